Source: an optimization exercise on an open RTL-to-GDS flow (aim: small area). Production flows keep margins and buffers that such runs may drop. The RTL was checked by simulation tests, not by an equivalence proof against the original design. Runs are listed by start time; runs that overlapped did not see each other's results, and the first one shown may already differ from the original design. Some runs may be left out. An edit can pass the tests and still lose a function that they never use. Power is estimated from default activity; no workload was simulated.

**design/flow/run.sh**
```bash
#!/bin/bash
# synth_recipe.tcl (not shown) runs the flow's synth.tcl, then flattens the netlist and writes it again
# the make line also repeats each setting of config.mk as NAME=value (left out here)
make -C /OpenROAD-flow-scripts/flow DESIGN_CONFIG=/design/flow/config.mk WORK_HOME=/design/flow/orfs CLKGATE_MAP_FILE= SYNTH_SCRIPT=/design/flow/synth_recipe.tcl finish
```
**design/flow/config.mk**
```make
export PLATFORM = sky130hd
export DESIGN_NAME = aes_top
export DESIGN_NICKNAME = aes_top
export VERILOG_FILES = /design/flow/design.v
export SDC_FILE = /design/flow/constraint.sdc
export NUM_CORES = 4
export LEC_CHECK = 0
export CAP_MARGIN = 20
export CORE_MARGIN = 2
export CORE_UTILIZATION = 30
export SLEW_MARGIN = 20
```
**design/flow/constraint.sdc**
```tcl
create_clock -name core_clock -period 10.0 [get_ports {clk_i}]
set_input_delay 2.0000 -clock core_clock [delete_from_list [all_inputs] [get_ports {clk_i}]]
set_output_delay 2.0000 -clock core_clock [all_outputs]
set_load 0.01 [all_outputs]
```
**design/flow/design.v**
```verilog
`default_nettype none
package aes_pkg;
  typedef logic [128-1:0] aes_block_t;
  typedef logic [128-1:0]   aes_key_t;
  typedef logic [32-1:0]  aes_word_t;
  typedef logic [3:0]              aes_round_t;
  typedef enum logic [1:0] {
    AES_ECB = 2'b00,
    AES_CBC = 2'b01,
    AES_CTR = 2'b10
  } aes_mode_e;
  localparam logic [2047:0] SBOX_TABLE = {
    128'h637c777bf26b6fc53001672bfed7ab76,
    128'hca82c97dfa5947f0add4a2af9ca472c0,
    128'hb7fd9326363ff7cc34a5e5f171d83115,
    128'h04c723c31896059a071280e2eb27b275,
    128'h09832c1a1b6e5aa0523bd6b329e32f84,
    128'h53d100ed20fcb15b6acbbe394a4c58cf,
    128'hd0efaafb434d338545f9027f503c9fa8,
    128'h51a3408f929d38f5bcb6da2110fff3d2,
    128'hcd0c13ec5f974417c4a77e3d645d1973,
    128'h60814fdc222a908846eeb814de5e0bdb,
    128'he0323a0a4906245cc2d3ac629195e479,
    128'he7c8376d8dd54ea96c56f4ea657aae08,
    128'hba78252e1ca6b4c6e8dd741f4bbd8b8a,
    128'h703eb5664803f60e613557b986c11d9e,
    128'he1f8981169d98e949b1e87e9ce5528df,
    128'h8ca1890dbfe6426841992d0fb054bb16
  };
  function automatic logic [7:0] sbox(input logic [7:0] b);
    sbox = SBOX_TABLE[2047 - 8 * b -: 8];
  endfunction
  function automatic logic [7:0] xtime(input logic [7:0] b);
    xtime = {b[6:0], 1'b0} ^ (b[7] ? 8'h1b : 8'h00);
  endfunction
  function automatic aes_block_t sub_bytes(input aes_block_t s);
    aes_block_t o;
    for (int i = 0; i < 16; i++) begin
      o[8*i +: 8] = sbox(s[8*i +: 8]);
    end
    sub_bytes = o;
  endfunction
  function automatic aes_block_t shift_rows(input aes_block_t s);
    aes_block_t o;
    for (int c = 0; c < 4; c++) begin
      for (int r = 0; r < 4; r++) begin
        o[127 - 8 * (4 * c + r) -: 8] = s[127 - 8 * (4 * ((c + r) % 4) + r) -: 8];
      end
    end
    shift_rows = o;
  endfunction
  function automatic aes_block_t mix_columns(input aes_block_t s);
    aes_block_t o;
    aes_word_t  w;
    logic [7:0] a0, a1, a2, a3;
    for (int c = 0; c < 4; c++) begin
      w  = s[127 - 32 * c -: 32];
      a0 = w[31:24];
      a1 = w[23:16];
      a2 = w[15:8];
      a3 = w[7:0];
      o[127 - 32 * c -: 32] = {
        xtime(a0) ^ xtime(a1) ^ a1 ^ a2 ^ a3,
        a0 ^ xtime(a1) ^ xtime(a2) ^ a2 ^ a3,
        a0 ^ a1 ^ xtime(a2) ^ xtime(a3) ^ a3,
        xtime(a0) ^ a0 ^ a1 ^ a2 ^ xtime(a3)
      };
    end
    mix_columns = o;
  endfunction
  function automatic aes_word_t sub_word(input aes_word_t w);
    aes_word_t o;
    for (int i = 0; i < 4; i++) begin
      o[8*i +: 8] = sbox(w[8*i +: 8]);
    end
    sub_word = o;
  endfunction
  function automatic aes_word_t rot_word(input aes_word_t w);
    rot_word = {w[23:0], w[31:24]};
  endfunction
endpackage
`default_nettype wire
`default_nettype none
module aes_block_in (
  input  logic               clk_i,
  input  logic               reset_i,
  input  logic               cfg_we_i,
  input  logic [1:0]         mode_i,
  input  aes_pkg::aes_key_t  key_i,
  input  aes_pkg::aes_block_t iv_i,
  input  logic               start_i,
  input  aes_pkg::aes_block_t data_i,
  input  logic               res_valid_i,
  input  aes_pkg::aes_block_t res_data_i,
  output logic               ready_o,
  output logic               blk_valid_o,
  output aes_pkg::aes_block_t blk_state_o,
  output aes_pkg::aes_block_t blk_mask_o,
  output aes_pkg::aes_key_t  key_o
);
  aes_pkg::aes_mode_e mode_q;
  aes_pkg::aes_mode_e mode_d;
  aes_pkg::aes_key_t   key_q;
  aes_pkg::aes_block_t iv_q, iv_cur;
  logic       busy_q, start_acc, cfg_acc;
  logic       blk_valid_q;
  aes_pkg::aes_block_t blk_state_q, blk_mask_q;
  assign ready_o   = ~busy_q | res_valid_i;
  assign start_acc = start_i & ready_o;
  assign cfg_acc   = cfg_we_i & ready_o & ~start_i;
  always_comb begin
    unique case (mode_i)
      2'b01:   mode_d = aes_pkg::AES_CBC;
      2'b10:   mode_d = aes_pkg::AES_CTR;
      default: mode_d = aes_pkg::AES_ECB;
    endcase
  end
  assign iv_cur = (res_valid_i && mode_q == aes_pkg::AES_CBC) ? res_data_i : iv_q;
  always_ff @(posedge clk_i) begin
    if (reset_i) begin
      mode_q      <= aes_pkg::AES_ECB;
      key_q       <= '0;
      iv_q        <= '0;
      busy_q      <= 1'b0;
      blk_valid_q <= 1'b0;
    end else begin
      blk_valid_q <= start_acc;
      if (start_acc) begin
        busy_q <= 1'b1;
      end else if (res_valid_i) begin
        busy_q <= 1'b0;
      end
      if (cfg_acc) begin
        mode_q <= mode_d;
        key_q  <= key_i;
        iv_q   <= iv_i;
      end else if (start_acc && mode_q == aes_pkg::AES_CTR) begin
        iv_q <= iv_q + 1'b1;
      end else if (res_valid_i && mode_q == aes_pkg::AES_CBC) begin
        iv_q <= res_data_i;
      end
    end
  end
  always_ff @(posedge clk_i) begin
    if (start_acc) begin
      unique case (mode_q)
        aes_pkg::AES_CBC: begin
          blk_state_q <= data_i ^ iv_cur;
          blk_mask_q  <= '0;
        end
        aes_pkg::AES_CTR: begin
          blk_state_q <= iv_q;
          blk_mask_q  <= data_i;
        end
        default: begin
          blk_state_q <= data_i;
          blk_mask_q  <= '0;
        end
      endcase
    end
  end
  assign blk_valid_o = blk_valid_q;
  assign blk_state_o = blk_state_q;
  assign blk_mask_o  = blk_mask_q;
  assign key_o       = key_q;
endmodule
`default_nettype wire
`default_nettype none
module aes_key_sched (
  input  logic              clk_i,
  input  logic              load_i,
  input  logic              step_i,
  input  aes_pkg::aes_key_t key_i,
  output aes_pkg::aes_key_t round_key_o
);
  aes_pkg::aes_key_t   rk_q;
  aes_pkg::aes_key_t   rk_next;
  logic [7:0] rcon_q;
  aes_pkg::aes_word_t  w [4];
  aes_pkg::aes_word_t  n [4];
  aes_pkg::aes_word_t  t;
  always_comb begin
    for (int i = 0; i < 4; i++) begin
      w[i] = rk_q[128 - 1 - i * 32 -: 32];
    end
  end
  always_comb begin
    t    = aes_pkg::sub_word(aes_pkg::rot_word(w[3])) ^ {rcon_q, 24'h000000};
    n[0] = w[0] ^ t;
    n[1] = w[1] ^ n[0];
    n[2] = w[2] ^ n[1];
    n[3] = w[3] ^ n[2];
  end
  assign rk_next = {n[0], n[1], n[2], n[3]};
  always_ff @(posedge clk_i) begin
    if (load_i) begin
      rk_q   <= key_i;
      rcon_q <= 8'h01;
    end else if (step_i) begin
      rk_q   <= rk_next;
      rcon_q <= aes_pkg::xtime(rcon_q);
    end
  end
  assign round_key_o = rk_next;
endmodule
`default_nettype wire
`default_nettype none
module aes_cipher_core (
  input  logic                clk_i,
  input  logic                reset_i,
  input  logic                in_valid_i,
  input  aes_pkg::aes_block_t state_i,
  input  aes_pkg::aes_block_t mask_i,
  input  aes_pkg::aes_key_t   key_i,
  output logic                out_valid_o,
  output aes_pkg::aes_block_t data_o
);
  aes_pkg::aes_block_t state_q;
  aes_pkg::aes_round_t round_q;
  logic       run_q;
  logic       last_round;
  aes_pkg::aes_key_t   round_key;
  aes_pkg::aes_block_t shifted;
  aes_pkg::aes_block_t mixed;
  aes_pkg::aes_block_t round_out;
  logic       out_valid_q;
  aes_pkg::aes_block_t data_q;
  aes_key_sched u_key_sched (
    .clk_i       (clk_i),
    .load_i      (in_valid_i),
    .step_i      (run_q),
    .key_i       (key_i),
    .round_key_o (round_key)
  );
  assign last_round = (round_q == aes_pkg::aes_round_t'(10));
  assign shifted    = aes_pkg::shift_rows(aes_pkg::sub_bytes(state_q));
  assign mixed      = last_round ? shifted : aes_pkg::mix_columns(shifted);
  assign round_out  = mixed ^ round_key;
  always_ff @(posedge clk_i) begin
    if (reset_i) begin
      run_q       <= 1'b0;
      round_q     <= '0;
      out_valid_q <= 1'b0;
    end else begin
      out_valid_q <= run_q & last_round;
      if (in_valid_i) begin
        run_q   <= 1'b1;
        round_q <= aes_pkg::aes_round_t'(1);
      end else if (run_q) begin
        if (last_round) begin
          run_q   <= 1'b0;
          round_q <= '0;
        end else begin
          round_q <= round_q + 1'b1;
        end
      end
    end
  end
  always_ff @(posedge clk_i) begin
    if (in_valid_i) begin
      state_q <= state_i ^ key_i;
    end else if (run_q) begin
      state_q <= round_out;
    end
    if (run_q && last_round) begin
      data_q <= round_out ^ mask_i;
    end
  end
  assign out_valid_o = out_valid_q;
  assign data_o      = data_q;
endmodule
`default_nettype wire
`default_nettype none
module aes_top (
  input  logic                clk_i,
  input  logic                reset_i,
  input  logic                cfg_we_i,
  input  logic [1:0]          mode_i,
  input  aes_pkg::aes_key_t   key_i,
  input  aes_pkg::aes_block_t iv_i,
  input  logic                start_i,
  input  aes_pkg::aes_block_t data_i,
  output logic                ready_o,
  output logic                valid_o,
  output aes_pkg::aes_block_t data_o
);
  logic       blk_valid;
  aes_pkg::aes_block_t blk_state;
  aes_pkg::aes_block_t blk_mask;
  aes_pkg::aes_key_t   blk_key;
  logic       res_valid;
  aes_pkg::aes_block_t res_data;
  aes_block_in u_block_in (
    .clk_i       (clk_i),
    .reset_i     (reset_i),
    .cfg_we_i    (cfg_we_i),
    .mode_i      (mode_i),
    .key_i       (key_i),
    .iv_i        (iv_i),
    .start_i     (start_i),
    .data_i      (data_i),
    .res_valid_i (res_valid),
    .res_data_i  (res_data),
    .ready_o     (ready_o),
    .blk_valid_o (blk_valid),
    .blk_state_o (blk_state),
    .blk_mask_o  (blk_mask),
    .key_o       (blk_key)
  );
  aes_cipher_core u_cipher_core (
    .clk_i       (clk_i),
    .reset_i     (reset_i),
    .in_valid_i  (blk_valid),
    .state_i     (blk_state),
    .mask_i      (blk_mask),
    .key_i       (blk_key),
    .out_valid_o (res_valid),
    .data_o      (res_data)
  );
  assign valid_o = res_valid;
  assign data_o  = res_data;
endmodule
`default_nettype wire
```
==> run notes, run 1 <==
outcome complete, no violations; global placement routability congestion 1.04; # DRC 0; mean cell area of the mapped netlist between 7 and 8 um^2; post-synth cell types 113; Die Ht 643 um; # hold bufs at CTS 0; largest net degree at the start of global routing 145; Core Footprint about 0.41 mm^2; grt ovf 0; clock-pin slew on the worst setup and hold paths 0.07 ns; Net Count, Synth 17433; Die X 643 um; Vias 143459; H-tree depth reported by CTS 3; Slew Limit Fails 0; # resized after CTS 0; Seq cells post-synth between 900 and 1000; nets 16782; Seq/Total Area, Yosys roughly a fifth; Longest Clk Path Bufs 3; vias in the first global route 130033; Rows 234; first-pass GRT wire length just over 1000 mm; Gate Count Post-Synth 16751; fmax between 100 and 150 MHz; share of cells above drive strength 1 7.73%; Rel. slew slack 14.1%; Setup WS pre-CTS around 2.9 ns; Wirelength per Cell 33.9 um; vias per cell 6.63; P&R area growth vs syn 10.8%; Least-Margin Pin Slew 1.28 ns; type of the worst setup path flip-flop to flip-flop; # setup viols final 0; worst hold path type flip-flop to flip-flop; RSZ-0062 raised after global routing false; DP Wirelength 535 mm; Routed WL between 700 and 800 mm; CTS root buffer clkbuf_16; critical path required time between 10 and 15 ns; post-synthesis async set-or-reset flop share 0%; total die area 0.414 mm^2; Worst setup SP type flip-flop; Worst Setup End Kind flip-flop; Initial DRC Count 26476; drt pass-1 iters 12; Mapped Area 0.123 mm^2; Starting Density between 30% and 40%; number of routed nets with antenna violations 0; MaxCap Viol Count 0; post-CTS setup buffers 0; fin crit share 75.9%; IO Count 520; Overall Global Routing Usage 33.4%; prevailing post-synth register cell edfxtp_1; CTS tree built; I/O Buffers 519; TNS Setup 0 ns; Worst Path Max Fanout 73; Ys Warns 5; crit path DAT 8.12 ns; fin crit period 7.59 ns; final hold vios 0; Final WS setup 2.41 ns; initial antenna violation count roughly 60; skew final roughly 0.11 ns; CTS Buf Count 107; Post-synth EDFFs 640; Clk Latency, worst-skew pair 0.83 ns; Sink Count 914
[worst max-delay path: stages (launching register included)]
cell and delay [ns]:
edfxtp_1 0.34, buf_4 0.41, clkinv_1 0.46, ha_1 0.33, buf_4 0.23, ha_2 0.39
buf_4 0.61, nand2b_1 0.61, a21oi_1 0.13, o311a_1 0.35, o311ai_0 0.82, a22oi_1 0.35
xnor2_2 0.64, xnor2_2 0.43, xnor2_1 0.63, xor2_1 0.38, mux2i_1 0.13
[stage by stage]
step                      utilization, %  std cells  hold WS [ns]  instance area, um^2
after floorplan                        -      16751         0.449               123000
after global placement              32.5      21418         0.474               132000
after detailed placement            32.5      21419         0.474               132000
after CTS                           33.4      21618         0.482               136000
after global routing                33.4      21645         0.512               136000
final                               33.4      21653         0.480               136000
[layout by cell type (no fill, tap or decap), types with 297 or more instances in the layout]
cell and n:
a211oi_1 327, a21oi_1 1413, a31oi_1 297, buf_4 495, clkdlybuf4s50_1 518, edfxtp_1 640
mux2i_1 346, nand2_1 1743, nand2b_1 414, nand3_1 515, nor2_1 1111, nor2b_1 374
nor3_1 614, o211ai_1 308, o21ai_0 1237, xnor2_1 764, xor2_1 366
[cells in the mapped netlist, drive strengths merged, types with 129 or more instances]
cell,number,share of area (%)
xnor2,784,5.6
o31ai,151,0.94
o211ai,308,1.9
o21ai,1254,5.1
nor2b,376,1.9
mux2i,347,2.8
a21oi,1414,5.8
a311oi,193,1.4
edfxtp,640,16
inv,289,0.88
o311ai,191,1.4
nor2,1120,3.4
nor3,615,2.5
and2,252,1.3
ha,292,3.0
nand2b,414,2.1
nand2,1750,5.4
a221oi,129,0.92
dfxtp,274,4.5
a21o,197,1.2
clkbuf,1335,4.1
xor2,371,2.7
mux4,136,2.5
a211oi,331,2.0
buf,461,1.7
a31oi,298,1.5
nand3,515,2.1
[final cells by class]
type	count	area, um^2
Timing Repair Buffer	1036	9360
Multi-Input combinational cell	13714	89900
Sequential cell	914	24700
Inverter	327	1230
Clock buffer	135	2860
Tap cell	5428	6790
Clock inverter	64	833
Antenna cell	35	87.6
Fill cell	43815	271000
[kinds of logic (layout without fill, tap and decap cells)]
group                    Yosys count  in the layout  share of synthesized area, %
buffers and inverters           2123           1562                          6.78
other                              0             35                             0
flip-flops                       914            914                          20.2
AO/OA/AOI/OAI                   5853           5853                          32.1
adder cells (fa/ha/maj)          292            292                          2.98
AND/OR/NAND/NOR                 5790           5790                          22.9
multiplexers                     606            606                          6.46
XOR/XNOR                        1173           1173                          8.64
[layer usage]
metal  GRT usage (%)  vias up  part of all wire [%]
li1                -    61369                     -
met1            42.6    69320                    38
met2            49.3    10585                    42
met3            6.47     2141                    10
met4            26.3       44                   9.7
met5               0        -                 0.037
[worst paths after layout]
check                                                                  start                                  end  slack [ns]  depth (start not counted)
worst max-delay path            u_cipher_core.u_key_sched.rk_q[17]$_DFFE_PP_  u_cipher_core.state_q[27]$_DFFE_PP_        2.41                         16
worst min-delay path                      u_block_in.key_q[116]$_SDFFE_PP0P_   u_block_in.key_q[116]$_SDFFE_PP0P_        0.48                          2
worst max register to register  u_cipher_core.u_key_sched.rk_q[17]$_DFFE_PP_  u_cipher_core.state_q[27]$_DFFE_PP_        2.41                         16
worst min register to register            u_block_in.key_q[116]$_SDFFE_PP0P_   u_block_in.key_q[116]$_SDFFE_PP0P_        0.48                          2
[sequential cells by signal, summed over array words and instances (netlist names)]
signal / flops
u_cipher_core.state_q: 128
u_block_in.busy_q: 1
u_cipher_core.u_key_sched.rk_q: 128
u_cipher_core.run_q: 1
u_cipher_core.out_valid_q: 1
u_block_in.mode_q: 2
u_block_in.key_q: 128
u_cipher_core.round_q: 4
u_cipher_core.data_q: 128
u_block_in.blk_mask_q: 128
u_block_in.blk_valid_q: 1
u_block_in.iv_q: 128
u_cipher_core.u_key_sched.rcon_q: 8
u_block_in.blk_state_q: 128
Power of run 1 is not shown: default switching activity piles up to over one toggle a cycle in this logic, so the estimate is an artifact.
==> inputs of run 2 (changes only) <==
==> design/flow/design.v (replaced) <==
`default_nettype none
package aes_pkg;
  typedef logic [128-1:0] aes_block_t;
  typedef logic [128-1:0]   aes_key_t;
endpackage
`default_nettype wire
`default_nettype none
module aes_sbox (
  input  wire [7:0] u,
  output wire [7:0] y
);
  wire t1, t2, t3, t4, t5, t6, t7, t8, t9, t10, t11, t12, t13, t14, t15, t16, t17, t18, t19, t20, t21, t22, t23, t24, t25, t26, t27, m1, m2, m3, m4, m5, m6, m7, m8, m9, m10, m11, m12, m13, m14, m15, m16, m17, m18, m19, m20, m21, m22, m23, m24, m25, m26, m27, m28, m29, m30, m31, m32, m33, m34, m35, m36, m37, m38, m39, m40, m41, m42, m43, m44, m45, m46, m47, m48, m49, m50, m51, m52, m53, m54, m55, m56, m57, m58, m59, m60, m61, m62, m63, l0, l1, l2, l3, l4, l5, l6, l7, l8, l9, l10, l11, l12, l13, l14, l15, l16, l17, l18, l19, l20, l21, l22, l23, l24, l25, l26, l27, l28, l29, s0, s1, s2, s3, s4, s5, s6, s7;
  assign t1 = u[7] ^ u[4];
  assign t2 = u[7] ^ u[2];
  assign t3 = u[7] ^ u[1];
  assign t4 = u[4] ^ u[2];
  assign t5 = u[3] ^ u[1];
  assign t6 = t1 ^ t5;
  assign t7 = u[6] ^ u[5];
  assign t8 = u[0] ^ t6;
  assign t9 = u[0] ^ t7;
  assign t10 = t6 ^ t7;
  assign t11 = u[6] ^ u[2];
  assign t12 = u[5] ^ u[2];
  assign t13 = t3 ^ t4;
  assign t14 = t6 ^ t11;
  assign t15 = t5 ^ t11;
  assign t16 = t5 ^ t12;
  assign t17 = t9 ^ t16;
  assign t18 = u[4] ^ u[0];
  assign t19 = t7 ^ t18;
  assign t20 = t1 ^ t19;
  assign t21 = u[1] ^ u[0];
  assign t22 = t7 ^ t21;
  assign t23 = t2 ^ t22;
  assign t24 = t2 ^ t10;
  assign t25 = t20 ^ t17;
  assign t26 = t3 ^ t16;
  assign t27 = t1 ^ t12;
  assign m1 = t13 & t6;
  assign m2 = t23 & t8;
  assign m3 = t14 ^ m1;
  assign m4 = t19 & u[0];
  assign m5 = m4 ^ m1;
  assign m6 = t3 & t16;
  assign m7 = t22 & t9;
  assign m8 = t26 ^ m6;
  assign m9 = t20 & t17;
  assign m10 = m9 ^ m6;
  assign m11 = t1 & t15;
  assign m12 = t4 & t27;
  assign m13 = m12 ^ m11;
  assign m14 = t2 & t10;
  assign m15 = m14 ^ m11;
  assign m16 = m3 ^ m2;
  assign m17 = m5 ^ t24;
  assign m18 = m8 ^ m7;
  assign m19 = m10 ^ m15;
  assign m20 = m16 ^ m13;
  assign m21 = m17 ^ m15;
  assign m22 = m18 ^ m13;
  assign m23 = m19 ^ t25;
  assign m24 = m22 ^ m23;
  assign m25 = m22 & m20;
  assign m26 = m21 ^ m25;
  assign m27 = m20 ^ m21;
  assign m28 = m23 ^ m25;
  assign m29 = m28 & m27;
  assign m30 = m26 & m24;
  assign m31 = m20 & m23;
  assign m32 = m27 & m31;
  assign m33 = m27 ^ m25;
  assign m34 = m21 & m22;
  assign m35 = m24 & m34;
  assign m36 = m24 ^ m25;
  assign m37 = m21 ^ m29;
  assign m38 = m32 ^ m33;
  assign m39 = m23 ^ m30;
  assign m40 = m35 ^ m36;
  assign m41 = m38 ^ m40;
  assign m42 = m37 ^ m39;
  assign m43 = m37 ^ m38;
  assign m44 = m39 ^ m40;
  assign m45 = m42 ^ m41;
  assign m46 = m44 & t6;
  assign m47 = m40 & t8;
  assign m48 = m39 & u[0];
  assign m49 = m43 & t16;
  assign m50 = m38 & t9;
  assign m51 = m37 & t17;
  assign m52 = m42 & t15;
  assign m53 = m45 & t27;
  assign m54 = m41 & t10;
  assign m55 = m44 & t13;
  assign m56 = m40 & t23;
  assign m57 = m39 & t19;
  assign m58 = m43 & t3;
  assign m59 = m38 & t22;
  assign m60 = m37 & t20;
  assign m61 = m42 & t1;
  assign m62 = m45 & t4;
  assign m63 = m41 & t2;
  assign l0 = m61 ^ m62;
  assign l1 = m50 ^ m56;
  assign l2 = m46 ^ m48;
  assign l3 = m47 ^ m55;
  assign l4 = m54 ^ m58;
  assign l5 = m49 ^ m61;
  assign l6 = m62 ^ l5;
  assign l7 = m46 ^ l3;
  assign l8 = m51 ^ m59;
  assign l9 = m52 ^ m53;
  assign l10 = m53 ^ l4;
  assign l11 = m60 ^ l2;
  assign l12 = m48 ^ m51;
  assign l13 = m50 ^ l0;
  assign l14 = m52 ^ m61;
  assign l15 = m55 ^ l1;
  assign l16 = m56 ^ l0;
  assign l17 = m57 ^ l1;
  assign l18 = m58 ^ l8;
  assign l19 = m63 ^ l4;
  assign l20 = l0 ^ l1;
  assign l21 = l1 ^ l7;
  assign l22 = l3 ^ l12;
  assign l23 = l18 ^ l2;
  assign l24 = l15 ^ l9;
  assign l25 = l6 ^ l10;
  assign l26 = l7 ^ l9;
  assign l27 = l8 ^ l10;
  assign l28 = l11 ^ l14;
  assign l29 = l11 ^ l17;
  assign s0 = l6 ^ l24;
  assign s1 = ~(l16 ^ l26);
  assign s2 = ~(l19 ^ l28);
  assign s3 = l6 ^ l21;
  assign s4 = l20 ^ l22;
  assign s5 = l25 ^ l29;
  assign s6 = ~(l13 ^ l27);
  assign s7 = ~(l6 ^ l23);
  assign y = {s0, s1, s2, s3, s4, s5, s6, s7};
endmodule
`default_nettype wire
`default_nettype none
module aes_top (
  input  logic                clk_i,
  input  logic                reset_i,
  input  logic                cfg_we_i,
  input  logic [1:0]          mode_i,
  input  aes_pkg::aes_key_t   key_i,
  input  aes_pkg::aes_block_t iv_i,
  input  logic                start_i,
  input  aes_pkg::aes_block_t data_i,
  output logic                ready_o,
  output logic                valid_o,
  output aes_pkg::aes_block_t data_o
);
  localparam logic [2:0] ST_IDLE = 3'd0;   
  localparam logic [2:0] ST_CLR  = 3'd1;   
  localparam logic [2:0] ST_PREP = 3'd2;   
  localparam logic [2:0] ST_ENC  = 3'd3;   
  localparam logic [2:0] ST_INV  = 3'd4;   
  localparam logic [1:0] M_ECB = 2'd0;
  localparam logic [1:0] M_CBC = 2'd1;
  localparam logic [1:0] M_CTR = 2'd2;
  function automatic logic [7:0] xt(input logic [7:0] b);
    xt = {b[6:0], 1'b0} ^ (b[7] ? 8'h1b : 8'h00);
  endfunction
  logic [3:0] ph;
  logic [2:0] st;
  logic [1:0] sub;
  logic [3:0] rnd;
  logic [1:0] mode;
  logic       pcfg, pblk, vflag;
  logic       cw, cn;
  logic [7:0] s [16];
  logic [7:0] k [16];
  logic [7:0] v [16];
  logic [7:0] e1, e2;
  wire [1:0] r = ph[1:0];
  assign ready_o = (st == ST_IDLE) && (ph == 4'd0);
  wire acc_blk = start_i & ready_o;
  wire acc_cfg = cfg_we_i & ready_o & ~start_i;
  assign valid_o = vflag && (ph == 4'd0);
  wire enc   = (st == ST_ENC);
  wire clr   = (st == ST_CLR);
  wire prep  = (st == ST_PREP);
  wire s_ark = enc && (sub == 2'd0);
  wire s_sra = enc && (sub == 2'd1);   
  wire s_srb = enc && (sub == 2'd2);   
  wire mcen  = s_ark && (rnd >= 4'd2) && (rnd <= 4'd10);
  wire k_f1  = enc && (sub == 2'd0) && (rnd != 4'd11);
  wire k_inv = (enc && (sub == 2'd0) && (rnd == 4'd11)) || (st == ST_INV);
  wire k_dl  = enc && (sub != 2'd0);
  logic [7:0] src;
  always_comb begin
    src = s[0];
    if (s_sra) begin
      if (r == 2'd1)      src = (ph == 4'd1) ? s[12] : e1;
      else if (r == 2'd3) src = (ph == 4'd15) ? e2 : s[4];
    end else if (s_srb && r == 2'd2) begin
      case (ph[3:2])
        2'd0, 2'd1: src = s[8];
        2'd2:       src = e2;
        default:    src = e1;
      endcase
    end
  end
  wire [7:0] mx    = (r == 2'd3) ? e2 : s[1];
  wire [7:0] md    = s[0] ^ mx;
  wire [7:0] tcomb = md ^ s[2] ^ s[3];
  wire [7:0] tsel  = (r == 2'd0) ? tcomb : e1;
  wire [7:0] mc    = tsel ^ s[0] ^ xt(md);
  wire e1_en = (s_sra && r == 2'd1) || (s_srb && ph == 4'd6) || (mcen && r == 2'd0);
  wire e2_en = (s_sra && ph == 4'd3) || (s_srb && ph == 4'd2) || (mcen && r == 2'd0);
  always_ff @(posedge clk_i) begin
    if (e1_en) e1 <= mcen ? tcomb : s[0];
    if (e2_en) e2 <= s[0];
  end
  wire [7:0] ktap  = (ph == 4'd15) ? k[1] : k[5];
  wire [7:0] sbin  = s_sra ? src : ktap;
  wire [7:0] sbout;
  aes_sbox u_sbox (.u(sbin), .y(sbout));
  logic [7:0] stail;
  always_comb begin
    if (clr)        stail = 8'h00;
    else if (prep)  stail = (mode == M_ECB) ? 8'h00 : v[0];
    else if (s_sra) stail = sbout;
    else if (s_srb) stail = src;
    else if (s_ark) stail = (mcen ? mc : s[0]) ^ k[0];
    else            stail = s[0];
  end
  logic [7:0] rcon;
  always_comb begin
    case (rnd)
      4'd1:    rcon = 8'h01;
      4'd2:    rcon = 8'h02;
      4'd3:    rcon = 8'h04;
      4'd4:    rcon = 8'h08;
      4'd5:    rcon = 8'h10;
      4'd6:    rcon = 8'h20;
      4'd7:    rcon = 8'h40;
      4'd8:    rcon = 8'h80;
      4'd9:    rcon = 8'h1b;
      default: rcon = 8'h36;
    endcase
  end
  wire        k_xd  = (k_dl || k_inv) && (ph[3:2] != 2'd3);
  wire        k_xs  = (k_f1 || k_inv) && (ph[3:2] == 2'd3);
  wire [7:0]  ktail = (clr ? 8'h00 : k[0])
                    ^ (k_xd ? k[4] : 8'h00)
                    ^ (k_xs ? (sbout ^ ((ph == 4'd12) ? rcon : 8'h00)) : 8'h00);
  wire vinc = prep && (mode == M_CTR);
  wire ff1 = &v[1];
  wire ff2 = &v[2];
  wire ff3 = &v[3];
  wire vc  = cw && ((r == 2'd3) || (ff1 && ((r == 2'd2) || (ff2 && ((r == 2'd1) || ff3)))));
  wire [7:0] vtail = vinc ? (v[0] + {7'd0, vc}) : v[0];
  always_ff @(posedge clk_i) begin
    if (!vinc) begin
      cw <= 1'b1;
    end else begin
      if (r == 2'd0) cn <= vc & (&v[0]);
      if (r == 2'd3) cw <= cn;
    end
  end
  for (genvar j = 0; j < 16; j++) begin : g_ring
    localparam int Q = (j + 1) % 16;
    localparam int B = 12 - 4 * (Q / 4) + (Q % 4);
    wire [7:0] s_in = (j == 15) ? stail : s[(j + 1) % 16];
    wire [7:0] k_in = (j == 15) ? ktail : k[(j + 1) % 16];
    wire [7:0] v_in = (j == 15) ? vtail : v[(j + 1) % 16];
    always_ff @(posedge clk_i) begin
      s[j] <= s_in ^ (acc_blk ? data_i[127 - 8 * B -: 8] : 8'h00);
      k[j] <= acc_cfg ? key_i[127 - 8 * B -: 8] : k_in;
      v[j] <= acc_cfg ? iv_i[127 - 8 * B -: 8] : v_in;
    end
    localparam int BO = 12 - 4 * (j / 4) + (j % 4);
    assign data_o[127 - 8 * BO -: 8] = s[j];
  end
  always_ff @(posedge clk_i) begin
    if (reset_i) begin
      ph    <= 4'd0;
      st    <= ST_CLR;
      mode  <= M_ECB;
      pcfg  <= 1'b0;
      pblk  <= 1'b0;
      vflag <= 1'b0;
      sub   <= 2'd0;
      rnd   <= 4'd0;
    end else begin
      ph <= ph + 4'd1;
      if (ph == 4'd0) vflag <= 1'b0;
      if (acc_cfg) begin
        pcfg <= 1'b1;
        mode <= (mode_i == 2'b01) ? M_CBC : (mode_i == 2'b10) ? M_CTR : M_ECB;
      end
      if (acc_blk) pblk <= 1'b1;
      if (ph == 4'd15) begin
        case (st)
          ST_IDLE: begin
            pcfg <= 1'b0;
            pblk <= 1'b0;
            if (pcfg) begin
              st <= ST_PREP;
            end else if (pblk) begin
              if (mode == M_CTR) begin
                st    <= ST_PREP;
                vflag <= 1'b1;
              end else begin
                st  <= ST_ENC;
                sub <= 2'd0;
                rnd <= 4'd1;
              end
            end
          end
          ST_CLR: st <= ST_IDLE;
          ST_PREP: begin
            if (mode == M_CTR) begin
              st  <= ST_ENC;
              sub <= 2'd0;
              rnd <= 4'd1;
            end else begin
              st <= ST_IDLE;
            end
          end
          ST_ENC: begin
            if (rnd == 4'd11) begin
              st  <= ST_INV;
              rnd <= 4'd9;
            end else if (sub == 2'd3) begin
              sub <= 2'd0;
              rnd <= rnd + 4'd1;
            end else begin
              sub <= sub + 2'd1;
            end
          end
          default: begin   
            if (rnd == 4'd1) begin
              if (mode == M_CTR) begin
                st <= ST_IDLE;
              end else begin
                vflag <= 1'b1;
                st    <= (mode == M_ECB) ? ST_PREP : ST_IDLE;
              end
            end else begin
              rnd <= rnd - 4'd1;
            end
          end
        endcase
      end
    end
  end
endmodule
`default_nettype wire
==> run notes, run 2 <==
outcome complete, no violations; Fillers 6198 (-86%); Post-synth EDFFs 17 (-97%); Clk Latency, worst-skew pair 0.59 ns (-0.24 ns); total die area 0.0649 mm^2 (-84%); Rel. slew slack 24.6% (+11 points); Slew Limit Fails 0 (unchanged); vias per cell 4.70 (-29%); final hold vios 0 (unchanged); Net Count, Synth 2672 (-85%); type of the worst setup path flip-flop to flip-flop; CTS tree built; vias in the first global route 16779 (-87%); CTS root buffer clkbuf_16; # setup viols final 0 (unchanged); FF-to-FF End k[15][0]$_DFF_P_; critical path required time 10.41 ns (-0.12 ns); Least-Margin Pin Slew 1.12 ns (-0.163 ns); largest net degree at the start of global routing 205 (+41%); Wirelength per Cell 20.4 um (-40%); Routed WL 73.5 mm (-90%); Rows 91 (-61%); worst hold path type flip-flop to flip-flop; # DRC 0 (unchanged); clock-pin slew on the worst setup and hold paths 0.06 ns (about the same); most frequent CP cell xnor2_1; IO Count 520 (unchanged); share of cells above drive strength 1 5.36% (-2.4 points); Hold Crit Endpoint k[10][7]$_DFF_P_; Die Ht 255 um (-60%); post-synthesis async set-or-reset flop share 0% (unchanged); mean cell area of the mapped netlist 8.34 um^2 (+14%); crit-path cells ha_1 -> buf_4 -> nand3_2 -> or2_0 -> a211oi_1 -> a21oi_2 -> xnor2_1 -> xnor2_1 -> xnor2_1 -> ha_1 -> xnor2_1 -> xnor3_1 -> nand3_1 -> a211oi_1 -> nor4b_4 -> xnor2_1 -> xor3_1 -> xor2_1 -> nand2_1 -> xnor2_1 -> o21ai_0; DP Wirelength 58.2 mm (-89%); I/O Buffers 519 (unchanged); global placement routability congestion 0.957 (-8.3%); # resized after CTS 0 (unchanged); prevailing post-synth register cell dfxtp_1; commonest non-fill, non-tap cell in the layout nand2_1; Worst Path Max Fanout 28 (-62%); Leakage 10.4 nW; Critical-path top delay cell xnor3_1; Synth top area share 43.6% (+28 points); Overall Global Routing Usage 22.1% (-11 points); hold path depth 2 (unchanged); skew final 0.0280 ns (-0.0838 ns); fin crit share 72.1% (-3.8 points); nets 3139 (-81%); WL met2 34.1 mm (-89%); Mapped Area 0.0189 mm^2 (-85%); worst stage delay on the critical path 0.83 ns (about the same); Worst setup SP type flip-flop; most frequent cells in the layout 949 x nand2_1, 519 x clkdlybuf4s50_1, 411 x dfxtp_1; Max VDD drop 0.000117 V; Core Footprint 0.0619 mm^2 (-85%); Worst Setup End Kind flip-flop; count leader, synth nand2_1; RSZ-0062 raised after global routing false; met3 WL 6.79 mm (-91%); worst reg2reg startpoint ph[0]$_SDFF_PP0_; initial antenna violation count 19 (-69%); Post-synth top cells 949 x nand2_1, 411 x dfxtp_1, 215 x xnor2_1; Setup WS pre-CTS 2.80 ns (-0.0466 ns); hold wc startpoint k[11][7]$_DFF_P_; Vias 16937 (-88%); drt pass-1 iters 8 (-4); Longest Clk Path Bufs 3 (unchanged); Die X 255 um (-60%); reg-to-reg slack, setup 2.79 ns (+0.38 ns); Seq/Total Area, Yosys 46.3% (+26 points); post-synth top area cell dfxtp_1; fmax 139 MHz (+5.2%); M1 wire length 30.4 mm (-89%); synth top area cells dfxtp_1 44%, nand2_1 19%, xnor2_1 10%; worst r2r path cells 21 (+5); CTS Buf Count 48 (-55%); MaxCap Viol Count 0 (unchanged); Power Dens Cells 139 mW/mm^2; number of routed nets with antenna violations 0 (unchanged); first-pass GRT wire length 106 mm (-90%); Starting Density 30.5% (+0.29 points); Seq cells post-synth 428 (-53%); TNS Setup 0 ns (unchanged); # hold bufs at CTS 0 (unchanged); Max Used Layer met5; Regs by FF count k x128, s x128, v x128; Initial DRC Count 1353 (-95%); crit path DAT 7.62 ns (-0.50 ns); fin crit period 7.21 ns (-0.378 ns); Final WS setup 2.79 ns (+0.378 ns); grt ovf 0 (unchanged); H-tree depth reported by CTS 2 (-1); P&R area growth vs syn 39.5%; Gate Count Post-Synth 2261 (-87%); Sink Count 428 (-53%); Ys Warns 4 (-1); post-synth cell types 93 (-18%); post-CTS setup buffers 0 (unchanged)
[run 2: cell count changes after synthesis, sizes merged, moves of 600 or more]
| cell | previous run | this run |
|---|---|---|
| nor2 | 1120 | 72 |
| o21ai | 1254 | 52 |
| a21oi | 1414 | 60 |
| nor3 | 615 | 15 |
| nand2 | 1750 | 950 |
| clkbuf | 1335 | 94 |
| edfxtp | 640 | 17 |
[run 2: final cells by class]
cell class,instances,area [um^2],share of cell area (%)
antenna,4,10.0,0.0380
inverter,22,82.6,0.314
clock buffer,66,1340,5.09
timing repair buffer,534,5330,20.2
clock inverter,18,191,0.727
tap,837,1050,3.98
multi-input combinational,1694,9580,36.4
sequential,428,8740,33.2
[run 2: cells by family (layout without fill, tap and decap cells)]
family | count (synthesis) | count (layout) | share of synthesized area [%]
AOI/OAI and AO/OA | 226 | 226 | 8.31
muxes | 49 | 49 | 2.72
and+or+nand+nor | 1126 | 1126 | 24.0
buffers and inverters | 139 | 640 | 2.97
other | 0 | 4 | 0
adders and majority gates | 22 | 22 | 1.45
DFF | 428 | 428 | 46.3
xor gates and xnor gates | 271 | 271 | 14.3
[run 2: where the power goes]
part	switching (mW)	internal [mW]
Sequential	0.00149	1.72
Combinational	0.0522	0.147
Clock	0.716	1.01
Total	0.770	2.88
[run 2: worst max-delay path by stage]
stage	start	endpoint	cells after the start
after global placement	ph[0]$_SDFF_PP0_	k[15][0]$_DFF_P_	21
after detailed placement	ph[0]$_SDFF_PP0_	k[15][0]$_DFF_P_	21
final	ph[0]$_SDFF_PP0_	k[15][0]$_DFF_P_	21
after CTS	ph[0]$_SDFF_PP0_	k[15][0]$_DFF_P_	21
after global routing	ph[0]$_SDFF_PP0_	k[15][0]$_DFF_P_	21
after floorplan	ph[0]$_SDFF_PP0_	k[15][4]$_DFF_P_	22
[run 2: per-layer routing]
| layer | GRT usage, % | vias to the layer above |
|---|---|---|
| met5 | 0 | - |
| li1 | - | 8211 |
| met2 | 37.4 | 686 |
| met4 | 6.40 | 30 |
| met3 | 6.88 | 145 |
| met1 | 26.9 | 7865 |
[run 2: critical path, delay by kind of cell, from the launching register on]
family | cells | cell delay (ns)
adders and majority gates | 2 | 0.49
and+or+nand+nor | 5 | 1.11
xor gates and xnor gates | 9 | 3.54
AOI/OAI and AO/OA | 4 | 1.10
DFF | 1 | 0.42
buffers and inverters | 1 | 0.34
[run 2: stage by stage]
| step | util [%] | instances | hold WS, ns | power, mW | cell area [um^2] |
|---|---|---|---|---|---|
| final | 42.5 | 3603 | 0.407 | 3.65 | 26300 |
| after global placement | 40.0 | 3514 | 0.402 | 1.95 | 24800 |
| after detailed placement | 40.0 | 3515 | 0.407 | 1.95 | 24800 |
| after global routing | 42.5 | 3600 | 0.433 | 3.77 | 26300 |
| after CTS | 42.5 | 3599 | 0.403 | 3.69 | 26300 |
| after floorplan | - | 2261 | 0.399 | 1.79 | 18900 |
==> inputs of run 3 (changes only) <==
==> design/flow/flow/run.sh (new file) <==
#!/bin/bash
# Standard ORFS layout, with two changes to how it is built:
#  - ports are buffered with the smallest buffer (buf_1) instead of the
#    default clkdlybuf4s50_1; every port still gets its own buffer;
#  - clock tree from clkbuf_4 cells in small sink clusters, without dummy
#    loads. No register gets a deliberate clock offset.
# Each tool's output goes to its own log (ORFS keeps per-step logs under
# orfs/logs); make's own output goes to standard.log.
set -euo pipefail
export BUFFER_PORTS_ARGS="-buffer_cell sky130_fd_sc_hd__buf_1"
export CTS_ARGS="-sink_clustering_enable -repair_clock_nets -buf_list sky130_fd_sc_hd__clkbuf_4 -dont_use_dummy_load -sink_clustering_size 10 -sink_clustering_max_diameter 40"
bash standard.sh > standard.log 2>&1
==> design/flow/standard.sh (new file) <==
#!/bin/bash
# synth_recipe.tcl (not shown) runs the flow's synth.tcl, then flattens the netlist and writes it again
# the make line also repeats each setting of config.mk as NAME=value (left out here)
make -C /OpenROAD-flow-scripts/flow DESIGN_CONFIG=/design/flow/config.mk WORK_HOME=/design/flow/orfs CLKGATE_MAP_FILE= SYNTH_SCRIPT=/design/flow/synth_recipe.tcl "${@:-finish}"
--- a/design/flow/config.mk
+++ b/design/flow/config.mk
@@ -7,5 +7,5 @@
 export LEC_CHECK = 0
 export CAP_MARGIN = 20
 export CORE_MARGIN = 2
-export CORE_UTILIZATION = 30
+export CORE_UTILIZATION = 50
 export SLEW_MARGIN = 20
removed: design/flow/run.sh
==> run notes, run 3 <==
# hold bufs at CTS 0 (unchanged); Starting Density 50.4% (+20 points); Worst setup SP type flip-flop; H-tree depth reported by CTS 2 (unchanged); post-synthesis async set-or-reset flop share 0% (unchanged); post-synth cell types 93 (unchanged); Longest Clk Path Bufs 3 (unchanged); first-pass GRT wire length 96.4 mm (-9.5%); crit-path cells ha_1 -> buf_4 -> nand3_2 -> or2_0 -> a211oi_1 -> a21oi_2 -> xnor2_1 -> xnor2_1 -> xnor2_1 -> ha_1 -> xnor2_1 -> xnor3_1 -> nand3_1 -> a211oi_1 -> nor4b_4 -> xor2_1 -> xnor2_2 -> xnor2_1 -> xor2_1 -> or3_1 -> a31o_1; TNS Setup 0 ns (unchanged); Net Count, Synth 2672 (unchanged); fmax 139 MHz (+0.34%); Mapped Area 0.0189 mm^2 (unchanged); worst hold path type flip-flop to flip-flop; critical path required time 10.76 ns (+0.35 ns); Core Footprint 0.0374 mm^2 (-40%); Max VDD drop 0.000103 V (-12%); RSZ-0062 raised after global routing false; Leakage 8.59 nW (-18%); Overall Global Routing Usage 33.0% (+11 points); Synth top area share 43.6% (unchanged); Wirelength per Cell 20.3 um (-0.49%); worst stage delay on the critical path 0.80 ns (-0.03 ns); Routed WL 66.0 mm (-10%); nets 3151 (+0.38%); post-synthesis mux area share 2.72% (unchanged); sw frac 23.1% (+2.0 points); most frequent CP cell xnor2_1; Layout Cells excl Fill 3253 (-9.7%); Post-synth top cells 949 x nand2_1, 411 x dfxtp_1, 215 x xnor2_1; post-synthesis adder-cell area fraction 1.45% (unchanged); Worst Path Max Fanout 28 (unchanged); family with the most delay on the worst path XOR/XNOR gates; count leader, synth nand2_1; largest family of logic cells by synthesized area simple AND/OR/NAND/NOR gates; Slew Limit Fails 0 (unchanged); post-synthesis xor/xnor area fraction 14.3% (unchanged); commonest non-fill, non-tap cell in the layout nand2_1; P_int 2.02 mW (-30%); P&R area growth vs syn 14.3%; share of cells above drive strength 1 4.89% (-0.46 points); vias in the first global route 16518 (-1.6%); Power Dens Cells 122 mW/mm^2 (-12%); Clock Power Share 30.9% (-16 points); Initial DRC Count 1049 (-22%); worst path bufs/invs 1 (unchanged); Gate Count Post-Synth 2261 (unchanged); number of routed nets with antenna violations 0 (unchanged); Vias 16837 (-0.59%); Least-Margin Pin Slew 1.18 ns (+0.0691 ns); synth top area cells dfxtp_1 44%, nand2_1 19%, xnor2_1 10%; compound-gate portion of the synthesized area 8.31% (unchanged); drt pass-1 iters 6 (-2); CTS root buffer clkbuf_4; CTS Buf Count 57 (+19%); prevailing post-synth register cell dfxtp_1; Worst Setup End Kind flip-flop; mean cell area of the mapped netlist 8.34 um^2 (unchanged); I/O Buffers 519 (unchanged); DP Wirelength 51.7 mm (-11%); Rel. slew slack 21.0% (-3.6 points); crit path DAT 7.95 ns (+0.33 ns); post-CTS setup buffers 0 (unchanged); Regs by FF count k x128, s x128, v x128; Die Ht 198 um (-22%); Clk Latency, worst-skew pair 0.86 ns (+0.27 ns); final hold vios 0 (unchanged); global placement routability congestion 0.954 (-0.36%); Ys Warns 4 (unchanged); Logic pwr share 3.8% (-1.7 points); fin crit period 7.18 ns (-0.0246 ns); # DRC 0 (unchanged); placed cell areas 0.0211 mm^2 (-15%); IO Count 520 (unchanged); post-synth top area cell dfxtp_1; CTS tree built; Seq cells post-synth 428 (unchanged); Rows 71 (-22%); Post-synth EDFFs 17 (unchanged); # setup viols final 0 (unchanged); grt ovf 0 (unchanged); Post-Place Cells 3192 (-9.2%); # resized after CTS 0 (unchanged); Die X 198 um (-22%); simple-gate share of the synthesized area 24.0% (unchanged); initial antenna violation count 7 (-12); sequential power share 65.2% (+18 points); total die area 0.0393 mm^2 (-39%); vias per cell 5.18 (+10%); clock-pin slew on the worst setup and hold paths 0.11 ns (+0.05 ns); MaxCap Viol Count 0 (unchanged); type of the worst setup path flip-flop to flip-flop; skew final 0.118 ns (+0.0904 ns); fin crit share 71.8% (-0.25 points); outcome complete, no violations; Sink Count 428 (unchanged); largest net degree at the start of global routing 229 (+12%); total power 2.63 mW (-28%); P_sw 606 uW (-21%); Finished Cell Area 0.0216 mm^2 (-18%); most frequent cells in the layout 949 x nand2_1, 519 x buf_1, 411 x dfxtp_1; Critical-path top delay cell xnor3_1; Hold WS 0.417 ns (+0.00971 ns); Seq/Total Area, Yosys 46.3% (unchanged)
run 3: power groups by stage:
stage / clock network (mW) / logic [mW] / registers [mW]
detailed placement: 0 / 0.0991 / 1.75
global placement: 0 / 0.0992 / 1.75
floorplan: 0 / 0.0312 / 1.75
CTS: 0.833 / 0.100 / 1.72
global route: 0.897 / 0.111 / 1.72
finish: 0.813 / 0.101 / 1.72
run 3: worst reg2reg max path, cell delays in order, from the launching register on:
cell	delay, ns
dfxtp_1	0.43
ha_1	0.18
buf_4	0.35
nand3_2	0.39
or2_0	0.32
a211oi_1	0.48
a21oi_2	0.24
xnor2_1	0.28
xnor2_1	0.64
xnor2_1	0.24
ha_1	0.36
xnor2_1	0.30
xnor3_1	0.80
nand3_1	0.20
a211oi_1	0.41
nor4b_4	0.13
xor2_1	0.22
xnor2_2	0.33
xnor2_1	0.16
xor2_1	0.20
or3_1	0.31
a31o_1	0.21
run 3: metrics by stage:
stage,utilization [%],worst slack (ns)
after floorplan,-,4.28
after global placement,56.5,3.13
after detailed placement,56.5,2.92
after CTS,57.6,2.99
after global routing,57.6,2.52
final,57.7,2.82
run 3: kinds of logic after synthesis:
family | Yosys count
mux | 49
fa+ha+maj | 22
simple gates | 1126
buf+inv | 139
flops | 428
compound gates | 226
xor+xnor | 271
run 3: layer usage:
| layer | track usage [%] | vias to the layer above | wire, um |
|---|---|---|---|
| li1 | - | 8202 | - |
| met1 | 38.6 | 7763 | 26000 |
| met2 | 55.1 | 696 | 31000 |
| met3 | 8.84 | 170 | 5310 |
| met4 | 18.1 | 6 | 3690 |
| met5 | 0 | - | 36 |
run 3: path summary, 6_finish.rpt:
check        slack [ns]  cells after the start             start                to
min reg2reg        0.42                      2   k[8][2]$_DFF_P_   k[7][2]$_DFF_P_
min                0.42                      2   k[8][2]$_DFF_P_   k[7][2]$_DFF_P_
max                2.82                     21  ph[1]$_SDFF_PP0_  k[15][4]$_DFF_P_
max reg2reg        2.82                     21  ph[1]$_SDFF_PP0_  k[15][4]$_DFF_P_
run 3: area by class of cell:
type / instances / area (um^2)
multi-input cells: 1694 / 9570
clock buffers: 57 / 428
flip-flops and latches: 428 / 8740
diodes: 4 / 10.0
repair buffers: 537 / 2100
well taps: 511 / 639
fillers: 3637 / 15800
inverters: 22 / 82.6
==> inputs of run 4 (changes only) <==
--- a/design/flow/design.v
+++ b/design/flow/design.v
@@ -159,7 +159,6 @@
   localparam logic [2:0] ST_CLR  = 3'd1;   
   localparam logic [2:0] ST_PREP = 3'd2;   
   localparam logic [2:0] ST_ENC  = 3'd3;   
-  localparam logic [2:0] ST_INV  = 3'd4;   
   localparam logic [1:0] M_ECB = 2'd0;
   localparam logic [1:0] M_CBC = 2'd1;
   localparam logic [1:0] M_CTR = 2'd2;
@@ -168,30 +167,32 @@
   endfunction
   logic [3:0] ph;
   logic [2:0] st;
-  logic [1:0] sub;
-  logic [3:0] rnd;
+  logic [5:0] c;      
+  logic       bk;     
   logic [1:0] mode;
-  logic       pcfg, pblk, vflag;
+  logic       vflag;
   logic       cw, cn;
   logic [7:0] s [16];
   logic [7:0] k [16];
   logic [7:0] v [16];
   logic [7:0] e1, e2;
   wire [1:0] r = ph[1:0];
-  assign ready_o = (st == ST_IDLE) && (ph == 4'd0);
+  wire last = (ph == 4'd15);
+  assign ready_o = (st == ST_IDLE) && last;
   wire acc_blk = start_i & ready_o;
   wire acc_cfg = cfg_we_i & ready_o & ~start_i;
   assign valid_o = vflag && (ph == 4'd0);
   wire enc   = (st == ST_ENC);
   wire clr   = (st == ST_CLR);
   wire prep  = (st == ST_PREP);
-  wire s_ark = enc && (sub == 2'd0);
-  wire s_sra = enc && (sub == 2'd1);   
-  wire s_srb = enc && (sub == 2'd2);   
-  wire mcen  = s_ark && (rnd >= 4'd2) && (rnd <= 4'd10);
-  wire k_f1  = enc && (sub == 2'd0) && (rnd != 4'd11);
-  wire k_inv = (enc && (sub == 2'd0) && (rnd == 4'd11)) || (st == ST_INV);
-  wire k_dl  = enc && (sub != 2'd0);
+  wire rds   = enc && !bk;
+  wire s_ark = rds && (c[1:0] == 2'd0);
+  wire s_sra = rds && (c[1:0] == 2'd1);   
+  wire s_srb = rds && (c[1:0] == 2'd2);   
+  wire mcen  = s_ark && (c >= 6'd4) && (c <= 6'd36);
+  wire k_inv = enc && (bk || (c[5] && c[3]));
+  wire k_f1  = s_ark && !k_inv;
+  wire k_dl  = rds && (c[1:0] != 2'd0);
   logic [7:0] src;
   always_comb begin
     src = s[0];
@@ -232,16 +233,16 @@
   end
   logic [7:0] rcon;
   always_comb begin
-    case (rnd)
-      4'd1:    rcon = 8'h01;
-      4'd2:    rcon = 8'h02;
-      4'd3:    rcon = 8'h04;
-      4'd4:    rcon = 8'h08;
-      4'd5:    rcon = 8'h10;
-      4'd6:    rcon = 8'h20;
-      4'd7:    rcon = 8'h40;
-      4'd8:    rcon = 8'h80;
-      4'd9:    rcon = 8'h1b;
+    case (c[5:2])
+      4'd0:    rcon = 8'h01;
+      4'd1:    rcon = 8'h02;
+      4'd2:    rcon = 8'h04;
+      4'd3:    rcon = 8'h08;
+      4'd4:    rcon = 8'h10;
+      4'd5:    rcon = 8'h20;
+      4'd6:    rcon = 8'h40;
+      4'd7:    rcon = 8'h80;
+      4'd8:    rcon = 8'h1b;
       default: rcon = 8'h36;
     endcase
   end
@@ -265,8 +266,7 @@
     end
   end
   for (genvar j = 0; j < 16; j++) begin : g_ring
-    localparam int Q = (j + 1) % 16;
-    localparam int B = 12 - 4 * (Q / 4) + (Q % 4);
+    localparam int B = 12 - 4 * (j / 4) + (j % 4);
     wire [7:0] s_in = (j == 15) ? stail : s[(j + 1) % 16];
     wire [7:0] k_in = (j == 15) ? ktail : k[(j + 1) % 16];
     wire [7:0] v_in = (j == 15) ? vtail : v[(j + 1) % 16];
@@ -275,76 +275,60 @@
       k[j] <= acc_cfg ? key_i[127 - 8 * B -: 8] : k_in;
       v[j] <= acc_cfg ? iv_i[127 - 8 * B -: 8] : v_in;
     end
-    localparam int BO = 12 - 4 * (j / 4) + (j % 4);
-    assign data_o[127 - 8 * BO -: 8] = s[j];
+    assign data_o[127 - 8 * B -: 8] = s[j];
   end
   always_ff @(posedge clk_i) begin
     if (reset_i) begin
       ph    <= 4'd0;
       st    <= ST_CLR;
       mode  <= M_ECB;
-      pcfg  <= 1'b0;
-      pblk  <= 1'b0;
       vflag <= 1'b0;
-      sub   <= 2'd0;
-      rnd   <= 4'd0;
+      c     <= 6'd0;
+      bk    <= 1'b0;
     end else begin
       ph <= ph + 4'd1;
       if (ph == 4'd0) vflag <= 1'b0;
-      if (acc_cfg) begin
-        pcfg <= 1'b1;
-        mode <= (mode_i == 2'b01) ? M_CBC : (mode_i == 2'b10) ? M_CTR : M_ECB;
-      end
-      if (acc_blk) pblk <= 1'b1;
-      if (ph == 4'd15) begin
+      if (last) begin
+        c <= c + 6'd1;
         case (st)
           ST_IDLE: begin
-            pcfg <= 1'b0;
-            pblk <= 1'b0;
-            if (pcfg) begin
-              st <= ST_PREP;
-            end else if (pblk) begin
+            if (acc_cfg) begin
+              st   <= ST_PREP;
+              mode <= (mode_i == 2'b01) ? M_CBC : (mode_i == 2'b10) ? M_CTR : M_ECB;
+            end else if (acc_blk) begin
               if (mode == M_CTR) begin
                 st    <= ST_PREP;
                 vflag <= 1'b1;
               end else begin
-                st  <= ST_ENC;
-                sub <= 2'd0;
-                rnd <= 4'd1;
+                st <= ST_ENC;
+                c  <= 6'd0;
               end
             end
           end
           ST_CLR: st <= ST_IDLE;
           ST_PREP: begin
             if (mode == M_CTR) begin
-              st  <= ST_ENC;
-              sub <= 2'd0;
-              rnd <= 4'd1;
+              st <= ST_ENC;
+              c  <= 6'd0;
             end else begin
               st <= ST_IDLE;
             end
           end
-          ST_ENC: begin
-            if (rnd == 4'd11) begin
-              st  <= ST_INV;
-              rnd <= 4'd9;
-            end else if (sub == 2'd3) begin
-              sub <= 2'd0;
-              rnd <= rnd + 4'd1;
-            end else begin
-              sub <= sub + 2'd1;
-            end
-          end
           default: begin   
-            if (rnd == 4'd1) begin
+            if (c[5] && c[3]) begin
+              bk <= 1'b1;
+              c  <= 6'd32;
+            end else if (bk) begin
+              c <= c - 6'd4;
+            end
+            if (bk && c == 6'd0) begin
+              bk <= 1'b0;
               if (mode == M_CTR) begin
                 st <= ST_IDLE;
               end else begin
                 vflag <= 1'b1;
                 st    <= (mode == M_ECB) ? ST_PREP : ST_IDLE;
               end
-            end else begin
-              rnd <= rnd - 4'd1;
             end
           end
         endcase
==> design/flow/flow/run.sh (replaced) <==
#!/bin/bash
# Standard ORFS layout (standard.sh) with three changes to how it
# is built:
#  - synthesis is the standard synthesis script, except that ABC maps
#    the logic with an area-oriented script (flow/area.abc); flip-flop
#    mapping, flattening and naming are unchanged, so the registers are
#    the standard synthesis's;
#  - ports are buffered with the smallest buffer (buf_1) instead of the
#    default clkdlybuf4s50_1; every port still gets its own buffer;
#  - the clock tree uses clkbuf_4 cells in small sink clusters, without
#    dummy loads. No register gets a deliberate clock offset.
# Each tool's output goes to its own log (ORFS keeps per-step logs under
# orfs/logs); make's own output goes to standard.log.
set -euo pipefail
here=$(pwd)
export MY_ABC_SCRIPT="$here/flow/area.abc"
export BUFFER_PORTS_ARGS="-buffer_cell sky130_fd_sc_hd__buf_1"
export CTS_ARGS="-sink_clustering_enable -repair_clock_nets -buf_list sky130_fd_sc_hd__clkbuf_4 -dont_use_dummy_load -sink_clustering_size 10 -sink_clustering_max_diameter 40"
{ cat flow/abc_override.tcl; cat synth_recipe.tcl; } > my_synth.tcl
sed "s#SYNTH_SCRIPT=[^ ]*synth_recipe.tcl#SYNTH_SCRIPT=$here/my_synth.tcl#" standard.sh > my_standard.sh
grep -q "SYNTH_SCRIPT=$here/my_synth.tcl" my_standard.sh
bash my_standard.sh > standard.log 2>&1
==> design/flow/flow/abc_override.tcl (new file) <==
# Use flow/area.abc for ABC's technology mapping instead of ORFS's script.
proc abc {args} {
  set i [lsearch -exact $args -script]
  if {$i >= 0} { set args [lreplace $args $i [expr {$i + 1}] -script $::env(MY_ABC_SCRIPT)] }
  yosys abc {*}$args
}
==> design/flow/flow/area.abc (new file) <==
strash
dch -f
amap -m
topo
==> run notes, run 4 <==
outcome complete, no violations; global placement routability congestion 0.958 (+0.45%); first-pass GRT wire length 77.7 mm (-19%); reg-to-reg slack, setup 0.80 ns (-2.02 ns); skew final 0.119 ns (+0.000191 ns); Mapped Area 0.0165 mm^2 (-12%); Clk Latency, worst-skew pair 0.82 ns (-0.04 ns); drt pass-1 iters 6 (unchanged); Rel. slew slack 27.0% (+6.0 points); Least-Margin Pin Slew 1.09 ns (-0.0902 ns); Gate Count Post-Synth 1807 (-20%); worst stage delay on the critical path 0.49 ns (-0.31 ns); # resized after CTS 0 (unchanged); Wirelength per Cell 18.7 um (-8.1%); commonest non-fill, non-tap cell in the layout buf_1; Longest Clk Path Bufs 3 (unchanged); Seq/Total Area, Yosys 52.6% (+6.3 points); post-synthesis async set-or-reset flop share 0% (unchanged); critical path required time 10.71 ns (-0.05 ns); post-synth cell types 39 (-58%); worst path bufs/invs 9 (+8); Die Ht 186 um (-6.2%); IO Count 520 (unchanged); Leakage 6.68 nW (-22%); hold wc startpoint k[11][7]$_DFF_P_; Core Footprint 0.0325 mm^2 (-13%); Synth top area share 49.5% (+5.9 points); Regs by FF count k x128, s x128, v x128; H-tree depth reported by CTS 2 (unchanged); I/O Buffers 519 (unchanged); TNS Setup 0 ns (unchanged); crit path DAT 9.91 ns (+1.96 ns); hold path depth 1 (-1); Vias 15911 (-5.5%); initial antenna violation count 3 (-4); count leader, synth dfxtp_1; Routed WL 53.0 mm (-20%); fin crit share 92.0% (+20 points); DP Wirelength 39.9 mm (-23%); MaxCap Viol Count 0 (unchanged); most frequent cells in the layout 519 x buf_1, 409 x dfxtp_1, 249 x o22a_1; vias in the first global route 14403 (-13%); Power Dens Cells 133 mW/mm^2 (+9.0%); vias per cell 5.61 (+8.3%); number of routed nets with antenna violations 0 (unchanged); Post-synth EDFFs 17 (unchanged); Die X 186 um (-6.2%); CTS root buffer clkbuf_4; P&R area growth vs syn 18.8%; Seq cells post-synth 426 (-0.47%); Sink Count 426 (-0.47%); Hold Crit Endpoint k[10][7]$_DFF_P_; family with the most delay on the worst path compound AO/OA/AOI/OAI gates; WP depth 34 (+62%); CTS Buf Count 56 (-1.8%); fin crit period 9.20 ns (+2.02 ns); Worst Path Max Fanout 20 (-29%); total power 2.61 mW (-0.77%); CTS tree built; Ys Warns 4 (unchanged); Hold WS 0.408 ns (-0.00894 ns); share of cells above drive strength 1 3.34% (-1.6 points); clock-pin slew on the worst setup and hold paths 0.10 ns (about the same); Post-synth top cells 409 x dfxtp_1, 249 x o22a_1, 248 x nand2_1; total die area 0.0345 mm^2 (-12%); Overall Global Routing Usage 29.2% (-3.9 points); grt ovf 0 (unchanged); Worst Setup End Kind flip-flop; worst reg2reg startpoint ph[0]$_SDFF_PP0_; largest net degree at the start of global routing 260 (+14%); nets 2807 (-11%); Setup WS pre-CTS 1.01 ns (-1.90 ns); # hold bufs at CTS 0 (unchanged); Starting Density 50.8% (+0.39 points); Initial DRC Count 1171 (+12%); post-synth top area cell dfxtp_1; Final Util 60.4% (+2.7 points); prevailing post-synth register cell dfxtp_1; Layout Cells excl Fill 2838 (-13%); final hold vios 0 (unchanged); FF-to-FF End k[15][7]$_DFF_P_; Max VDD drop 0.000146 V (+42%); Critical-path top delay cell o21ai_0; mean cell area of the mapped netlist 9.15 um^2 (+9.7%); Finished Cell Area 0.0196 mm^2 (-8.9%); Worst setup SP type flip-flop; worst r2r path cells 34 (+62%); post-CTS setup buffers 0 (unchanged); Slew Limit Fails 0 (unchanged); worst hold path type flip-flop to flip-flop; # DRC 0 (unchanged); Net Count, Synth 2219 (-17%); Post-Place Cells 2779 (-13%); type of the worst setup path flip-flop to flip-flop; placed cell areas 0.0192 mm^2 (-9.1%); fmax 109 MHz (-22%); most frequent CP cell clkinv_1; # setup viols final 0 (unchanged); Rows 66 (-7.0%); synth top area cells dfxtp_1 50%, o22a_1 13%, nand2_1 5.6%; Final WS setup 0.799 ns (-2.02 ns)
## run 4: cell families (layout without fill, tap and decap cells)
family                   after synthesis  after routing  synth area share [%]
AND/OR/NAND/NOR                      475            475                  11.6
adder cells (fa/ha/maj)               22             22                  1.66
AO/OA/AOI/OAI                        772            772                  31.4
other                                  0              3                     0
buffers and inverters                107            693                  2.43
flip-flops                           426            426                  52.6
XOR/XNOR                               5              5                 0.265
## run 4: cell type report
type                    count  area [um^2]
diodes                      3         7.51
clock buffers              56          420
fillers                  3020        12900
inverters                 107          418
multi-input cells        1274         7500
flip-flops and latches    426         8700
well taps                 442          553
repair buffers            530         2040
## run 4: where the power goes
group          switching, mW  internal, mW  total [mW]
Combinational         0.0528        0.0488       0.102
Clock                  0.546         0.255       0.801
Sequential           0.00126          1.71        1.71
## run 4: worst max path at each step
stage	from	to	slack, ns
3_3_place_gp	ph[0]$_SDFF_PP0_	k[15][7]$_DFF_P_	1.34
6_report	ph[0]$_SDFF_PP0_	k[15][7]$_DFF_P_	0.80
2_1_floorplan	cfg_we_i	st[1]$_SDFFE_PP0P_	-1.51
3_5_place_dp	ph[0]$_SDFF_PP0_	k[15][7]$_DFF_P_	1.01
5_1_grt	ph[0]$_SDFF_PP0_	k[15][7]$_DFF_P_	-0.009
4_1_cts	ph[0]$_SDFF_PP0_	k[15][7]$_DFF_P_	1.02
## run 4: layer usage
| layer | GRT usage [%] | vias to the layer above | share of wire [%] |
|---|---|---|---|
| li1 | - | 7934 | - |
| met1 | 35.4 | 7168 | 40 |
| met5 | 0 | - | 0 |
| met3 | 8.24 | 111 | 9.8 |
| met4 | 10.3 | 0 | 3.0 |
| met2 | 49.4 | 698 | 48 |
## run 4: worst register-to-register path: cells and delay by family (launching register included)
family                   cells  cell delay (ns)
flip-flops                   1             0.41
AO/OA/AOI/OAI               17             5.13
buffers and inverters        9             2.03
AND/OR/NAND/NOR              6             0.86
adder cells (fa/ha/maj)      2             0.78
==> inputs of run 5 (changes only) <==
--- a/design/flow/design.v
+++ b/design/flow/design.v
@@ -231,21 +231,8 @@
     else if (s_ark) stail = (mcen ? mc : s[0]) ^ k[0];
     else            stail = s[0];
   end
-  logic [7:0] rcon;
-  always_comb begin
-    case (c[5:2])
-      4'd0:    rcon = 8'h01;
-      4'd1:    rcon = 8'h02;
-      4'd2:    rcon = 8'h04;
-      4'd3:    rcon = 8'h08;
-      4'd4:    rcon = 8'h10;
-      4'd5:    rcon = 8'h20;
-      4'd6:    rcon = 8'h40;
-      4'd7:    rcon = 8'h80;
-      4'd8:    rcon = 8'h1b;
-      default: rcon = 8'h36;
-    endcase
-  end
+  wire [3:0] kst  = c[5:2];
+  wire [7:0] rcon = kst[3] ? ((kst[1:0] == 2'd0) ? 8'h1b : 8'h36) : (8'h01 << kst[2:0]);
   wire        k_xd  = (k_dl || k_inv) && (ph[3:2] != 2'd3);
   wire        k_xs  = (k_f1 || k_inv) && (ph[3:2] == 2'd3);
   wire [7:0]  ktail = (clr ? 8'h00 : k[0])
==> run notes, run 5 <==
outcome complete, no violations; critical path required time 10.66 ns (-0.05 ns); Clock Power Share 30.5% (-0.2 points); post-CTS setup buffers 0 (unchanged); worst stage delay on the critical path 0.49 ns (about the same); P&R area growth vs syn 19.1%; vias per cell 5.61 (about the same); first-pass GRT wire length 79.2 mm (+2.0%); Mapped Area 0.0164 mm^2 (-1.1%); Synth top area share 49.1% (-0.42 points); RSZ-0062 raised after global routing false; CTS Buf Count 56 (unchanged); Seq/Total Area, Yosys 52.2% (-0.39 points); Sink Count 418 (-1.9%); Worst Path Max Fanout 24 (+20%); fin crit period 9.07 ns (-0.127 ns); count leader, synth dfxtp_1; I/O Buffers 519 (unchanged); CTS tree built; Ys Warns 4 (unchanged); commonest non-fill, non-tap cell in the layout buf_1; Die X 185 um (-0.55%); family with the most delay on the worst path compound AO/OA/AOI/OAI gates; total die area 0.0342 mm^2 (-1.1%); Power Dens Cells 132 mW/mm^2 (-0.82%); Worst Setup End Kind flip-flop; P_sw 586 uW (-2.3%); Clk Latency, worst-skew pair 0.76 ns (-0.06 ns); Net Count, Synth 2200 (-0.86%); fin crit share 90.7% (-1.3 points); Longest Clk Path Bufs 3 (unchanged); Critical-path top delay cell ha_2; # setup viols final 0 (unchanged); H-tree depth reported by CTS 2 (unchanged); post-synth cell types 38 (-2.6%); sw frac 22.8% (-0.14 points); Routed WL 54.2 mm (+2.4%); nets 2788 (-0.68%); Post-synth EDFFs 17 (unchanged); # resized after CTS 0 (unchanged); # DRC 0 (unchanged); Rows 66 (unchanged); Slew Limit Fails 0 (unchanged); prevailing post-synth register cell dfxtp_1; largest net degree at the start of global routing 237 (-8.8%); DP Wirelength 41.3 mm (+3.5%); Hold WS 0.404 ns (-0.00403 ns); MaxCap Viol Count 0 (unchanged); Wirelength per Cell 19.3 um (+3.3%); most frequent cells in the layout 519 x buf_1, 401 x dfxtp_1, 251 x o22a_1; Rel. slew slack 23.5% (-3.5 points); worst path bufs/invs 8 (-1); placed cell areas 0.0190 mm^2 (-1.1%); initial antenna violation count 2 (-1); global placement routability congestion 0.950 (-0.83%); sequential power share 65.3% (about the same); Initial DRC Count 1277 (+9.1%); Seq cells post-synth 418 (-1.9%); Die Ht 185 um (-0.55%); Vias 15789 (-0.77%); type of the worst setup path flip-flop to flip-flop; Finished Cell Area 0.0195 mm^2 (-0.86%); post-synthesis async set-or-reset flop share 0% (unchanged); grt ovf 0 (unchanged); P_int 1.98 mW (-1.5%); final hold vios 0 (unchanged); Leakage 6.64 nW (-0.68%); total power 2.57 mW (-1.7%); Gate Count Post-Synth 1786 (-1.2%); clock-pin slew on the worst setup and hold paths 0.10 ns (about the same); Regs by FF count k x128, s x128, v x128; skew final 0.145 ns (+0.0265 ns); synth top area cells dfxtp_1 49%, o22a_1 13%, nand2_1 5.0%; crit path DAT 9.73 ns (-0.18 ns); fmax 110 MHz (+1.4%); CTS root buffer clkbuf_4; worst hold path type flip-flop to flip-flop; Max VDD drop 0.000120 V (-18%); Starting Density 50.5% (-0.31 points); Final Util 60.2% (-0.21 points); vias in the first global route 14229 (-1.2%); Overall Global Routing Usage 30.0% (+0.81 points); drt pass-1 iters 5 (-1); post-synth top area cell dfxtp_1; IO Count 520 (unchanged); Least-Margin Pin Slew 1.15 ns (+0.0522 ns); mean cell area of the mapped netlist 9.16 um^2 (about the same); Worst setup SP type flip-flop; share of cells above drive strength 1 3.37% (+0.030 points); # hold bufs at CTS 0 (unchanged); Post-synth top cells 401 x dfxtp_1, 251 x o22a_1, 220 x nand2_1; number of routed nets with antenna violations 0 (unchanged); Logic pwr share 4.2% (+0.3 points); Core Footprint 0.0324 mm^2 (-0.51%)
==> run 5: changes by cell type in the layout (fill, tap and decap cells not counted), moves of 4 or more <==
| cell | change |
|---|---|
| nand2_1 | -28 |
| o21ai_0 | -21 |
| nor2_1 | +14 |
| a21oi_1 | +8 |
| a31oi_1 | +8 |
| dfxtp_1 | -8 |
| clkinv_1 | +5 |
| o211ai_1 | +5 |
| a211oi_1 | +4 |
| nand3_1 | -4 |
| nor2b_1 | -4 |
==> run 5: final timing paths <==
check | slack, ns | cells past startpoint | end | startpoint
setup / recovery | 0.93 | 42 | s[15][7]$_DFF_P_ | ph[0]$_SDFF_PP0_
hold / removal | 0.40 | 1 | v[8][2]$_DFF_P_ | v[9][2]$_DFF_P_
setup reg to reg | 0.93 | 42 | s[15][7]$_DFF_P_ | ph[0]$_SDFF_PP0_
hold reg to reg | 0.40 | 1 | v[8][2]$_DFF_P_ | v[9][2]$_DFF_P_
==> run 5: logic make-up (layout without fill, tap and decap cells) <==
family / after synthesis / count (layout) / synth area share [%]
other: 0 / 1 / 0
AO/OA/AOI/OAI: 776 / 776 / 32.0
AND/OR/NAND/NOR: 450 / 450 / 11.0
flip-flops: 418 / 418 / 52.2
adder cells (fa/ha/maj): 24 / 24 / 1.84
buffers and inverters: 112 / 698 / 2.57
XOR/XNOR: 6 / 6 / 0.321
==> run 5: area by class of cell <==
type / count / area, um^2
diodes: 1 / 2.50
clock buffers: 56 / 420
fillers: 3006 / 12900
inverters: 112 / 439
multi-input cells: 1256 / 7450
flip-flops and latches: 418 / 8540
well taps: 442 / 553
repair buffers: 530 / 2060
==> run 5: through the flow <==
stage          setup TNS, ns  setup slack, ns  std cells
6_report                   0            0.926       2815
5_1_grt                    0           0.0476       2815
4_1_cts                    0            0.638       2813
3_5_place_dp               0            0.638       2757
3_3_place_gp               0             1.08       2757
2_1_floorplan        -226.36            -1.24       1786
==> run 5: routing by layer <==
metal,GRT usage (%),vias to the layer above,share of wire (%)
li1,-,7901,-
met3,7.35,105,8.3
met5,0,-,0.024
met2,50.1,660,47
met4,9.94,2,3.0
met1,38.1,7121,42
==> run 5: power groups by stage <==
stage / clock network [mW] / registers, mW / logic [mW]
after floorplan: 0 / 1.71 / 0.0321
after global placement: 0 / 1.71 / 0.103
after detailed placement: 0 / 1.71 / 0.105
after CTS: 0.802 / 1.68 / 0.106
after global routing: 0.863 / 1.68 / 0.117
final: 0.783 / 1.68 / 0.107
==> inputs of run 6 (changes only) <==
--- a/design/flow/design.v
+++ b/design/flow/design.v
@@ -165,6 +165,14 @@
   function automatic logic [7:0] xt(input logic [7:0] b);
     xt = {b[6:0], 1'b0} ^ (b[7] ? 8'h1b : 8'h00);
   endfunction
+  function automatic logic [7:0] inc8(input logic [7:0] a, input logic ci);
+    logic cy;
+    cy = ci;
+    for (int i = 0; i < 8; i++) begin
+      inc8[i] = a[i] ^ cy;
+      cy      = cy & a[i];
+    end
+  endfunction
   logic [3:0] ph;
   logic [2:0] st;
   logic [5:0] c;      
@@ -232,6 +240,8 @@
     else            stail = s[0];
   end
   wire [3:0] kst  = c[5:2];
+  wire [7:0] cinc = inc8({4'd0, ~kst}, 1'b1);
+  wire [3:0] cdec = ~cinc[3:0];    
   wire [7:0] rcon = kst[3] ? ((kst[1:0] == 2'd0) ? 8'h1b : 8'h36) : (8'h01 << kst[2:0]);
   wire        k_xd  = (k_dl || k_inv) && (ph[3:2] != 2'd3);
   wire        k_xs  = (k_f1 || k_inv) && (ph[3:2] == 2'd3);
@@ -243,7 +253,7 @@
   wire ff2 = &v[2];
   wire ff3 = &v[3];
   wire vc  = cw && ((r == 2'd3) || (ff1 && ((r == 2'd2) || (ff2 && ((r == 2'd1) || ff3)))));
-  wire [7:0] vtail = vinc ? (v[0] + {7'd0, vc}) : v[0];
+  wire [7:0] vtail = inc8(v[0], vc & vinc);
   always_ff @(posedge clk_i) begin
     if (!vinc) begin
       cw <= 1'b1;
@@ -273,10 +283,10 @@
       c     <= 6'd0;
       bk    <= 1'b0;
     end else begin
-      ph <= ph + 4'd1;
+      ph <= 4'(inc8({4'd0, ph}, 1'b1));
       if (ph == 4'd0) vflag <= 1'b0;
       if (last) begin
-        c <= c + 6'd1;
+        c <= 6'(inc8({2'd0, c}, 1'b1));
         case (st)
           ST_IDLE: begin
             if (acc_cfg) begin
@@ -306,7 +316,7 @@
               bk <= 1'b1;
               c  <= 6'd32;
             end else if (bk) begin
-              c <= c - 6'd4;
+              c <= {cdec, 2'b00};
             end
             if (bk && c == 6'd0) begin
               bk <= 1'b0;
==> run notes, run 6 <==
WP depth 37 (-12%); Longest Clk Path Bufs 3 (unchanged); TNS Setup 0 ns (unchanged); nets 2775 (-0.47%); Worst Path Max Fanout 12 (-50%); vias per cell 5.58 (-0.56%); initial antenna violation count 2 (unchanged); Worst setup SP type flip-flop; Sink Count 418 (unchanged); final hold vios 0 (unchanged); Worst Setup End Kind flip-flop; CTS Buf Count 56 (unchanged); share of cells above drive strength 1 3.66% (+0.29 points); Leakage 6.70 nW (+1.0%); Final WS setup 1.04 ns (+0.115 ns); Post-Place Cells 2732 (-0.91%); Final Util 60.3% (+0.12 points); Starting Density 50.5% (about the same); post-synth cell types 36 (-5.3%); clock-pin slew on the worst setup and hold paths 0.10 ns (about the same); Setup WS pre-CTS 0.489 ns (-0.149 ns); global placement routability congestion 0.974 (+2.5%); H-tree depth reported by CTS 2 (unchanged); Power Dens Cells 132 mW/mm^2 (+0.17%); Vias 15594 (-1.2%); Net Count, Synth 2182 (-0.82%); outcome complete, no violations; number of routed nets with antenna violations 0 (unchanged); Seq cells post-synth 418 (unchanged); IO Count 520 (unchanged); worst hold path type flip-flop to flip-flop; Rel. slew slack 23.7% (+0.17 points); FF-to-FF End k[15][2]$_DFF_P_; Post-synth top cells 401 x dfxtp_1, 252 x o22a_1, 222 x nand2_1; grt ovf 0 (unchanged); CTS root buffer clkbuf_4; P&R area growth vs syn 19.4%; mean cell area of the mapped netlist 9.26 um^2 (+1.2%); Wirelength per Cell 18.1 um (-6.1%); family with the most delay on the worst path compound AO/OA/AOI/OAI gates; fin crit period 8.96 ns (-0.115 ns); reg-to-reg slack, setup 1.04 ns (+0.12 ns); Overall Global Routing Usage 28.4% (-1.6 points); Layout Cells excl Fill 2796 (-0.67%); worst stage delay on the critical path 0.50 ns (about the same); prevailing post-synth register cell dfxtp_1; Rows 66 (unchanged); # DRC 0 (unchanged); Routed WL 50.6 mm (-6.8%); Seq/Total Area, Yosys 52.4% (+0.16 points); commonest non-fill, non-tap cell in the layout buf_1; Least-Margin Pin Slew 1.14 ns (-0.00755 ns); Critical-path top delay cell clkinv_1; Fillers 2979 (-0.90%); Clk Latency, worst-skew pair 0.83 ns (+0.07 ns); type of the worst setup path flip-flop to flip-flop; most frequent CP cell clkinv_1; Core Footprint 0.0323 mm^2 (-0.25%); Regs by FF count k x128, s x128, v x128; fin crit share 89.6% (-1.2 points); Max VDD drop 0.000108 V (-9.5%); Initial DRC Count 1168 (-8.5%); Slew Limit Fails 0 (unchanged); Die X 185 um (-0.15%); skew final 0.156 ns (+0.0111 ns); Post-synth EDFFs 17 (unchanged); total die area 0.0341 mm^2 (-0.29%); first-pass GRT wire length 75.2 mm (-5.1%); drt pass-1 iters 6 (+1); synth top area cells dfxtp_1 49%, o22a_1 14%, nand2_1 5.1%; CTS tree built; Gate Count Post-Synth 1760 (-1.5%); most frequent cells in the layout 519 x buf_1, 401 x dfxtp_1, 252 x o22a_1; Ys Warns 4 (unchanged); I/O Buffers 519 (unchanged); count leader, synth dfxtp_1; worst reg2reg startpoint ph[0]$_SDFF_PP0_; RSZ-0062 raised after global routing false; largest net degree at the start of global routing 201 (-15%); # setup viols final 0 (unchanged); Finished Cell Area 0.0195 mm^2 (about the same); Synth top area share 49.2% (+0.15 points); critical path required time 10.69 ns (+0.03 ns); Die Ht 185 um (-0.15%); DP Wirelength 38.1 mm (-8.0%); CP startpoint ph[0]$_SDFF_PP0_; vias in the first global route 14215 (-0.098%); MaxCap Viol Count 0 (unchanged); worst r2r path cells 37 (-12%); worst path bufs/invs 9 (+1); post-synth top area cell dfxtp_1; post-synthesis async set-or-reset flop share 0% (unchanged); Mapped Area 0.0163 mm^2 (-0.30%); CP endpoint k[15][2]$_DFF_P_; crit path DAT 9.65 ns (-0.08 ns); fmax 112 MHz (+1.3%); placed cell areas 0.0190 mm^2 (-0.20%)
run 6: layout make-up:
class	instances	area, um^2	area share (%)
Antenna cell	3	7.51	0.0386
Multi-Input combinational cell	1239	7460	38.3
Tap cell	442	553	2.84
Clock buffer	56	420	2.16
Sequential cell	418	8540	43.9
Inverter	103	405	2.08
Timing Repair Buffer	535	2080	10.7
run 6: report_power, final:
part | switching [mW] | internal, mW | leakage (nW)
registers | 0.00129 | 1.67 | 3.37
clock network | 0.532 | 0.255 | 0.258
logic | 0.0552 | 0.0513 | 3.07
run 6: through the flow:
stage	hold WS, ns	power, mW
global route	0.428	2.68
global placement	0.437	1.82
finish	0.414	2.57
detailed placement	0.441	1.82
CTS	0.388	2.60
floorplan	0.419	1.75
run 6: repair_timing:
| action | in CTS | in global routing |
|---|---|---|
| setup buffers | 0 | 5 |
| resized for setup | 0 | 10 |
| hold buffers | 0 | 0 |
| endpoints found under the setup margin | 0 | 16 |
run 6: how the worst min path moves through the flow:
stage,depth (start not counted),slack [ns],endpoint,from
2_1_floorplan,2,0.42,k[3][7]$_DFF_P_,k[4][7]$_DFF_P_
3_3_place_gp,2,0.44,k[3][7]$_DFF_P_,k[4][7]$_DFF_P_
3_5_place_dp,1,0.44,k[10][2]$_DFF_P_,k[11][2]$_DFF_P_
4_1_cts,1,0.39,s[12][3]$_DFF_P_,s[13][3]$_DFF_P_
5_1_grt,1,0.43,k[14][3]$_DFF_P_,k[15][3]$_DFF_P_
6_report,1,0.41,s[12][3]$_DFF_P_,s[13][3]$_DFF_P_
run 6: kinds of logic (layout without fill, tap and decap cells):
family / count (synthesis) / count (layout) / share of synthesized area (%)
AO/OA/AOI/OAI: 756 / 756 / 31.4
AND/OR/NAND/NOR: 444 / 444 / 11.0
flip-flops: 418 / 418 / 52.4
buffers and inverters: 103 / 694 / 2.37
adder cells (fa/ha/maj): 32 / 32 / 2.46
XOR/XNOR: 7 / 7 / 0.376
other: 0 / 3 / 0
run 6: metal layers:
layer | routed length (um) | GRT usage (%)
met1 | 20500 | 33.7
met2 | 24000 | 49.4
met3 | 4690 | 8.26
met4 | 1380 | 8.77
met5 | 39 | 0
==> inputs of run 7 (changes only) <==
--- a/design/flow/design.v
+++ b/design/flow/design.v
@@ -219,7 +219,7 @@
   wire [7:0] md    = s[0] ^ mx;
   wire [7:0] tcomb = md ^ s[2] ^ s[3];
   wire [7:0] tsel  = (r == 2'd0) ? tcomb : e1;
-  wire [7:0] mc    = tsel ^ s[0] ^ xt(md);
+  wire [7:0] mcx   = tsel ^ xt(md);   
   wire e1_en = (s_sra && r == 2'd1) || (s_srb && ph == 4'd6) || (mcen && r == 2'd0);
   wire e2_en = (s_sra && ph == 4'd3) || (s_srb && ph == 4'd2) || (mcen && r == 2'd0);
   always_ff @(posedge clk_i) begin
@@ -230,15 +230,14 @@
   wire [7:0] sbin  = s_sra ? src : ktap;
   wire [7:0] sbout;
   aes_sbox u_sbox (.u(sbin), .y(sbout));
-  logic [7:0] stail;
+  logic [7:0] sbase;
   always_comb begin
-    if (clr)        stail = 8'h00;
-    else if (prep)  stail = (mode == M_ECB) ? 8'h00 : v[0];
-    else if (s_sra) stail = sbout;
-    else if (s_srb) stail = src;
-    else if (s_ark) stail = (mcen ? mc : s[0]) ^ k[0];
-    else            stail = s[0];
+    if (clr)        sbase = 8'h00;
+    else if (prep)  sbase = (mode == M_ECB) ? 8'h00 : v[0];
+    else if (s_sra) sbase = sbout;
+    else            sbase = src;
   end
+  wire [7:0] stail = sbase ^ (s_ark ? k[0] : 8'h00) ^ (mcen ? mcx : 8'h00);
   wire [3:0] kst  = c[5:2];
   wire [7:0] cinc = inc8({4'd0, ~kst}, 1'b1);
   wire [3:0] cdec = ~cinc[3:0];    
==> run notes, run 7 <==
fin crit share 92.0% (+2.4 points); largest net degree at the start of global routing 154 (-23%); Least-Margin Pin Slew 1.08 ns (-0.0578 ns); reg-to-reg slack, setup 0.80 ns (-0.24 ns); Mapped Area 0.0162 mm^2 (-0.71%); critical path required time 10.52 ns (-0.17 ns); CTS root buffer clkbuf_4; Synth top area share 49.6% (+0.35 points); P_int 1.98 mW (about the same); # setup viols final 0 (unchanged); MaxCap Viol Count 0 (unchanged); post-synth top area cell dfxtp_1; Finished Cell Area 0.0192 mm^2 (-1.3%); mean cell area of the mapped netlist 9.28 um^2 (+0.21%); Fillers 2982 (+0.10%); Logic pwr share 4.0% (about the same); multi-input logic area 0.00731 mm^2 (-2.0%); Seq cells post-synth 418 (unchanged); post-synth cell types 36 (unchanged); prevailing post-synth register cell dfxtp_1; grt ovf 0 (unchanged); fin crit period 9.20 ns (+0.240 ns); Post-Place Cells 2674 (-2.1%); Clock Power Share 30.6% (about the same); total power 2.56 mW (-0.27%); sw frac 22.7% (-0.18 points); Hold WS 0.408 ns (-0.00581 ns); Core Footprint 0.0317 mm^2 (-1.8%); nets 2752 (-0.83%); Ys Warns 4 (unchanged); initial antenna violation count 2 (unchanged); Routed WL 50.6 mm (+0.16%); worst stage delay on the critical path 0.45 ns (-0.05 ns); post-synthesis async set-or-reset flop share 0% (unchanged); Starting Density 51.0% (+0.55 points); Slew Limit Fails 0 (unchanged); sequential power share 65.4% (+0.2 points); post-CTS setup buffers 0 (unchanged); Post-synth top cells 401 x dfxtp_1, 252 x o22a_1, 208 x nand2_1; Layout Cells excl Fill 2733 (-2.3%); clock-pin slew on the worst setup and hold paths 0.10 ns (about the same); P_sw 582 uW (-1.1%); placed cell areas 0.0188 mm^2 (-1.0%); number of routed nets with antenna violations 0 (unchanged); Worst Setup End Kind flip-flop; outcome complete, no violations; post-synthesis mux area share 0% (unchanged); Leakage 6.59 nW (-1.7%); Worst Path Max Fanout 20 (+8); vias in the first global route 14307 (+0.65%); TNS Setup 0 ns (unchanged); count leader, synth dfxtp_1; total die area 0.0338 mm^2 (-0.69%); fmax 109 MHz (-2.6%); worst hold path type flip-flop to flip-flop; commonest non-fill, non-tap cell in the layout buf_1; Gate Count Post-Synth 1744 (-0.91%); type of the worst setup path flip-flop to flip-flop; share of cells above drive strength 1 3.31% (-0.35 points); Vias 15356 (-1.5%); CTS Buf Count 56 (unchanged); global placement routability congestion 0.935 (-4.0%); I/O Buffers 519 (unchanged); Die Ht 184 um (-0.35%); register area 0.00854 mm^2 (unchanged); crit path DAT 9.72 ns (+0.07 ns); synth top area cells dfxtp_1 50%, o22a_1 14%, nand2_1 4.8%; DP Wirelength 38.5 mm (+1.1%); first-pass GRT wire length 75.9 mm (+0.93%); P&R area growth vs syn 18.6%; drt pass-1 iters 6 (unchanged); # resized after CTS 0 (unchanged); Critical-path top delay cell dfxtp_1; compound-gate portion of the synthesized area 31.0% (-0.37 points); Initial DRC Count 1085 (-7.1%); Clk Latency, worst-skew pair 0.78 ns (-0.05 ns); Seq/Total Area, Yosys 52.7% (+0.37 points); skew final 0.150 ns (-0.00575 ns); Rel. slew slack 27.9% (+4.2 points); post-synthesis xor/xnor area fraction 0.270% (-0.11 points); Net Count, Synth 2166 (-0.73%); Die X 184 um (-0.35%); most frequent cells in the layout 519 x buf_1, 401 x dfxtp_1, 252 x o22a_1; Worst setup SP type flip-flop; H-tree depth reported by CTS 2 (unchanged); # hold bufs at CTS 0 (unchanged); most frequent CP cell clkinv_1; simple-gate share of the synthesized area 11.0% (about the same); # DRC 0 (unchanged); Max VDD drop 0.000117 V (+7.9%); Rows 65 (-1.5%); largest family of logic cells by synthesized area compound AO/OA/AOI/OAI gates; Post-synth EDFFs 17 (unchanged); Sink Count 418 (unchanged); final hold vios 0 (unchanged); Wirelength per Cell 18.5 um (+2.5%); Overall Global Routing Usage 28.6% (+0.22 points); Power Dens Cells 133 mW/mm^2 (+1.1%); Regs by FF count k x128, s x128, v x128; post-synthesis adder-cell area fraction 2.47% (+0.017 points); vias per cell 5.62 (+0.74%); IO Count 520 (unchanged); Longest Clk Path Bufs 3 (unchanged); CTS tree built
## run 7: cell types whose count changed in the layout (fill, tap and decap cells not counted), sizes merged, moves of 5 or more
cell,previous run,this run
clkinv,100,105
a22oi,3,8
nor2b,20,14
buf,535,528
o21ai,160,147
nand2,222,208
nor2,159,183
a32oi,2,7
a221oi,15,8
## run 7: area by class of cell
type | instances | area share, %
sequential | 418 | 44.5
tap | 402 | 2.62
clock buffer | 56 | 2.19
timing repair buffer | 528 | 10.5
inverter | 106 | 2.14
antenna | 3 | 0.0391
multi-input combinational | 1220 | 38.1
## run 7: power groups by stage
stage | combinational (mW) | sequential, mW | clock, mW
after global routing | 0.114 | 1.68 | 0.873
final | 0.103 | 1.68 | 0.784
after floorplan | 0.0311 | 1.71 | 0
after global placement | 0.0986 | 1.71 | 0
after CTS | 0.102 | 1.68 | 0.806
after detailed placement | 0.101 | 1.71 | 0
## run 7: path summary, 6_finish.rpt
check / startpoint / endpoint / cells after the start
setup reg to reg: ph[3]$_SDFF_PP0_ / s[15][7]$_DFF_P_ / 38
setup / recovery: ph[3]$_SDFF_PP0_ / s[15][7]$_DFF_P_ / 38
hold / removal: k[3][5]$_DFF_P_ / k[2][5]$_DFF_P_ / 1
hold reg to reg: k[3][5]$_DFF_P_ / k[2][5]$_DFF_P_ / 1
## run 7: cells by family after synthesis
kind of cell,count (synthesis)
AO/OA/AOI/OAI,737
AND/OR/NAND/NOR,446
adder cells (fa/ha/maj),32
buffers and inverters,106
XOR/XNOR,5
flip-flops,418
## run 7: through the flow
step                      worst slack, ns  util, %
final                               0.801     60.6
after global routing             -0.00607     60.5
after CTS                           0.580     60.5
after detailed placement            0.716     59.2
after global placement               1.06     59.2
after floorplan                     -1.24        -
## run 7: critical path: cells and delay by family (launching register included)
kind                       cells  cell delay, ns
AOI/OAI and AO/OA             17            4.64
buffers and inverters          9            2.02
and+or+nand+nor               10            1.41
DFF                            1            0.45
adders and majority gates      1            0.25
xor gates and xnor gates       1            0.21
## run 7: layer usage
| layer | vias to the layer above | wire [um] | track usage (%) |
|---|---|---|---|
| met2 | 660 | 23800 | 49.1 |
| met4 | 0 | 1770 | 10.7 |
| met3 | 123 | 4640 | 7.69 |
| met1 | 6844 | 20500 | 34.2 |
| met5 | - | 0 | 0 |
| li1 | 7729 | - | - |
==> inputs of run 8 (changes only) <==
--- a/design/flow/design.v
+++ b/design/flow/design.v
@@ -179,7 +179,7 @@
   logic       bk;     
   logic [1:0] mode;
   logic       vflag;
-  logic       cw, cn;
+  logic       cy;     
   logic [7:0] s [16];
   logic [7:0] k [16];
   logic [7:0] v [16];
@@ -205,9 +205,9 @@
   always_comb begin
     src = s[0];
     if (s_sra) begin
-      if (r == 2'd1)      src = (ph == 4'd1) ? s[12] : e1;
-      else if (r == 2'd3) src = (ph == 4'd15) ? e2 : s[4];
-    end else if (s_srb && r == 2'd2) begin
+      if (r == 2'd2)      src = (ph == 4'd2) ? s[12] : e1;    
+      else if (r == 2'd0) src = (ph == 4'd12) ? e2 : s[4];   
+    end else if (s_srb && r == 2'd1) begin                   
       case (ph[3:2])
         2'd0, 2'd1: src = s[8];
         2'd2:       src = e2;
@@ -215,18 +215,18 @@
       endcase
     end
   end
-  wire [7:0] mx    = (r == 2'd3) ? e2 : s[1];
+  wire [7:0] mx    = (r == 2'd0) ? s[3] : e2;
   wire [7:0] md    = s[0] ^ mx;
-  wire [7:0] tcomb = md ^ s[2] ^ s[3];
+  wire [7:0] tcomb = md ^ s[1] ^ s[2];
   wire [7:0] tsel  = (r == 2'd0) ? tcomb : e1;
   wire [7:0] mcx   = tsel ^ xt(md);   
-  wire e1_en = (s_sra && r == 2'd1) || (s_srb && ph == 4'd6) || (mcen && r == 2'd0);
-  wire e2_en = (s_sra && ph == 4'd3) || (s_srb && ph == 4'd2) || (mcen && r == 2'd0);
+  wire e1_en = (s_sra && r == 2'd2) || (s_srb && ph == 4'd5) || (mcen && r == 2'd0);
+  wire e2_en = (s_sra && ph == 4'd0) || (s_srb && ph == 4'd1) || mcen;
   always_ff @(posedge clk_i) begin
     if (e1_en) e1 <= mcen ? tcomb : s[0];
     if (e2_en) e2 <= s[0];
   end
-  wire [7:0] ktap  = (ph == 4'd15) ? k[1] : k[5];
+  wire [7:0] ktap  = (ph == 4'd12) ? k[7] : k[3];
   wire [7:0] sbin  = s_sra ? src : ktap;
   wire [7:0] sbout;
   aes_sbox u_sbox (.u(sbin), .y(sbout));
@@ -246,23 +246,15 @@
   wire        k_xs  = (k_f1 || k_inv) && (ph[3:2] == 2'd3);
   wire [7:0]  ktail = (clr ? 8'h00 : k[0])
                     ^ (k_xd ? k[4] : 8'h00)
-                    ^ (k_xs ? (sbout ^ ((ph == 4'd12) ? rcon : 8'h00)) : 8'h00);
+                    ^ (k_xs ? (sbout ^ ((ph == 4'd15) ? rcon : 8'h00)) : 8'h00);
   wire vinc = prep && (mode == M_CTR);
-  wire ff1 = &v[1];
-  wire ff2 = &v[2];
-  wire ff3 = &v[3];
-  wire vc  = cw && ((r == 2'd3) || (ff1 && ((r == 2'd2) || (ff2 && ((r == 2'd1) || ff3)))));
-  wire [7:0] vtail = inc8(v[0], vc & vinc);
+  wire [7:0] vtail = inc8(v[0], cy & vinc);
   always_ff @(posedge clk_i) begin
-    if (!vinc) begin
-      cw <= 1'b1;
-    end else begin
-      if (r == 2'd0) cn <= vc & (&v[0]);
-      if (r == 2'd3) cw <= cn;
-    end
+    if (!vinc) cy <= 1'b1;
+    else       cy <= cy & (&v[0]);
   end
   for (genvar j = 0; j < 16; j++) begin : g_ring
-    localparam int B = 12 - 4 * (j / 4) + (j % 4);
+    localparam int B = 15 - j;
     wire [7:0] s_in = (j == 15) ? stail : s[(j + 1) % 16];
     wire [7:0] k_in = (j == 15) ? ktail : k[(j + 1) % 16];
     wire [7:0] v_in = (j == 15) ? vtail : v[(j + 1) % 16];
==> run notes, run 8 <==
Sink Count 417 (-0.24%); post-synth top area cell dfxtp_1; Fillers 2974 (-0.27%); # setup viols final 0 (unchanged); fin crit period 8.93 ns (-0.270 ns); Seq cells post-synth 417 (-0.24%); Rel. slew slack 24.6% (-3.3 points); worst reg2reg startpoint ph[3]$_SDFF_PP0_; Die Ht 183 um (-0.42%); Hold WS 0.417 ns (+0.00882 ns); Worst setup SP type flip-flop; Logic pwr share 4.7% (+0.7 points); initial antenna violation count 6 (+4); IO Count 520 (unchanged); CP endpoint s[15][1]$_DFF_P_; vias in the first global route 14049 (-1.8%); most frequent CP cell clkinv_1; nets 2735 (-0.62%); reg-to-reg slack, setup 1.07 ns (+0.27 ns); placed cell areas 0.0186 mm^2 (-0.87%); Critical-path top delay cell dfxtp_1; Seq/Total Area, Yosys 53.0% (+0.27 points); Starting Density 50.9% (-0.18 points); # hold bufs at CTS 0 (unchanged); Post-synth top cells 401 x dfxtp_1, 252 x o22a_1, 220 x nand2_1; skew final 0.132 ns (-0.0182 ns); Max VDD drop 0.000103 V (-11%); outcome complete, no violations; Wirelength per Cell 18.4 um (-0.69%); fin crit share 89.3% (-2.7 points); Longest Clk Path Bufs 3 (unchanged); H-tree depth reported by CTS 2 (unchanged); Least-Margin Pin Slew 1.12 ns (+0.0409 ns); Power Dens Cells 135 mW/mm^2 (+0.88%); I/O Buffers 519 (unchanged); worst stage delay on the critical path 0.58 ns (+0.13 ns); mean cell area of the mapped netlist 9.30 um^2 (+0.23%); Clk Latency, worst-skew pair 0.75 ns (-0.03 ns); # DRC 0 (unchanged); CTS tree built; Overall Global Routing Usage 28.6% (about the same); Routed WL 50.0 mm (-1.3%); Worst Setup End Kind flip-flop; sw frac 23.1% (+0.32 points); Gate Count Post-Synth 1725 (-1.1%); CTS root buffer clkbuf_4; Regs by FF count k x128, s x128, v x128; global placement routability congestion 0.975 (+4.2%); commonest non-fill, non-tap cell in the layout buf_1; P_int 1.98 mW (-0.17%); sequential power share 65.0% (-0.4 points); grt ovf 0 (unchanged); Die X 183 um (-0.42%); post-synthesis async set-or-reset flop share 0% (unchanged); Worst Path Max Fanout 13 (-35%); most frequent cells in the layout 519 x buf_1, 401 x dfxtp_1, 252 x o22a_1; Net Count, Synth 2147 (-0.88%); worst hold path type flip-flop to flip-flop; clock-pin slew on the worst setup and hold paths 0.10 ns (about the same); Initial DRC Count 1096 (+1.0%); post-synth cell types 33 (-8.3%); vias per cell 5.58 (-0.60%); DP Wirelength 37.8 mm (-1.7%); number of routed nets with antenna violations 0 (unchanged); P&R area growth vs syn 18.9%; Rows 65 (unchanged); Leakage 6.68 nW (+1.3%); count leader, synth dfxtp_1; MaxCap Viol Count 0 (unchanged); Clock Power Share 30.3% (-0.3 points); critical path required time 10.64 ns (+0.12 ns); first-pass GRT wire length 75.4 mm (-0.70%); prevailing post-synth register cell dfxtp_1; P_sw 592 uW (+1.7%); final hold vios 0 (unchanged); drt pass-1 iters 8 (+2); total die area 0.0335 mm^2 (-0.85%); type of the worst setup path flip-flop to flip-flop; RSZ-0062 raised after global routing false; Ys Warns 4 (unchanged); worst r2r path cells 40 (+5.3%); synth top area cells dfxtp_1 50%, o22a_1 14%, nand2_1 5.1%; fmax 112 MHz (+3.0%); Finished Cell Area 0.0191 mm^2 (-0.63%); Core Footprint 0.0316 mm^2 (-0.51%); Post-synth EDFFs 16 (-1); crit path DAT 9.57 ns (-0.15 ns); Synth top area share 50.0% (+0.43 points); post-CTS setup buffers 0 (unchanged); FF-to-FF End s[15][1]$_DFF_P_; # resized after CTS 0 (unchanged); share of cells above drive strength 1 3.12% (-0.19 points); CP startpoint ph[3]$_SDFF_PP0_; CTS Buf Count 55 (-1.8%); Slew Limit Fails 0 (unchanged); Mapped Area 0.0161 mm^2 (-0.87%); Vias 15174 (-1.2%); largest net degree at the start of global routing 147 (-4.5%)
-- run 8: cell families (layout without fill, tap and decap cells) --
| family | count (synthesis) | count (layout) | synth area share (%) |
|---|---|---|---|
| flops | 417 | 417 | 53.0 |
| simple gates | 443 | 443 | 11.0 |
| buf+inv | 98 | 684 | 2.29 |
| fa+ha+maj | 32 | 32 | 2.49 |
| xor+xnor | 7 | 7 | 0.382 |
| other cells | 0 | 4 | 0 |
| compound gates | 728 | 728 | 30.8 |
-- run 8: area by class of cell --
type                    count  area [um^2]  area share, %
well taps                 402          503           2.64
repair buffers            531         2070           10.9
flip-flops and latches    417         8510           44.6
multi-input cells        1210         7200           37.7
clock buffers              55          413           2.16
inverters                  98          380           1.99
diodes                      4         10.0         0.0524
-- run 8: metal layers --
layer / vias to the layer above / wire [um] / GRT usage, %
met5: - / 40 / 0
met4: 6 / 1710 / 10.6
met3: 116 / 4740 / 9.69
met2: 628 / 23600 / 48.7
met1: 6786 / 19900 / 33.4
li1: 7638 / - / -
-- run 8: worst max-delay path: cells and delay by family (launching register included) --
kind | cells | cell delay [ns]
buffers and inverters | 10 | 2.05
adders and majority gates | 1 | 0.30
AOI/OAI and AO/OA | 21 | 4.79
and+or+nand+nor | 8 | 1.11
DFF | 1 | 0.58
-- run 8: how the worst min path moves through the flow --
stage / from / endpoint / slack, ns / depth (start not counted)
after detailed placement: k[14][6]$_DFF_P_ / k[13][6]$_DFF_P_ / 0.44 / 1
final: k[5][0]$_DFF_P_ / k[4][0]$_DFF_P_ / 0.42 / 1
after floorplan: k[4][7]$_DFF_P_ / k[3][7]$_DFF_P_ / 0.42 / 2
after CTS: k[5][0]$_DFF_P_ / k[4][0]$_DFF_P_ / 0.42 / 1
after global placement: cy$_SDFF_PN1_ / cy$_SDFF_PN1_ / 0.43 / 2
after global routing: k[5][0]$_DFF_P_ / k[4][0]$_DFF_P_ / 0.42 / 1
-- run 8: power groups by stage --
stage	Combinational, mW	Clock [mW]	Sequential (mW)
after global routing	0.132	0.876	1.67
final	0.120	0.778	1.67
after detailed placement	0.117	0	1.71
after floorplan	0.0423	0	1.71
after global placement	0.114	0	1.71
after CTS	0.118	0.805	1.67
-- run 8: through the flow --
stage | util [%] | worst slack, ns | total power, mW | setup TNS [ns] | cells
after detailed placement | 59.0 | 0.538 | 1.83 | 0 | 2656
after global placement | 59.0 | 0.993 | 1.82 | 0 | 2656
after floorplan | - | -1.55 | 1.75 | -253.64 | 1725
after global routing | 60.5 | 0.0172 | 2.68 | 0 | 2714
final | 60.5 | 1.07 | 2.57 | 0 | 2717
after CTS | 60.3 | 0.536 | 2.59 | 0 | 2711
==> inputs of run 9 (changes only) <==
--- a/design/flow/design.v
+++ b/design/flow/design.v
@@ -175,7 +175,7 @@
   endfunction
   logic [3:0] ph;
   logic [2:0] st;
-  logic [5:0] c;      
+  logic [6:0] c;      
   logic       bk;     
   logic [1:0] mode;
   logic       vflag;
@@ -194,51 +194,40 @@
   wire clr   = (st == ST_CLR);
   wire prep  = (st == ST_PREP);
   wire rds   = enc && !bk;
-  wire s_ark = rds && (c[1:0] == 2'd0);
-  wire s_sra = rds && (c[1:0] == 2'd1);   
-  wire s_srb = rds && (c[1:0] == 2'd2);   
-  wire mcen  = s_ark && (c >= 6'd4) && (c <= 6'd36);
-  wire k_inv = enc && (bk || (c[5] && c[3]));
+  wire [2:0] sub = c[2:0];
+  wire s_ark = rds && (sub == 3'd0);
+  wire s_sb  = rds && (sub == 3'd1);
+  wire s_sr  = rds && (sub != 3'd0) && (sub != 3'd7);
+  wire [1:0] rrow = (sub == 3'd1) ? 2'd2 : (sub[2] == 1'b0) ? 2'd1 : 2'd0;
+  wire sr_on = s_sr && (r == rrow);
+  wire mcen  = s_ark && (c >= 7'd8) && (c <= 7'd72);
+  wire k_inv = enc && (bk || (c[6] && c[4]));
   wire k_f1  = s_ark && !k_inv;
-  wire k_dl  = rds && (c[1:0] != 2'd0);
-  logic [7:0] src;
-  always_comb begin
-    src = s[0];
-    if (s_sra) begin
-      if (r == 2'd2)      src = (ph == 4'd2) ? s[12] : e1;    
-      else if (r == 2'd0) src = (ph == 4'd12) ? e2 : s[4];   
-    end else if (s_srb && r == 2'd1) begin                   
-      case (ph[3:2])
-        2'd0, 2'd1: src = s[8];
-        2'd2:       src = e2;
-        default:    src = e1;
-      endcase
-    end
-  end
+  wire k_dl  = rds && (sub != 3'd0) && (sub[2] == 1'b0);
+  wire [7:0] src = sr_on ? ((ph[3:2] == 2'd0) ? s[12] : e1) : s[0];
   wire [7:0] mx    = (r == 2'd0) ? s[3] : e2;
   wire [7:0] md    = s[0] ^ mx;
   wire [7:0] tcomb = md ^ s[1] ^ s[2];
   wire [7:0] tsel  = (r == 2'd0) ? tcomb : e1;
   wire [7:0] mcx   = tsel ^ xt(md);   
-  wire e1_en = (s_sra && r == 2'd2) || (s_srb && ph == 4'd5) || (mcen && r == 2'd0);
-  wire e2_en = (s_sra && ph == 4'd0) || (s_srb && ph == 4'd1) || mcen;
+  wire e1_en = sr_on || (mcen && r == 2'd0);
   always_ff @(posedge clk_i) begin
     if (e1_en) e1 <= mcen ? tcomb : s[0];
-    if (e2_en) e2 <= s[0];
+    e2 <= s[0];
   end
   wire [7:0] ktap  = (ph == 4'd12) ? k[7] : k[3];
-  wire [7:0] sbin  = s_sra ? src : ktap;
+  wire [7:0] sbin  = s_sb ? src : ktap;
   wire [7:0] sbout;
   aes_sbox u_sbox (.u(sbin), .y(sbout));
   logic [7:0] sbase;
   always_comb begin
     if (clr)        sbase = 8'h00;
     else if (prep)  sbase = (mode == M_ECB) ? 8'h00 : v[0];
-    else if (s_sra) sbase = sbout;
+    else if (s_sb)  sbase = sbout;
     else            sbase = src;
   end
   wire [7:0] stail = sbase ^ (s_ark ? k[0] : 8'h00) ^ (mcen ? mcx : 8'h00);
-  wire [3:0] kst  = c[5:2];
+  wire [3:0] kst  = c[6:3];
   wire [7:0] cinc = inc8({4'd0, ~kst}, 1'b1);
   wire [3:0] cdec = ~cinc[3:0];    
   wire [7:0] rcon = kst[3] ? ((kst[1:0] == 2'd0) ? 8'h1b : 8'h36) : (8'h01 << kst[2:0]);
@@ -271,13 +260,13 @@
       st    <= ST_CLR;
       mode  <= M_ECB;
       vflag <= 1'b0;
-      c     <= 6'd0;
+      c     <= 7'd0;
       bk    <= 1'b0;
     end else begin
       ph <= 4'(inc8({4'd0, ph}, 1'b1));
       if (ph == 4'd0) vflag <= 1'b0;
       if (last) begin
-        c <= 6'(inc8({2'd0, c}, 1'b1));
+        c <= 7'(inc8({1'b0, c}, 1'b1));
         case (st)
           ST_IDLE: begin
             if (acc_cfg) begin
@@ -289,7 +278,7 @@
                 vflag <= 1'b1;
               end else begin
                 st <= ST_ENC;
-                c  <= 6'd0;
+                c  <= 7'd0;
               end
             end
           end
@@ -297,19 +286,19 @@
           ST_PREP: begin
             if (mode == M_CTR) begin
               st <= ST_ENC;
-              c  <= 6'd0;
+              c  <= 7'd0;
             end else begin
               st <= ST_IDLE;
             end
           end
           default: begin   
-            if (c[5] && c[3]) begin
+            if (c[6] && c[4]) begin
               bk <= 1'b1;
-              c  <= 6'd32;
+              c  <= 7'd64;
             end else if (bk) begin
-              c <= {cdec, 2'b00};
+              c <= {cdec, 3'b000};
             end
-            if (bk && c == 6'd0) begin
+            if (bk && c == 7'd0) begin
               bk <= 1'b0;
               if (mode == M_CTR) begin
                 st <= ST_IDLE;
==> run notes, run 9 <==
I/O Buffers 519 (unchanged); RSZ-0062 raised after global routing false; Starting Density 51.1% (+0.21 points); most frequent cells in the layout 519 x buf_1, 410 x dfxtp_1, 259 x o22a_1; share of cells above drive strength 1 2.87% (-0.25 points); WP depth 38 (-5.0%); post-synth top area cell dfxtp_1; commonest non-fill, non-tap cell in the layout buf_1; P&R area growth vs syn 18.7%; prevailing post-synth register cell dfxtp_1; mean cell area of the mapped netlist 9.31 um^2 (+0.10%); Leakage 6.50 nW (-2.6%); Seq/Total Area, Yosys 53.8% (+0.79 points); first-pass GRT wire length 70.4 mm (-6.6%); worst path bufs/invs 10 (unchanged); hold path depth 1 (unchanged); Worst Path Max Fanout 17 (+4); global placement routability congestion 0.872 (-11%); worst r2r path cells 38 (-5.0%); # setup viols final 0 (unchanged); Ys Warns 4 (unchanged); CTS tree built; IO Count 520 (unchanged); Initial DRC Count 903 (-18%); clock-pin slew on the worst setup and hold paths 0.10 ns (about the same); total power 2.53 mW (-1.5%); post-synth cell types 29 (-12%); Core Footprint 0.0307 mm^2 (-2.6%); drt pass-1 iters 6 (-2); total die area 0.0328 mm^2 (-2.1%); Die X 181 um (-1.1%); type of the worst setup path flip-flop to flip-flop; Rows 64 (-1.5%); Net Count, Synth 2106 (-1.9%); CTS root buffer clkbuf_4; critical path required time 10.58 ns (-0.06 ns); Vias 14489 (-4.5%); Routed WL 46.4 mm (-7.1%); skew final 0.0743 ns (-0.0580 ns); Post-Place Cells 2609 (-1.8%); Max VDD drop 0.000113 V (+9.5%); fin crit period 8.77 ns (-0.159 ns); DP Wirelength 35.5 mm (-6.2%); count leader, synth dfxtp_1; Sink Count 418 (+0.24%); Seq cells post-synth 418 (+0.24%); Worst Setup End Kind flip-flop; initial antenna violation count 2 (-4); Die Ht 181 um (-1.1%); worst stage delay on the critical path 0.59 ns (about the same); post-synthesis async set-or-reset flop share 0% (unchanged); Worst setup SP type flip-flop; Rel. slew slack 37.1% (+12 points); Overall Global Routing Usage 27.0% (-1.6 points); Gate Count Post-Synth 1686 (-2.3%); MaxCap Viol Count 0 (unchanged); family with the most delay on the worst path compound AO/OA/AOI/OAI gates; post-CTS setup buffers 0 (unchanged); vias per cell 5.44 (-2.6%); Wirelength per Cell 17.4 um (-5.2%); fmax 114 MHz (+1.8%); Fillers 2873 (-3.4%); CTS Buf Count 53 (-3.6%); vias in the first global route 13382 (-4.7%); fin crit share 87.7% (-1.6 points); Post-synth top cells 410 x dfxtp_1, 259 x o22a_1, 240 x nand2_1; Clk Latency, worst-skew pair 0.73 ns (-0.02 ns); Layout Cells excl Fill 2663 (-2.0%); worst hold path type flip-flop to flip-flop; grt ovf 0 (unchanged); Synth top area share 52.3% (+2.3 points); Mapped Area 0.0157 mm^2 (-2.2%); number of routed nets with antenna violations 0 (unchanged); Power Dens Cells 136 mW/mm^2 (+0.86%); final hold vios 0 (unchanged); crit path DAT 9.35 ns (-0.22 ns); synth top area cells dfxtp_1 52%, o22a_1 14%, nand2_1 5.7%; Regs by FF count k x128, s x128, v x128; Least-Margin Pin Slew 0.944 ns (-0.179 ns); Slew Limit Fails 0 (unchanged); Longest Clk Path Bufs 3 (unchanged); # DRC 0 (unchanged); H-tree depth reported by CTS 2 (unchanged); outcome complete, no violations; Post-synth EDFFs 8 (-8); Critical-path top delay cell nand4_1; nets 2688 (-1.7%); largest net degree at the start of global routing 203 (+38%)
run 9: changes by cell type after synthesis, moves of 4 or more:
cell	delta
dfxtp_1	+9
a221oi_1	-4
nor2_1	-11
edfxtp_1	-8
a21oi_1	-7
o22a_1	+7
clkinv_1	-9
nand2_1	+20
a31oi_1	-17
o22ai_1	-5
o21ai_0	+10
o221ai_1	-4
nor3_1	-6
run 9: area by class of cell:
type                            count  area, um^2  share of cell area, %
Antenna cell                        1        2.50                 0.0134
Clock buffer                       53         398                   2.13
Inverter                           89         344                   1.85
Multi-Input combinational cell   1179        6940                   37.2
Sequential cell                   418        8450                   45.3
Tap cell                          396         495                   2.66
Timing Repair Buffer              527        2020                   10.8
run 9: final timing paths:
kind | start | endpoint | slack [ns]
max | bk$_SDFFE_PP0P_ | s[15][1]$_DFF_P_ | 1.23
min | k[14][7]$_DFF_P_ | k[13][7]$_DFF_P_ | 0.43
max reg2reg | bk$_SDFFE_PP0P_ | s[15][1]$_DFF_P_ | 1.23
min reg2reg | k[14][7]$_DFF_P_ | k[13][7]$_DFF_P_ | 0.43
run 9: metrics by stage:
| stage | TNS [ns] | instance area, um^2 | utilization (%) | hold slack [ns] | worst slack [ns] |
|---|---|---|---|---|---|
| floorplan | -255.51 | 15700 | - | 0.397 | -1.31 |
| global placement | 0 | 18200 | 59.3 | 0.390 | 1.55 |
| detailed placement | 0 | 18200 | 59.3 | 0.388 | 1.37 |
| CTS | 0 | 18600 | 60.6 | 0.437 | 1.35 |
| global route | 0 | 18600 | 60.6 | 0.447 | 0.0407 |
| finish | 0 | 18600 | 60.6 | 0.428 | 1.23 |
run 9: report_power, final:
| part | internal, mW | leakage, nW | switching (mW) |
|---|---|---|---|
| Combinational | 0.0520 | 2.88 | 0.0525 |
| Sequential | 1.67 | 3.38 | 0.000983 |
| Clock | 0.242 | 0.244 | 0.514 |
run 9: cells by family after synthesis:
logic type / Yosys count / synth area share [%]
adders and majority gates: 30 / 2.39
xor gates and xnor gates: 7 / 0.390
AOI/OAI and AO/OA: 700 / 30.2
and+or+nand+nor: 442 / 11.1
buffers and inverters: 89 / 2.13
DFF: 418 / 53.8
run 9: routing by layer:
| metal | routed length (um) | vias to the layer above | track usage [%] |
|---|---|---|---|
| li1 | - | 7420 | - |
| met1 | 19200 | 6445 | 32.2 |
| met2 | 21900 | 528 | 46.5 |
| met3 | 4100 | 94 | 8.08 |
| met4 | 1270 | 2 | 8.55 |
| met5 | 12 | - | 0 |
run 9: what timing repair did:
action,in CTS,in global routing
setup endpoints to repair,0,5
resized for setup,0,2
hold buffers,0,0
==> inputs of run 10 (changes only) <==
--- a/design/flow/design.v
+++ b/design/flow/design.v
@@ -181,6 +181,8 @@
   logic       vflag;
   logic       cy;     
   logic [7:0] s [16];
+  logic [7:0] kq [16];
+  logic [7:0] vq [16];
   logic [7:0] k [16];
   logic [7:0] v [16];
   logic [7:0] e1, e2;
@@ -247,11 +249,14 @@
     wire [7:0] s_in = (j == 15) ? stail : s[(j + 1) % 16];
     wire [7:0] k_in = (j == 15) ? ktail : k[(j + 1) % 16];
     wire [7:0] v_in = (j == 15) ? vtail : v[(j + 1) % 16];
+    localparam logic [7:0] INV = (j % 2 == 1) ? 8'hff : 8'h00;
     always_ff @(posedge clk_i) begin
-      s[j] <= s_in ^ (acc_blk ? data_i[127 - 8 * B -: 8] : 8'h00);
-      k[j] <= acc_cfg ? key_i[127 - 8 * B -: 8] : k_in;
-      v[j] <= acc_cfg ? iv_i[127 - 8 * B -: 8] : v_in;
+      s[j]  <= s_in ^ (acc_blk ? data_i[127 - 8 * B -: 8] : 8'h00);
+      kq[j] <= (acc_cfg ? key_i[127 - 8 * B -: 8] : k_in) ^ INV;
+      vq[j] <= (acc_cfg ? iv_i[127 - 8 * B -: 8] : v_in) ^ INV;
     end
+    assign k[j] = kq[j] ^ INV;
+    assign v[j] = vq[j] ^ INV;
     assign data_o[127 - 8 * B -: 8] = s[j];
   end
   always_ff @(posedge clk_i) begin
==> run notes, run 10 <==
outcome complete, no violations; number of routed nets with antenna violations 0 (unchanged); Final Util 60.3% (-0.29 points); Die X 180 um (-0.93%); Initial DRC Count 822 (-9.0%); count leader, synth dfxtp_1; # DRC 0 (unchanged); synth top area cells dfxtp_1 53%, a21oi_1 8.7%, o22ai_1 7.7%; most frequent cells in the layout 519 x buf_1, 410 x dfxtp_1, 295 x nor2_1; Overall Global Routing Usage 27.1% (+0.14 points); Power Dens Cells 137 mW/mm^2 (+1.2%); CTS tree built; IO Count 520 (unchanged); skew final 0.0910 ns (+0.0167 ns); Worst setup SP type flip-flop; post-synth cell types 32 (+10%); Synth top area share 53.3% (+1.0 points); Wirelength per Cell 16.5 um (-5.5%); CTS Buf Count 52 (-1.9%); share of cells above drive strength 1 2.93% (+0.065 points); Core Footprint 0.0304 mm^2 (-1.0%); FF-to-FF End kq[15][7]$_DFF_P_; family with the most delay on the worst path compound AO/OA/AOI/OAI gates; WP depth 38 (unchanged); Die Ht 180 um (-0.93%); Routed WL 45.9 mm (-1.2%); P&R area growth vs syn 19.2%; Fillers 2916 (+1.5%); most frequent CP cell clkinv_1; critical path required time 10.56 ns (-0.02 ns); Gate Count Post-Synth 1803 (+6.9%); Seq/Total Area, Yosys 54.8% (+1.0 points); Leakage 6.57 nW (+1.1%); Sink Count 418 (unchanged); # setup viols final 0 (unchanged); fin crit share 89.0% (+1.3 points); first-pass GRT wire length 71.4 mm (+1.4%); Rows 64 (unchanged); I/O Buffers 519 (unchanged); H-tree depth reported by CTS 2 (unchanged); commonest non-fill, non-tap cell in the layout buf_1; post-synth top area cell dfxtp_1; prevailing post-synth register cell dfxtp_1; Longest Clk Path Bufs 3 (unchanged); Vias 14734 (+1.7%); post-synthesis async set-or-reset flop share 0% (unchanged); hold path depth 1 (unchanged); Post-synth top cells 410 x dfxtp_1, 296 x nor2_1, 267 x a21oi_1; Critical-path top delay cell nor4_2; hold wc startpoint kq[15][6]$_DFF_P_; Ys Warns 6 (+2); Worst Path Max Fanout 15 (-2); Slew Limit Fails 0 (unchanged); Clk Latency, worst-skew pair 0.72 ns (about the same); worst path bufs/invs 9 (-1); reg-to-reg slack, setup 1.10 ns (-0.13 ns); Setup WS pre-CTS 0.565 ns (-0.807 ns); global placement routability congestion 0.889 (+2.0%); RSZ-0062 raised after global routing false; mean cell area of the mapped netlist 8.54 um^2 (-8.3%); Mapped Area 0.0154 mm^2 (-1.9%); Seq cells post-synth 418 (unchanged); Least-Margin Pin Slew 1.06 ns (+0.121 ns); drt pass-1 iters 5 (-1); multi-input logic area 0.00667 mm^2 (-3.9%); Max VDD drop 0.000101 V (-11%); grt ovf 0 (unchanged); Starting Density 50.6% (-0.44 points); final hold vios 0 (unchanged); crit path DAT 9.46 ns (+0.11 ns); worst r2r path cells 38 (unchanged); largest net degree at the start of global routing 195 (-3.9%); fin crit period 8.90 ns (+0.131 ns); Post-synth EDFFs 8 (unchanged); post-CTS setup buffers 0 (unchanged); Hold Crit Endpoint kq[14][6]$_DFF_P_; type of the worst setup path flip-flop to flip-flop; initial antenna violation count 2 (unchanged); vias per cell 5.29 (-2.7%); Net Count, Synth 2223 (+5.6%); vias in the first global route 13550 (+1.3%); Worst Setup End Kind flip-flop; worst stage delay on the critical path 0.51 ns (-0.08 ns); worst hold path type flip-flop to flip-flop; Rel. slew slack 28.5% (-8.6 points); total die area 0.0322 mm^2 (-1.9%); fmax 112 MHz (-1.5%); register area 0.00845 mm^2 (unchanged); MaxCap Viol Count 0 (unchanged); Regs by FF count kq x128, s x128, vq x128; Final WS setup 1.10 ns (-0.131 ns); worst reg2reg startpoint c[0]$_SDFFE_PP0P_; CTS root buffer clkbuf_4; DP Wirelength 34.5 mm (-2.7%); nets 2808 (+4.5%); clock-pin slew on the worst setup and hold paths 0.10 ns (about the same)
## run 10: layer usage
metal | GRT usage, % | routed length [um]
met1 | 34.1 | 19400
met2 | 46.5 | 21900
met3 | 6.58 | 3530
met4 | 7.45 | 1100
met5 | 0 | 0
## run 10: logic make-up (layout without fill, tap and decap cells)
family / count (synthesis) / in the layout / share of synthesized area, %
adders and majority gates: 30 / 30 / 2.44
DFF: 418 / 418 / 54.8
xor gates and xnor gates: 9 / 9 / 0.512
AOI/OAI and AO/OA: 699 / 699 / 25.9
other: 0 / 2 / 0
buffers and inverters: 83 / 666 / 2.02
and+or+nand+nor: 564 / 564 / 14.3
## run 10: final cells by class
cell class,instances,area share (%)
sequential,418,46.0
multi-input combinational,1302,36.3
timing repair buffer,531,11.1
tap,396,2.70
clock buffer,52,2.13
inverter,83,1.75
antenna,2,0.0273
## run 10: metrics by stage
| step | instance area (um^2) | hold WS [ns] | power, mW | TNS (ns) | std cells |
|---|---|---|---|---|---|
| final | 18400 | 0.374 | 2.52 | 0 | 2784 |
| after global routing | 18400 | 0.382 | 2.63 | 0 | 2784 |
| after CTS | 18300 | 0.380 | 2.54 | 0 | 2781 |
| after detailed placement | 18000 | 0.391 | 1.81 | 0 | 2729 |
| after global placement | 18000 | 0.384 | 1.81 | 0 | 2729 |
| after floorplan | 15400 | 0.383 | 1.74 | -176.81 | 1803 |
## run 10: power by group
part / switching [mW] / leakage (nW) / internal, mW
combinational: 0.0525 / 2.81 / 0.0498
clock: 0.512 / 0.239 / 0.238
sequential: 0.00115 / 3.53 / 1.67
## run 10: repair_timing
item	in CTS	in global routing
gates resized for setup	0	3
setup endpoints to repair	0	16
hold buffers	0	0
## run 10: worst max-delay path by stage
stage | slack, ns | endpoint | from
after floorplan | -1.48 | st[0]$_SDFFE_PP1P_ | cfg_we_i
after global placement | 0.93 | kq[15][0]$_DFF_P_ | c[0]$_SDFFE_PP0P_
after detailed placement | 0.56 | kq[15][7]$_DFF_P_ | c[0]$_SDFFE_PP0P_
after CTS | 0.56 | kq[15][0]$_DFF_P_ | c[0]$_SDFFE_PP0P_
after global routing | 0.05 | kq[15][2]$_DFF_P_ | c[0]$_SDFFE_PP0P_
final | 1.10 | kq[15][7]$_DFF_P_ | c[0]$_SDFFE_PP0P_
==> inputs of run 11 (changes only) <==
--- a/design/flow/design.v
+++ b/design/flow/design.v
@@ -230,9 +230,9 @@
   end
   wire [7:0] stail = sbase ^ (s_ark ? k[0] : 8'h00) ^ (mcen ? mcx : 8'h00);
   wire [3:0] kst  = c[6:3];
-  wire [7:0] cinc = inc8({4'd0, ~kst}, 1'b1);
-  wire [3:0] cdec = ~cinc[3:0];    
-  wire [7:0] rcon = kst[3] ? ((kst[1:0] == 2'd0) ? 8'h1b : 8'h36) : (8'h01 << kst[2:0]);
+  wire [2:0] bsh  = c[2:0] - 3'd2;
+  wire [7:0] rcon = bk ? ((c[3:0] == 4'd1) ? 8'h1b : (8'h80 >> bsh))
+                  : kst[3] ? ((kst[1:0] == 2'd0) ? 8'h1b : 8'h36) : (8'h01 << kst[2:0]);
   wire        k_xd  = (k_dl || k_inv) && (ph[3:2] != 2'd3);
   wire        k_xs  = (k_f1 || k_inv) && (ph[3:2] == 2'd3);
   wire [7:0]  ktail = (clr ? 8'h00 : k[0])
@@ -297,13 +297,10 @@
             end
           end
           default: begin   
-            if (c[6] && c[4]) begin
+            if (c[6] && c[4] && !c[0]) begin
               bk <= 1'b1;
-              c  <= 7'd64;
-            end else if (bk) begin
-              c <= {cdec, 3'b000};
             end
-            if (bk && c == 7'd0) begin
+            if (bk && c[3] && c[0]) begin
               bk <= 1'b0;
               if (mode == M_CTR) begin
                 st <= ST_IDLE;
==> run notes, run 11 <==
Net Count, Synth 2230 (+0.31%); family with the most delay on the worst path compound AO/OA/AOI/OAI gates; crit path DAT 9.29 ns (-0.17 ns); RSZ-0062 raised after global routing false; type of the worst setup path flip-flop to flip-flop; worst path bufs/invs 11 (+2); largest net degree at the start of global routing 166 (-15%); Vias 14896 (+1.1%); Least-Margin Pin Slew 1.02 ns (-0.0408 ns); post-synthesis async set-or-reset flop share 0% (unchanged); Longest Clk Path Bufs 3 (unchanged); grt ovf 0 (unchanged); Seq cells post-synth 418 (unchanged); # DRC 0 (unchanged); Wirelength per Cell 16.7 um (+1.5%); # setup viols final 0 (unchanged); first-pass GRT wire length 72.5 mm (+1.5%); Synth top area share 53.3% (+0.065 points); share of cells above drive strength 1 2.88% (-0.053 points); Post-synth EDFFs 8 (unchanged); outcome complete, no violations; CTS Buf Count 52 (unchanged); Die Ht 179 um (about the same); most frequent CP cell clkinv_1; Post-synth top cells 410 x dfxtp_1, 290 x nor2_1, 266 x a21oi_1; initial antenna violation count 2 (unchanged); P&R area growth vs syn 19.2% (about the same); fmax 114 MHz (+1.5%); Seq/Total Area, Yosys 54.9% (+0.067 points); Die X 179 um (about the same); fin crit share 87.7% (-1.3 points); Overall Global Routing Usage 27.8% (+0.69 points); synth top area cells dfxtp_1 53%, a21oi_1 8.7%, o22ai_1 7.8%; Initial DRC Count 921 (+12%); Gate Count Post-Synth 1814 (+0.61%); Power Dens Cells 138 mW/mm^2 (+0.24%); critical path required time 10.52 ns (-0.04 ns); drt pass-1 iters 5 (unchanged); vias per cell 5.33 (+0.77%); total power 2.53 mW (+0.14%); Final Util 60.3% (-0.062 points); vias in the first global route 13826 (+2.0%); Ys Warns 6 (unchanged); most frequent cells in the layout 519 x buf_1, 410 x dfxtp_1, 289 x nor2_1; post-synth cell types 33 (+3.1%); Rows 64 (unchanged); IO Count 520 (unchanged); I/O Buffers 519 (unchanged); Leakage 6.53 nW (-0.65%); prevailing post-synth register cell dfxtp_1; Starting Density 50.6% (-0.062 points); Regs by FF count kq x128, s x128, vq x128; H-tree depth reported by CTS 2 (unchanged); Rel. slew slack 31.0% (+2.5 points); commonest non-fill, non-tap cell in the layout buf_1; Max VDD drop 0.000108 V (+7.5%); final hold vios 0 (unchanged); skew final 0.0824 ns (-0.00855 ns); fin crit period 8.77 ns (-0.133 ns); post-synth top area cell dfxtp_1; mean cell area of the mapped netlist 8.48 um^2 (-0.73%); global placement routability congestion 0.917 (+3.2%); total die area 0.0322 mm^2 (-0.12%); DP Wirelength 35.2 mm (+2.0%); MaxCap Viol Count 0 (unchanged); clock-pin slew on the worst setup and hold paths 0.10 ns (about the same); Worst Setup End Kind flip-flop; count leader, synth dfxtp_1; number of routed nets with antenna violations 0 (unchanged); Core Footprint 0.0304 mm^2 (unchanged); Sink Count 418 (unchanged); Clk Latency, worst-skew pair 0.73 ns (about the same); Worst setup SP type flip-flop; worst hold path type flip-flop to flip-flop; Routed WL 46.7 mm (+1.8%); CTS root buffer clkbuf_4; CTS tree built; Critical-path top delay cell dfxtp_1; Worst Path Max Fanout 9 (-6); # hold bufs at CTS 0 (unchanged); Mapped Area 0.0154 mm^2 (-0.12%); worst stage delay on the critical path 0.44 ns (-0.07 ns); nets 2813 (+0.18%); Slew Limit Fails 0 (unchanged)
==> run 11: cell types whose count changed after synthesis, moves of 4 or more <==
cell | previous run | this run
nand2_1 | 223 | 238
o21ai_0 | 145 | 155
clkinv_1 | 83 | 89
o221ai_1 | 3 | 7
ha_1 | 30 | 26
nor2b_1 | 18 | 14
nor4_1 | 5 | 1
a211oi_1 | 19 | 10
nor2_1 | 296 | 290
==> run 11: area by class of cell <==
class                           instances  area, um^2
Fill cell                            2962       12100
Timing Repair Buffer                  529        2030
Sequential cell                       418        8450
Multi-Input combinational cell       1307        6640
Inverter                               89         344
Clock buffer                           52         390
Antenna cell                            2        5.00
Tap cell                              396         495
==> run 11: per-stage QoR <==
stage / cells / area, um^2 / TNS [ns] / hold slack, ns / setup WS, ns
2_1_floorplan: 1814 / 15400 / -176.90 / 0.383 / -1.57
3_3_place_gp: 2737 / 17900 / 0 / 0.377 / 1.24
3_5_place_dp: 2737 / 17900 / 0 / 0.376 / 0.989
4_1_cts: 2789 / 18300 / 0 / 0.380 / 0.934
5_1_grt: 2793 / 18300 / 0 / 0.393 / 0.00501
6_report: 2793 / 18300 / 0 / 0.380 / 1.23
==> run 11: worst register-to-register path: cells and delay by family (launching register included) <==
kind,cells,cell delay (ns)
compound gates,18,4.77
xor+xnor,1,0.34
fa+ha+maj,2,0.53
buf+inv,11,1.80
flops,1,0.44
simple gates,9,0.73
==> run 11: kinds of logic after synthesis <==
family                   Yosys count  synth area share (%)
AO/OA/AOI/OAI                    706                  26.1
adder cells (fa/ha/maj)           26                  2.11
buffers and inverters             89                  2.17
flip-flops                       418                  54.9
AND/OR/NAND/NOR                  569                  14.4
XOR/XNOR                           6                 0.342
==> run 11: worst paths after layout <==
| path | slack [ns] | from | end | cells past startpoint |
|---|---|---|---|---|
| min | 0.38 | s[0][5]$_DFF_P_ | e2[5]$_DFF_P_ | 0 |
| min reg2reg | 0.38 | s[0][5]$_DFF_P_ | e2[5]$_DFF_P_ | 0 |
| max reg2reg | 1.23 | c[0]$_SDFFE_PP0P_ | kq[15][7]$_DFF_P_ | 41 |
| max | 1.23 | c[0]$_SDFFE_PP0P_ | kq[15][7]$_DFF_P_ | 41 |
==> run 11: power by group <==
part           internal (mW)  switching (mW)
registers               1.67         0.00104
logic                 0.0489          0.0529
clock network          0.238           0.516
==> run 11: repair_timing <==
action,CTS,global route
setup buffers,0,2
gates resized for setup,0,4
setup endpoints to repair,0,4
==> run 11: routing by layer <==
metal | global-route usage (%) | routed length, um | part of all wire, %
met1 | 35.7 | 19800 | 42
met2 | 46.5 | 21800 | 47
met3 | 6.28 | 3640 | 7.8
met4 | 9.17 | 1500 | 3.2
met5 | 0 | 11 | 0.024
==> inputs of run 12 (changes only) <==
--- a/design/flow/design.v
+++ b/design/flow/design.v
@@ -249,14 +249,15 @@
     wire [7:0] s_in = (j == 15) ? stail : s[(j + 1) % 16];
     wire [7:0] k_in = (j == 15) ? ktail : k[(j + 1) % 16];
     wire [7:0] v_in = (j == 15) ? vtail : v[(j + 1) % 16];
-    localparam logic [7:0] INV = (j % 2 == 1) ? 8'hff : 8'h00;
+    localparam logic [7:0] KINV = (j % 2 == 0) ? 8'hff : 8'h00;
+    localparam logic [7:0] VINV = (j % 2 == 1) ? 8'hff : 8'h00;
     always_ff @(posedge clk_i) begin
       s[j]  <= s_in ^ (acc_blk ? data_i[127 - 8 * B -: 8] : 8'h00);
-      kq[j] <= (acc_cfg ? key_i[127 - 8 * B -: 8] : k_in) ^ INV;
-      vq[j] <= (acc_cfg ? iv_i[127 - 8 * B -: 8] : v_in) ^ INV;
+      kq[j] <= (acc_cfg ? key_i[127 - 8 * B -: 8] : k_in) ^ KINV;
+      vq[j] <= (acc_cfg ? iv_i[127 - 8 * B -: 8] : v_in) ^ VINV;
     end
-    assign k[j] = kq[j] ^ INV;
-    assign v[j] = vq[j] ^ INV;
+    assign k[j] = kq[j] ^ KINV;
+    assign v[j] = vq[j] ^ VINV;
     assign data_o[127 - 8 * B -: 8] = s[j];
   end
   always_ff @(posedge clk_i) begin
==> run notes, run 12 <==
outcome complete, no violations; hold path depth 1 (+1); fin crit period 8.86 ns (+0.0885 ns); initial antenna violation count 3 (+1); Die X 179 um (-0.33%); most frequent CP cell a21oi_1; Leakage 6.55 nW (+0.28%); fin crit share 88.6% (+0.89 points); number of routed nets with antenna violations 0 (unchanged); P&R area growth vs syn 19.6%; Critical-path top delay cell nor4_2; Die Ht 179 um (-0.33%); IO Count 520 (unchanged); # setup viols final 0 (unchanged); Power Dens Cells 139 mW/mm^2 (+0.99%); first-pass GRT wire length 69.1 mm (-4.7%); Core Footprint 0.0303 mm^2 (-0.26%); FF-to-FF End s[15][7]$_DFF_P_; Synth top area share 53.7% (+0.37 points); worst r2r path cells 39 (-4.9%); Net Count, Synth 2196 (-1.5%); Logic pwr share 4.1% (about the same); Final WS setup 1.14 ns (-0.0885 ns); DP Wirelength 35.6 mm (+1.1%); Overall Global Routing Usage 27.7% (-0.095 points); Setup WS pre-CTS 0.613 ns (-0.376 ns); synth top area cells dfxtp_1 54%, a21oi_1 8.4%, o22ai_1 8.0%; Initial DRC Count 795 (-14%); Regs by FF count kq x128, s x128, vq x128; final hold vios 0 (unchanged); post-synth cell types 33 (unchanged); prevailing post-synth register cell dfxtp_1; worst hold path type flip-flop to flip-flop; Gate Count Post-Synth 1780 (-1.9%); H-tree depth reported by CTS 2 (unchanged); reg-to-reg slack, setup 1.14 ns (-0.09 ns); share of cells above drive strength 1 3.09% (+0.21 points); fmax 113 MHz (-1.0%); type of the worst setup path flip-flop to flip-flop; Wirelength per Cell 17.0 um (+1.5%); worst stage delay on the critical path 0.48 ns (+0.04 ns); critical path required time 10.61 ns (+0.09 ns); Worst Path Max Fanout 15 (+6); vias in the first global route 13098 (-5.3%); mean cell area of the mapped netlist 8.59 um^2 (+1.2%); Slew Limit Fails 0 (unchanged); CP endpoint s[15][7]$_DFF_P_; # resized after CTS 0 (unchanged); vias per cell 5.32 (-0.17%); Clk Latency, worst-skew pair 0.76 ns (+0.03 ns); Rel. slew slack 29.8% (-1.2 points); clock-pin slew on the worst setup and hold paths 0.11 ns (about the same); Vias 14717 (-1.2%); CP startpoint c[1]$_SDFFE_PP0P_; Routed WL 46.9 mm (+0.48%); Sink Count 418 (unchanged); I/O Buffers 519 (unchanged); Post-synth EDFFs 8 (unchanged); post-synth top area cell dfxtp_1; largest net degree at the start of global routing 169 (+1.8%); MaxCap Viol Count 0 (unchanged); TNS Setup 0 ns (unchanged); total die area 0.0320 mm^2 (-0.67%); Post-synth top cells 410 x dfxtp_1, 293 x nor2_1, 256 x a21oi_1; most frequent cells in the layout 519 x buf_1, 410 x dfxtp_1, 292 x nor2_1; skew final 0.132 ns (+0.0491 ns); nets 2782 (-1.1%); commonest non-fill, non-tap cell in the layout buf_1; Max VDD drop 0.000128 V (+18%); # hold bufs at CTS 0 (unchanged); Longest Clk Path Bufs 3 (unchanged); Seq cells post-synth 418 (unchanged); # DRC 0 (unchanged); P_int 1.97 mW (+0.47%); Fillers 2865 (-3.3%); Mapped Area 0.0153 mm^2 (-0.68%); worst reg2reg startpoint c[1]$_SDFFE_PP0P_; count leader, synth dfxtp_1; crit path DAT 9.47 ns (+0.18 ns); sequential power share 65.7% (-0.4 points); Rows 64 (unchanged); Seq/Total Area, Yosys 55.3% (+0.38 points); Least-Margin Pin Slew 1.05 ns (+0.0295 ns); sw frac 22.6% (+0.086 points); Ys Warns 6 (unchanged); Worst Setup End Kind flip-flop; global placement routability congestion 0.919 (+0.23%); Starting Density 50.4% (-0.21 points); CTS tree built; CTS root buffer clkbuf_4; Clock Power Share 30.2% (+0.3 points); grt ovf 0 (unchanged); drt pass-1 iters 5 (unchanged); post-CTS setup buffers 0 (unchanged); post-synthesis async set-or-reset flop share 0% (unchanged); Worst setup SP type flip-flop; P_sw 575 uW (+0.97%); CTS Buf Count 54 (+3.8%)
==> run 12: cell types whose count changed in the layout (fill, tap and decap cells not counted), moves of 5 or more <==
cell / change
a31oi_1: +5
nor2b_1: -8
nand2_1: -13
o21ai_0: -10
a211oi_1: +7
clkinv_1: -19
a21oi_1: -10
o22ai_1: +5
o31ai_1: +5
==> run 12: power groups by stage <==
stage	clock network (mW)	registers (mW)	logic [mW]
floorplan	0	1.71	0.0327
global placement	0	1.71	0.101
detailed placement	0	1.71	0.102
CTS	0.791	1.67	0.103
global route	0.854	1.67	0.116
finish	0.767	1.67	0.104
==> run 12: worst min-delay path by stage <==
stage | slack, ns | to | start
after floorplan | 0.38 | kq[11][0]$_DFF_P_ | kq[12][0]$_DFF_P_
after global placement | 0.38 | kq[9][0]$_DFF_P_ | kq[10][0]$_DFF_P_
after detailed placement | 0.39 | vq[0][2]$_DFF_P_ | vq[1][2]$_DFF_P_
after CTS | 0.35 | vq[8][2]$_DFF_P_ | vq[9][2]$_DFF_P_
after global routing | 0.35 | vq[8][2]$_DFF_P_ | vq[9][2]$_DFF_P_
final | 0.35 | vq[8][2]$_DFF_P_ | vq[9][2]$_DFF_P_
==> run 12: cells by family after synthesis <==
kind of cell / after synthesis / share of synthesized area [%]
AO/OA/AOI/OAI: 705 / 26.4
AND/OR/NAND/NOR: 552 / 14.0
flip-flops: 418 / 55.3
buffers and inverters: 70 / 1.72
adder cells (fa/ha/maj): 26 / 2.13
XOR/XNOR: 9 / 0.516
==> run 12: layout make-up <==
type,count,area (um^2),area share [%]
antenna,4,10.0,0.0548
clock buffer,54,405,2.22
inverter,70,270,1.48
multi-input combinational,1292,6610,36.2
sequential,418,8450,46.2
tap,396,495,2.71
timing repair buffer,530,2030,11.1
==> run 12: per-stage QoR <==
step | total power, mW | instances | cell area (um^2) | util, % | hold WS (ns)
6_report | 2.54 | 2764 | 18300 | 60.2 | 0.353
5_1_grt | 2.64 | 2762 | 18300 | 60.2 | 0.349
4_1_cts | 2.56 | 2760 | 18200 | 60.1 | 0.347
3_5_place_dp | 1.81 | 2706 | 17800 | 58.8 | 0.391
3_3_place_gp | 1.81 | 2706 | 17800 | 58.8 | 0.384
2_1_floorplan | 1.74 | 1780 | 15300 | - | 0.383
==> run 12: layer usage <==
layer / routed length [um] / track usage [%] / up-vias
met4: 1590 / 10.1 / 0
met2: 22000 / 46.4 / 510
li1: - / - / 7617
met3: 4230 / 8.02 / 92
met1: 19200 / 33.8 / 6498
met5: 0 / 0 / -
==> run 12: worst max-delay path: cells and delay by family, from the launching register on <==
family / cells / cell delay, ns
AO/OA/AOI/OAI: 20 / 4.99
AND/OR/NAND/NOR: 11 / 1.64
buffers and inverters: 6 / 1.09
adder cells (fa/ha/maj): 2 / 0.55
flip-flops: 1 / 0.43

[what the ideal ports hide]
The flow's constraints put no driver on any port. The routed layouts listed below were extracted and timed again, unchanged, in two steps. Step 1 (the two cells are an assumption about what drives the block):
set clk [get_ports {clk_i}]
set_driving_cell -lib_cell sky130_fd_sc_hd__clkbuf_16 $clk
set_driving_cell -lib_cell sky130_fd_sc_hd__buf_2 [delete_from_list [all_inputs] $clk]
Step 2, shift: input delay + t, output delay - t, t = (earliest + latest rising clock arrival at the registers) / 2. This alone moves slack from input paths to output paths. Three values: ideal ports, drivers, drivers and shift; two values: the first two.
| run | shift t [ns] | setup WS [ns] | worst hold slack (ns) | worst slew at a driven data input, ns |
|---|---|---|---|---|
| run 1 | 0.869 | 2.415 / 2.415 / 2.415 | 0.480 / 0.480 / 0.480 | 0.47 |
| run 2 | 0.635 | 2.793 / 2.793 / 2.793 | 0.407 / 0.407 / 0.407 | 0.11 |
| run 3 | 0.853 | 2.817 / 2.817 / 2.817 | 0.417 / 0.417 / 0.417 | 0.14 |
| run 4 | 0.814 | 0.799 / 0.799 / 0.799 | 0.408 / 0.408 / 0.408 | 0.09 |
| run 5 | 0.738 | 0.926 / 0.926 / 0.926 | 0.404 / 0.404 / 0.404 | 0.08 |
| run 6 | 0.812 | 1.042 / 1.042 / 1.042 | 0.414 / 0.414 / 0.414 | 0.07 |
| run 7 | 0.760 | 0.801 / 0.801 / 0.801 | 0.408 / 0.408 / 0.408 | 0.08 |
| run 8 | 0.734 | 1.071 / 1.071 / 1.071 | 0.417 / 0.417 / 0.417 | 0.09 |
| run 9 | 0.742 | 1.230 / 1.230 / 1.230 | 0.428 / 0.428 / 0.428 | 0.08 |
| run 10 | 0.731 | 1.099 / 1.099 / 1.099 | 0.374 / 0.374 / 0.374 | 0.09 |
| run 11 | 0.740 | 1.232 / 1.232 / 1.232 | 0.380 / 0.380 / 0.380 | 0.09 |
| run 12 | 0.739 | 1.143 / 1.143 / 1.143 | 0.353 / 0.353 / 0.353 | 0.11 |
After both steps setup and hold are still met in every run listed.
